From an optimization exercise on the open Yosys and OpenROAD flow, aimed at small area, a short achievable clock period and few clock cycles; shortcuts taken in it are not production practice. The RTL was checked by simulation tests, not by an equivalence proof against the original design. The runs stand in the order in which they began. Some may have run side by side, so a run need not build on the results above it, and the first need not be the original design. Some runs may be left out. An edit can pass the tests and still lose a function that they never use. Power is estimated from default activity; no workload was simulated.

[flow/config.mk]
export PLATFORM = sky130hd
export DESIGN_NAME = mulPipeChip
export DESIGN_NICKNAME = mulPipeChip
export VERILOG_FILES = /design/flow/design.v
export SDC_FILE = /design/flow/constraint.sdc
export NUM_CORES = 4
export LEC_CHECK = 0
export CAP_MARGIN = 20
export CORE_MARGIN = 2
export CORE_UTILIZATION = 40
export SLEW_MARGIN = 20
[flow/constraint.sdc]
create_clock -name core_clock -period 13.0 [get_ports {clk}]
set_input_delay 2.6000 -clock core_clock [delete_from_list [all_inputs] [get_ports {clk}]]
set_output_delay 2.6000 -clock core_clock [all_outputs]
set_load 0.01 [all_outputs]
[flow/design.v]
package mulPkg;
	localparam int OperandWidth = 32;
	localparam int ProductWidth = 2 * OperandWidth;
	localparam int DefaultRowsPerStage = 8;
	typedef logic [OperandWidth-1:0] operandT;
	typedef struct packed {
		logic valid;
		operandT a;
		operandT b;
	} mulReqT;
	typedef struct packed {
		operandT hi;
		operandT lo;
	} productHalvesT;
	typedef union packed {
		logic [ProductWidth-1:0] full;
		productHalvesT half;
	} productT;
	typedef struct packed {
		logic valid;
		productT product;
	} mulRspT;
endpackage
`timescale 1ns/1ps
module prefixAdder #(
	parameter int Width = mulPkg::OperandWidth
) (
	input logic [Width-1:0] a,
	input logic [Width-1:0] b,
	output logic [Width-1:0] sum,
	output logic cout
);
	localparam int Levels = $clog2(Width);
	logic [Width-1:0] genBits;
	logic [Width-1:0] propBits;
	assign genBits = a & b;
	assign propBits = a ^ b;
	for (genvar lvl = 0; lvl < Levels; lvl++) begin : genLevel
		localparam int Span = 1 << lvl;
		logic [Width-1:0] gIn;
		logic [Width-1:0] pIn;
		logic [Width-1:0] gOut;
		if (lvl == 0) begin : genLeaf
			assign gIn = genBits;
			assign pIn = propBits;
		end else begin : genNode
			assign pIn = genLevel[lvl-1].pIn & (genLevel[lvl-1].pIn << (Span / 2));
			assign gIn = genLevel[lvl-1].gOut;
		end
		assign gOut = gIn | (pIn & (gIn << Span));
	end
	assign sum = propBits ^ {genLevel[Levels-1].gOut[Width-2:0], 1'b0};
	assign cout = genLevel[Levels-1].gOut[Width-1];
endmodule
`timescale 1ns/1ps
module mulRow #(
	parameter int Width = mulPkg::OperandWidth
) (
	input logic [Width-1:0] acc,
	input logic accCarry,
	input logic [Width-1:0] a,
	input logic bBit,
	output logic [Width-1:0] sum,
	output logic cout,
	output logic productBit
);
	logic [Width-1:0] partial;
	logic [Width-1:0] shifted;
	assign partial = a & {Width{bBit}};
	assign shifted = {accCarry, acc[Width-1:1]};
	assign productBit = acc[0];
	prefixAdder #(
		.Width(Width)
	) prefixAdder_i (
		.a(shifted),
		.b(partial),
		.sum(sum),
		.cout(cout)
	);
endmodule
`timescale 1ns/1ps
module mulArray #(
	parameter int Width = mulPkg::OperandWidth,
	parameter int RowsPerStage = mulPkg::DefaultRowsPerStage
) (
	input logic clk,
	input logic arstN,
	input mulPkg::mulReqT req,
	output mulPkg::mulRspT rsp
);
	logic inValid;
	logic [Width-1:0] inA;
	logic [Width-1:0] inB;
	logic outValid;
	logic [2*Width-1:0] outProduct;
	always_ff @(posedge clk or negedge arstN) begin
		if (!arstN) begin
			inValid <= 1'b0;
		end else begin
			inValid <= req.valid;
		end
	end
	always_ff @(posedge clk) begin
		if (req.valid) begin
			inA <= req.a[Width-1:0];
			inB <= req.b[Width-1:0];
		end
	end
	for (genvar k = 0; k < Width; k++) begin : genRow
		logic [Width-1:0] sumD;
		logic carryD;
		logic [Width-2:0] lowD;
		logic validD;
		logic [Width-1:0] aQ;
		logic [Width-1:0] bQ;
		if (k == 0) begin : genFirst
			assign aQ = inA;
			assign bQ = inB;
			assign sumD = aQ & {Width{bQ[0]}};
			assign carryD = 1'b0;
			assign lowD = '0;
			assign validD = inValid;
		end else begin : genChain
			logic [Width-1:0] sumQ;
			logic carryQ;
			logic [Width-2:0] lowQ;
			logic productBit;
			if (k > 1 && (k - 1) % RowsPerStage == 0) begin : genStageReg
				always_ff @(posedge clk or negedge arstN) begin
					if (!arstN) begin
						validD <= 1'b0;
					end else begin
						validD <= genRow[k-1].validD;
					end
				end
				always_ff @(posedge clk) begin
					if (genRow[k-1].validD) begin
						sumQ <= genRow[k-1].sumD;
						carryQ <= genRow[k-1].carryD;
						lowQ <= genRow[k-1].lowD;
						aQ <= genRow[k-1].aQ;
						bQ <= genRow[k-1].bQ >> 1;
					end
				end
			end else begin : genStageWire
				assign validD = genRow[k-1].validD;
				assign sumQ = genRow[k-1].sumD;
				assign carryQ = genRow[k-1].carryD;
				assign lowQ = genRow[k-1].lowD;
				assign aQ = genRow[k-1].aQ;
				assign bQ = genRow[k-1].bQ >> 1;
			end
			mulRow #(
				.Width(Width)
			) mulRow_i (
				.acc(sumQ),
				.accCarry(carryQ),
				.a(aQ),
				.bBit(bQ[0]),
				.sum(sumD),
				.cout(carryD),
				.productBit(productBit)
			);
			assign lowD = {productBit, lowQ[Width-2:1]};
		end
	end
	always_ff @(posedge clk or negedge arstN) begin
		if (!arstN) begin
			outValid <= 1'b0;
		end else begin
			outValid <= genRow[Width-1].validD;
		end
	end
	always_ff @(posedge clk) begin
		if (genRow[Width-1].validD) begin
			outProduct <= {genRow[Width-1].carryD, genRow[Width-1].sumD, genRow[Width-1].lowD};
		end
	end
	always_comb begin
		rsp.valid = outValid;
		rsp.product.full = mulPkg::ProductWidth'(outProduct);
	end
endmodule
`timescale 1ns/1ps
module mulPipeChip (
	input logic clk,
	input logic arstN,
	input logic in_valid,
	input logic [31:0] in_a,
	input logic [31:0] in_b,
	output logic out_valid,
	output logic [63:0] out_product
);
	mulPkg::mulReqT req;
	mulPkg::mulRspT rsp;
	assign req.valid = in_valid;
	assign req.a = in_a;
	assign req.b = in_b;
	assign out_valid = rsp.valid;
	assign out_product = rsp.product.full;
	mulArray #(
		.Width(mulPkg::OperandWidth),
		.RowsPerStage(mulPkg::DefaultRowsPerStage)
	) mulArray_i (
		.clk(clk),
		.arstN(arstN),
		.req(req),
		.rsp(rsp)
	);
endmodule
[flow/run.sh]
#!/bin/bash
# synth_recipe.tcl (not shown) runs the flow's synth.tcl, then flattens the netlist and writes it again
# the make line also repeats each setting of config.mk as NAME=value (left out here)
make -C /OpenROAD-flow-scripts/flow DESIGN_CONFIG=/design/flow/config.mk WORK_HOME=/design/flow/orfs CLKGATE_MAP_FILE= SYNTH_SCRIPT=/design/flow/synth_recipe.tcl finish
==> results by group, run 1 <==
Timing
  • Pins Over Slew Limit: 0
  • RSZ-0062 raised after global routing: yes
  • Post-layout min period: 12.43 ns
  • Part of the cycle the worst path needs: 0.9560
  • Relative slew slack: 0.2803
  • Final Hold Fails: 0
  • Skew final: 0.06473 ns
  • F_max: 80.47 MHz
  • Final setup viols: 0
  • Worst-Margin Slew: 1.080 ns
  • Final worst slack: 0.5724 ns

CTS
  • CTS tree: built
  • Worst-path clk slew: 0.08 ns
  • H-tree depth: 2
  • Clock sinks: 421
  • Hold-fix buffers, CTS: 0
  • TritonCTS Buffers: 52
  • CTS root buf: clkbuf_16
  • Clock Path Buffers: 3
  • Clock latency at the later pin of the worst-skew pair: 0.71 ns

Routing
  • DR top layer: met5
  • Metal3 WL: 6795 um
  • Vias per cell: 5.597
  • Final wirelength: 188700 um
  • 1st-pass router iterations: 18
  • WL met1: 89470 um
  • Wire length per cell: 17.79 um
  • DRT iter0 DRCs: 3515
  • DRC: 0
  • Routed wl met2: 87390 um
  • Routed Antenna Nets: 0
  • Vias post-DR: 59360

Yosys
  • Synth top area share: 0.1881
  • Leading area contributor after synthesis: edfxtp_1
  • Synth Instances: 8103
  • Synth top area cells: edfxtp_1, ha_1, and2_1
  • YS warnings: 1
  • Mapped cell area: 0.06641 sq mm
  • Syn_area_per_cell: 8.196 sq um
  • Post-synthesis sequential area ratio: 0.1900
  • Netlist cell types: 89
  • Ys async rst share: 0.01188
  • Commonest cells in the netlist: and2_1, ha_1, a21oi_1, xnor2_1, a21o_1
  • Synth Flop Type: edfxtp_1
  • Most numerous cell in the Yosys netlist: and2_1
  • Post-synth EDFFs: 416
  • Register bit total from synthesis: 421

Status
  • Status: no timing/DRC/antenna violations

Floorplan
  • Die H: 411.5 um
  • Initial core utilization: 0.4025
  • I/O pin total: 132
  • Die area: 0.1693 sq mm
  • Core Area: 0.1650 sq mm
  • Die W: 411.5 um
  • FP Rows: 149

Layout
  • Area grow syn2layout: 12.91%
  • Fin cells: 10610
  • FF/Latch Area: 0.01263 sq mm
  • Final nets: 9460
  • Multi-input gate area: 0.05345 sq mm
  • Layout cell share with drive strength beyond 1: 0.08417
  • Final Util: 0.4545
  • Fill cells: 16300
  • Final instance area: 0.07498 sq mm

Setup path
  • Largest stage delay on the critical path: 0.46 ns
  • Crit Path Category: reg2reg
  • Family with the most delay on the worst path: compound AO/OA/AOI/OAI gates
  • Arr. time, crit path: 12.83 ns
  • CP Data Required Time: 13.40 ns
  • Slowest CP cell: a2111oi_1
  • Setup crit end kind: flip-flop
  • Worst setup SP type: flip-flop
  • Critical path's most frequent cell: a21oi_1
  • Flop-to-flop setup slack: 0.57 ns
  • CP bufs+invs: 5
  • Critical path peak fanout: 9

Placement
  • Dpl hpwl: 149300 um
  • Pre-CTS setup slack: -0.3186 ns
  • Dpl cells: 10410
  • GPL Wtd Cong: 0.9163
  • Placed cell areas: 0.07103 sq mm
  • Port Buffers: 131

Global routing
  • Number of global-route vias before repair: 55720
  • First-pass GRT wire length: 295200 um
  • Total grt overflow: 0
  • Largest net degree at the start of global routing: 71
  • Initial antenna violation count: 13
  • Total GRT Usage: 0.2124

Worst hold path
  • Hold Crit Class: reg2reg

Run
  • Max_cap viols: 0
==> layout by cell type (no fill, tap or decap), types with 54 or more instances in the layout <==
cell and n:
nand4_1 90, o21a_1 130, nand3_1 155, clkbuf_16 54, o21ai_0 284, a21o_1 536, a211oi_1 69, nor2_1 429
xnor2_1 607, nand2_1 398, nor2b_1 117, a21oi_1 774, clkdlybuf4s50_1 130, ha_1 920, inv_1 301, nor3_1 87
o21bai_1 131, a31oi_1 57, and2_1 1024, ha_2 59, edfxtp_1 416, and3_1 67, xor2_1 236, o21ai_1 158
nand2b_1 112, buf_4 259, a21oi_2 57
==> through the flow <==
stage               hold slack [ns]  TNS (ns)
finish                       0.3712         0
global route                 0.3868    -1.075
CTS                          0.3625         0
detailed placement           0.4045    -1.267
global placement             0.4024   -0.9271
floorplan                    0.4003         0
==> registers in the layout, indices dropped and copies added, names as in the netlist <==
register,flops
mulArray_i.outValid,1
mulArray_i.genRow.aQ,96
mulArray_i.inValid,1
mulArray_i.inB,32
mulArray_i.genRow.validD,3
mulArray_i.genRow.bQ,45
mulArray_i.genRow.genChain.lowQ,48
mulArray_i.inA,32
mulArray_i.genRow.genChain.carryQ,3
mulArray_i.genRow.genChain.sumQ,96
mulArray_i.outProduct,64
==> logic make-up after synthesis <==
logic type	after synthesis	share of synthesized area
flip-flops	421	0.1900
AO/OA/AOI/OAI	2641	0.2560
adder cells (fa/ha/maj)	1022	0.1961
XOR/XNOR	856	0.1129
buffers and inverters	484	0.02743
AND/OR/NAND/NOR	2675	0.2171
multiplexers	4	0.0006029
==> metal layers <==
layer	up-vias	global-route usage
li1	30140	-
met4	2	0.05387
met2	1099	0.3625
met3	226	0.01642
met1	27900	0.2884
met5	-	0
==> area by class of cell <==
type / count / area share
multi-input cells: 7198 / 0.7129
flip-flops and latches: 421 / 0.1685
repair buffers: 395 / 0.04480
well taps: 2189 / 0.03653
clock buffers: 67 / 0.01877
inverters: 303 / 0.01520
clock inverters: 28 / 0.003237
diodes: 4 / 0.0001335
==> timing repair <==
item                                    CTS  global route
pin swaps                                 3           148
setup buffers                             5            92
cloned                                    0             2
endpoints found under the setup margin    9            46
resized for setup                        18           348
==> worst paths after layout <==
path,to,depth (start not counted),from
worst max-delay path,mulArray_i.genRow[17].genChain.sumQ[28],57,mulArray_i.genRow[9].bQ[0]
worst min-delay path,mulArray_i.genRow[17].bQ[2],0,mulArray_i.genRow[9].bQ[10]
worst max register to register,mulArray_i.genRow[17].genChain.sumQ[28],57,mulArray_i.genRow[9].bQ[0]
worst min register to register,mulArray_i.genRow[17].bQ[2],0,mulArray_i.genRow[9].bQ[10]
max in group asynchronous,mulArray_i.genRow[9].validD,1,arstN
min in group asynchronous,mulArray_i.inValid,1,arstN
==> worst register-to-register path: cells and delay by family, from the launching register on <==
| family | cells | cell delay, ns |
|---|---|---|
| fa+ha+maj | 8 | 2.73 |
| buf+inv | 5 | 0.67 |
| compound gates | 25 | 5.22 |
| simple gates | 12 | 1.96 |
| flops | 1 | 0.35 |
| xor+xnor | 7 | 1.23 |
Testbench counts, summed over its fixed seeds: cycles 16,040.
Power of run 1 is not shown: default switching activity piles up to over one toggle a cycle in this logic, so the estimate is an artifact.
## Run 2: large edit since run 1, in outline
flow/design.v: 210 -> 2609 lines; modules unchanged: 2
  mulArray: edited, 102 -> 2508 lines, shown in part
  mulPipeChip: edited, 26 -> 19 lines
==> module mulArray, changes in run 2, first 68 of 2599 lines <==
@@ -1,102 +1,2508 @@
-module mulArray #(
-	parameter int Width = mulPkg::OperandWidth,
-	parameter int RowsPerStage = mulPkg::DefaultRowsPerStage
-) (
+module mulArray (
 	input logic clk,
 	input logic arstN,
-	input mulPkg::mulReqT req,
-	output mulPkg::mulRspT rsp
+	input logic in_valid,
+	input logic [31:0] in_a,
+	input logic [31:0] in_b,
+	output logic out_valid,
+	output logic [63:0] out_product
 );
-	logic inValid;
-	logic [Width-1:0] inA;
-	logic [Width-1:0] inB;
-	logic outValid;
-	logic [2*Width-1:0] outProduct;
-	always_ff @(posedge clk or negedge arstN) begin
-		if (!arstN) begin
-			inValid <= 1'b0;
-		end else begin
-			inValid <= req.valid;
-		end
-	end
-	always_ff @(posedge clk) begin
-		if (req.valid) begin
-			inA <= req.a[Width-1:0];
-			inB <= req.b[Width-1:0];
-		end
-	end
-	for (genvar k = 0; k < Width; k++) begin : genRow
-		logic [Width-1:0] sumD;
-		logic carryD;
-		logic [Width-2:0] lowD;
-		logic validD;
-		logic [Width-1:0] aQ;
-		logic [Width-1:0] bQ;
-		if (k == 0) begin : genFirst
-			assign aQ = inA;
-			assign bQ = inB;
-			assign sumD = aQ & {Width{bQ[0]}};
-			assign carryD = 1'b0;
-			assign lowD = '0;
-			assign validD = inValid;
-		end else begin : genChain
-			logic [Width-1:0] sumQ;
-			logic carryQ;
-			logic [Width-2:0] lowQ;
-			logic productBit;
-			if (k > 1 && (k - 1) % RowsPerStage == 0) begin : genStageReg
-				always_ff @(posedge clk or negedge arstN) begin
-					if (!arstN) begin
-						validD <= 1'b0;
-					end else begin
-						validD <= genRow[k-1].validD;
-					end
-				end
-				always_ff @(posedge clk) begin
-					if (genRow[k-1].validD) begin
-						sumQ <= genRow[k-1].sumD;
-						carryQ <= genRow[k-1].carryD;
-						lowQ <= genRow[k-1].lowD;
-						aQ <= genRow[k-1].aQ;
-						bQ <= genRow[k-1].bQ >> 1;
==> module mulPipeChip as of run 2 <==
module mulPipeChip (
	input logic clk,
	input logic arstN,
	input logic in_valid,
	input logic [31:0] in_a,
	input logic [31:0] in_b,
	output logic out_valid,
	output logic [63:0] out_product
);
	mulArray mulArray_i (
		.clk(clk),
		.arstN(arstN),
		.in_valid(in_valid),
		.in_a(in_a),
		.in_b(in_b),
		.out_valid(out_valid),
		.out_product(out_product)
	);
endmodule
removed: flow/run.sh
==> flow/flow/run.sh (new file) <==
#!/bin/bash
set -euo pipefail
MARGIN=$(cat flow/margin.txt)
bash standard.sh SYNTH_ARGS=-noabc SETUP_SLACK_MARGIN="$MARGIN" finish > standard_flow.log 2>&1
==> flow/flow/margin.txt (new file) <==
9.3
==> flow/standard.sh (new file) <==
#!/bin/bash
# synth_recipe.tcl (not shown) runs the flow's synth.tcl, then flattens the netlist and writes it again
# the make line also repeats each setting of config.mk as NAME=value (left out here)
make -C /OpenROAD-flow-scripts/flow DESIGN_CONFIG=/design/flow/config.mk WORK_HOME=/design/flow/orfs CLKGATE_MAP_FILE= SYNTH_SCRIPT=/design/flow/synth_recipe.tcl "${@:-finish}"
==> flow/config.mk (replaced) <==
export PLATFORM = sky130hd
export DESIGN_NAME = mulPipeChip
export DESIGN_NICKNAME = mulPipeChip
export VERILOG_FILES = /design/flow/design.v
export SDC_FILE = /design/flow/constraint.sdc
export NUM_CORES = 4
export LEC_CHECK = 0
export CAP_MARGIN = 50
export CORE_MARGIN = 2
export CORE_UTILIZATION = 55
export SLEW_MARGIN = 80
==> run 2 against run 1 <==
Against the previous run:
- still clean on timing, DRC and antenna
- clock skew shrank 0.043 ns
- final cell count down 68%
- via count fell by 62%
- global-route usage is 15 points higher
- worst setup slack better by 8.8 ns
- maximum frequency rose to 3.4 times the previous value
- first-iteration DRC count down 15%
- largest cell class unchanged
==> results by group, run 2 <==
Setup path
  • Setup crit end kind: flip-flop
  • CP Cell Sequence: buf_12 > buf_4 > clkbuf_16 > a22oi_1 > xnor2_1 > fa_1 > fa_1 > fa_1 > fa_1 > fa_1
  • Arr. time, crit path: 4.11 ns (-8.72 ns)
  • Crit Path Category: reg2reg
  • Largest stage delay on the critical path: 0.51 ns (+0.05 ns)
  • Critical path peak fanout: 11 (+2)
  • Critical Path Source: mulArray_i.a_q[11]
  • CP Data Required Time: 13.43 ns (+0.03 ns)
  • Worst r2r src: mulArray_i.a_q[11]
  • Worst setup SP type: flip-flop
  • Slowest CP cell: fa_1
  • Critical path's most frequent cell: fa_1

Global routing
  • Initial antenna violation count: 0 (-13)
  • Total grt overflow: 0 (unchanged)
  • First-pass GRT wire length: 146600 um (-50%)
  • Total GRT Usage: 0.3635 (+0.1510)
  • Largest net degree at the start of global routing: 35 (-51%)
  • Number of global-route vias before repair: 23530 (-58%)

Layout
  • Final instance area: 0.03480 sq mm (-54%)
  • Final nets: 3394 (-64%)
  • Layout cell share with drive strength beyond 1: 0.1813 (+0.09716)
  • Most frequent cells in the layout: xnor2_1, a22oi_1, fa_1
  • Max reg flops: 138
  • Top Registers: mulArray_i.mid_q (138), mulArray_i.out_product (64), mulArray_i.a_q (32)
  • Area grow syn2layout: 21.16%
  • Biggest register: mulArray_i.mid_q
  • Most common cell after layout, fill and taps aside: xnor2_1
  • Final Util: 0.6756 (+0.2211)

Placement
  • Placed cell areas: 0.03257 sq mm (-54%)
  • Dpl hpwl: 70070 um (-53%)
  • Pre-CTS setup slack: 9.184 ns (+9.503 ns)
  • GPL Wtd Cong: 0.8755 (-4.5%)
  • Port Buffers: 131 (unchanged)

Floorplan
  • Initial core utilization: 0.5576 (+0.1551)
  • I/O pin total: 132 (unchanged)
  • Die H: 232.5 um (-43%)
  • FP Rows: 83 (-44%)
  • Core Area: 0.05151 sq mm (-69%)
  • Die W: 232.5 um (-43%)
  • Die area: 0.05407 sq mm (-68%)

Routing
  • Vias post-DR: 22360 (-62%)
  • Vias per cell: 6.493 (+16%)
  • DRC: 0 (unchanged)
  • Wire length per cell: 28.73 um (+61%)
  • 1st-pass router iterations: 9 (-9)
  • Final wirelength: 98940 um (-48%)
  • Routed Antenna Nets: 0 (unchanged)
  • DRT iter0 DRCs: 2980 (-15%)

Yosys
  • Netlist cell types: 55 (-38%)
  • Synth top area share: 0.3401 (+0.1520)
  • Leading area contributor after synthesis: fa_1
  • Register bit total from synthesis: 286 (-32%)
  • Syn_area_per_cell: 10.87 sq um (+33%)
  • Post-synth EDFFs: 0 (-100%)
  • Synth Instances: 2642 (-67%)
  • Commonest cells in the netlist: xnor2_1, a22oi_1, fa_1, dfxtp_1, clkbuf_1
  • YS warnings: 1 (unchanged)
  • Ys async rst share: 0.01049 (-0.001387)
  • Synth top area cells: fa_1, dfxtp_1, xnor2_1
  • Post-synthesis sequential area ratio: 0.1999 (+0.009864)
  • Most numerous cell in the Yosys netlist: xnor2_1
  • Synth Flop Type: dfxtp_1
  • Mapped cell area: 0.02872 sq mm (-57%)

CTS
  • TritonCTS Buffers: 34 (-35%)
  • Clock Path Buffers: 3 (unchanged)
  • CTS root buf: clkbuf_16
  • Hold-fix buffers, CTS: 0 (unchanged)
  • Worst-path clk slew: 0.06 ns (-0.02 ns)
  • Clock sinks: 286 (-32%)
  • Clock latency at the later pin of the worst-skew pair: 0.56 ns (-0.15 ns)
  • H-tree depth: 2 (unchanged)
  • CTS tree: built

Timing
  • Relative slew slack: 0.7884 (+0.5080)
  • RSZ-0062 raised after global routing: yes
  • Part of the cycle the worst path needs: 0.2828 (-0.6732)
  • Skew final: 0.02125 ns (-0.04348 ns)
  • Worst-Margin Slew: 0.3175 ns (-0.7621 ns)
  • Final setup viols: 0 (unchanged)
  • Setup TNS: 0 ns (unchanged)
  • Post-layout min period: 3.676 ns (-8.751 ns)
  • Pins Over Slew Limit: 0 (unchanged)
  • F_max: 272.0 MHz (+240%)
  • Final worst slack: 9.324 ns (+8.751 ns)
  • Final Hold Fails: 0 (unchanged)

Pwr
  • P per Cell Area: 267.6 mW/mm^2
  • Lkg Pwr: 13.53 nW
  • Total chip power: 9.312 mW
  • Worst VDD drop: 0.1507 mV

Status
  • Status: no timing/DRC/antenna violations

Run
  • Max_cap viols: 0 (unchanged)

Worst hold path
  • Hold_sp: mulArray_i.v1_q
  • Hold Crit Class: reg2reg
## run 2: cell types whose count changed after synthesis, sizes merged, moves of 153 or more
cell and delta:
a22oi +492, ha -893, nand3 -153, a21o -522, edfxtp -416, nand2 -308
fa +457, o21ai -436, inv -225, dfxtp +283, xor2 -187, nor2 -400
a21oi -807, and2 -1022
## run 2: final timing paths
path / to / slack, ns / cells after the start
max: mulArray_i.mid_q[41] / 9.32 / 10
min: mulArray_i.out_valid / 0.35 / 0
max reg2reg: mulArray_i.mid_q[41] / 9.32 / 10
min reg2reg: mulArray_i.out_valid / 0.35 / 0
max in group asynchronous: mulArray_i.out_valid / 10.63 / 1
min in group asynchronous: mulArray_i.v0_q / 2.23 / 1
## run 2: power breakdown
group / internal, mW / total [mW] / switching [mW]
clock: 0.561 / 0.941 / 0.380
sequential: 1.40 / 1.57 / 0.167
combinational: 3.10 / 6.81 / 3.71
total: 5.06 / 9.31 / 4.25
## run 2: critical path: cells and delay by family, from the launching register on
family | cells | cell delay [ns]
AOI/OAI and AO/OA | 1 | 0.10
xor gates and xnor gates | 1 | 0.16
adders and majority gates | 5 | 2.33
buffers and inverters | 3 | 0.58
DFF | 1 | 0.37
## run 2: cells by family after synthesis
logic type	synth area share
flip-flops	0.1999
AO/OA/AOI/OAI	0.1554
adder cells (fa/ha/maj)	0.3828
XOR/XNOR	0.1756
AND/OR/NAND/NOR	0.03811
buffers and inverters	0.04822
## run 2: through the flow
stage / cells / hold slack [ns]
after floorplan: 2642 / 0.3312
after global placement: 3216 / 0.3382
after detailed placement: 3328 / 0.3365
after CTS: 3393 / 0.3492
after global routing: 3443 / 0.3666
final: 3444 / 0.3462
## run 2: routing by layer
layer / track usage / vias to the layer above / part of all wire
li1: - / 9124 / -
met1: 0.5021 / 11260 / 0.40
met2: 0.5338 / 1629 / 0.43
met3: 0.1208 / 344 / 0.13
met4: 0.1296 / 2 / 0.047
met5: 0 / - / 0.00033
## run 2: cell type report
| cell class | count | area, sq um |
|---|---|---|
| Antenna cell | 1 | 2.502 |
| Clock buffer | 47 | 929.6 |
| Clock inverter | 11 | 152.6 |
| Fill cell | 3921 | 16710 |
| Inverter | 78 | 292.8 |
| Multi-Input combinational cell | 1987 | 22130 |
| Sequential cell | 286 | 5884 |
| Tap cell | 680 | 850.8 |
| Timing Repair Buffer | 354 | 4556 |
## run 2: repair_timing
| action | CTS | global route |
|---|---|---|
| pin swaps | 14 | 72 |
| resized for setup | 259 | 104 |
| gates cloned | 0 | 8 |
| setup endpoints to repair | 97 | 69 |
| setup buffers | 7 | 28 |
Testbench counts for the RTL of run 2, summed over its fixed seeds: cycles 16,024.
==> run 3, diff against run 2 <==
==> flow/config.mk (replaced) <==
export PLATFORM = sky130hd
export DESIGN_NAME = mulPipeChip
export DESIGN_NICKNAME = mulPipeChip
export VERILOG_FILES = /design/flow/design.v
export SDC_FILE = /design/flow/constraint.sdc
export NUM_CORES = 4
export LEC_CHECK = 0
export CAP_MARGIN = 20
export CORE_MARGIN = 2
export CORE_UTILIZATION = 65
export PLACE_DENSITY = 0.75
export SLEW_MARGIN = 20
==> run 3 against run 2 <==
Against the previous run:
- global-route usage increased by 4.7 points
- final area decreased by 3.5%
- final cell count decreased by 4.0%
- sequential power about the same
- sequential cell count unchanged
- utilization increased by 8.9 points
- non-clock buffer count decreased by 47
- critical endpoint is now out_product[63]
- largest power group unchanged
- highest routed layer unchanged
==> results by group, run 3 <==
Status
  • Status: no timing/DRC/antenna violations

Yosys
  • Syn_area_per_cell: 10.87 sq um (unchanged)
  • Synth top area cells: fa_1, dfxtp_1, xnor2_1
  • Post-synthesis sequential area ratio: 0.1999 (unchanged)
  • Most numerous cell in the Yosys netlist: xnor2_1
  • Mapped cell area: 0.02872 sq mm (unchanged)
  • Register bit total from synthesis: 286 (unchanged)
  • Largest family of logic cells by synthesized area: adder cells
  • Compound-Gate Fraction of Synth Area: 0.1554 (unchanged)
  • Commonest cells in the netlist: xnor2_1, a22oi_1, fa_1, dfxtp_1, clkbuf_1
  • Synth top area share: 0.3401 (unchanged)
  • Leading area contributor after synthesis: fa_1
  • Mux cell area share after synthesis: 0 (unchanged)
  • Ys async rst share: 0.01049 (unchanged)
  • Synth Instances: 2642 (unchanged)
  • Post-synthesis xor/xnor area fraction: 0.1756 (unchanged)
  • Adder-cell share of the synthesized area: 0.3828 (unchanged)
  • Post-synth EDFFs: 0 (unchanged)
  • Synth Flop Type: dfxtp_1
  • YS warnings: 1 (unchanged)
  • Post-synthesis simple-gate area fraction: 0.03811 (unchanged)
  • Netlist cell types: 55 (unchanged)

Setup path
  • Largest stage delay on the critical path: 0.35 ns (-0.16 ns)
  • Crit Path Category: reg2out
  • CP Cell Sequence: buf_6
  • Worst setup SP type: flip-flop
  • Slowest CP cell: dfxtp_2
  • Arr. time, crit path: 1.10 ns (-3.01 ns)
  • RR Endpoint: mulArray_i.mid_q[65]
  • Setup crit end kind: output pin
  • Flop-to-flop setup slack: 9.31 ns (about the same)
  • Worst r2r src: mulArray_i.two_q[7]
  • CP Data Required Time: 10.40 ns (-3.03 ns)
  • Critical path peak fanout: 1 (-10)
  • CP bufs+invs: 1 (-2)
  • Family with the most delay on the worst path: flip-flops
  • Worst-case reg-to-reg path depth: 8 (-2)

Global routing
  • First-pass GRT wire length: 143100 um (-2.4%)
  • Total grt overflow: 0 (unchanged)
  • Total GRT Usage: 0.4106 (+0.04711)
  • Number of global-route vias before repair: 24040 (+2.2%)
  • Initial antenna violation count: 1 (+1)
  • Largest net degree at the start of global routing: 38 (+8.6%)

Placement
  • Port Buffers: 131 (unchanged)
  • Dpl hpwl: 56520 um (-19%)
  • GPL Wtd Cong: 0.9123 (+4.2%)

Routing
  • Wire length per cell: 31.86 um (+11%)
  • DRC: 0 (unchanged)
  • Routed Antenna Nets: 0 (unchanged)
  • 1st-pass router iterations: 15 (+6)
  • DRT iter0 DRCs: 4227 (+42%)
  • Vias post-DR: 23840 (+6.6%)
  • Vias per cell: 7.207 (+11%)
  • Final wirelength: 105400 um (+6.5%)

Layout
  • Biggest register: mulArray_i.mid_q
  • Most common cell after layout, fill and taps aside: xnor2_1
  • Area grow syn2layout: 16.93%
  • # diodes: 0 (-1)
  • Top Registers: mulArray_i.mid_q (138), mulArray_i.out_product (64), mulArray_i.a_q (32)
  • Multi-input gate area: 0.02168 sq mm (-2.0%)
  • Most frequent cells in the layout: xnor2_1, a22oi_1, fa_1
  • Fill cells: 2858 (-27%)
  • FF/Latch Area: 0.005902 sq mm (+0.30%)
  • Final nets: 3344 (-1.5%)
  • Layout cell share with drive strength beyond 1: 0.1433 (-0.03805)
  • Max reg flops: 138 (unchanged)

Pwr
  • Lkg Pwr: 13.14 nW (-2.9%)
  • P per Cell Area: 268.0 mW/mm^2 (+0.15%)
  • Worst VDD drop: 0.2875 mV (+91%)

CTS
  • CTS root buf: clkbuf_16
  • Worst-path clk slew: 0.06 ns (about the same)
  • Clock Path Buffers: 3 (unchanged)
  • H-tree depth: 1 (-1)
  • Clock latency at the later pin of the worst-skew pair: 0.65 ns (+0.09 ns)
  • TritonCTS Buffers: 31 (-8.8%)
  • CTS tree: built
  • Clock sinks: 286 (unchanged)

Timing
  • Relative slew slack: 0.5902 (-0.1982)
  • Worst-Margin Slew: 0.6122 ns (+0.2947 ns)
  • Skew final: 0.05090 ns (+0.02964 ns)
  • F_max: 270.6 MHz (-0.54%)
  • Pins Over Slew Limit: 0 (unchanged)
  • RSZ-0062 raised after global routing: yes
  • Post-layout min period: 3.696 ns (+0.01983 ns)
  • Final Hold Slack: 0.3535 ns (+0.007309 ns)
  • Part of the cycle the worst path needs: 0.2843 (+0.001525)
  • Final Hold Fails: 0 (unchanged)
  • Final setup viols: 0 (unchanged)
  • Setup TNS: 0 ns (unchanged)

Floorplan
  • Core Area: 0.04393 sq mm (-15%)
  • Die H: 214.2 um (-7.9%)
  • Die area: 0.04589 sq mm (-15%)
  • Die W: 214.2 um (-7.9%)
  • I/O pin total: 132 (unchanged)
  • FP Rows: 77 (-7.2%)
  • Initial core utilization: 0.6538 (+0.09618)

Worst hold path
  • Hold Path Depth: 0 (unchanged)
  • Hold Crit Class: reg2reg
  • Hold_sp: mulArray_i.v1_q
  • Worst Hold Endpoint: mulArray_i.out_valid

Run
  • Max_cap viols: 0 (unchanged)
run 3: cell counts after synthesis:
Identical to the previous run, type by type.
run 3: through the flow:
step	cell area [sq um]	power [mW]	util	setup slack (ns)	std cells
2_1_floorplan	28760	5.883	-	9.288	2642
3_3_place_gp	30250	7.578	0.6885	8.840	3145
3_5_place_dp	30250	7.791	0.6885	8.823	3145
4_1_cts	31590	8.706	0.7190	9.267	3214
5_1_grt	33590	9.757	0.7645	9.213	3307
6_report	33590	9.001	0.7645	9.304	3307
run 3: timing repair:
| action | CTS | global route |
|---|---|---|
| gates cloned | 0 | 30 |
| setup buffers | 12 | 63 |
| setup endpoints to repair | 139 | 52 |
| gates resized for setup | 363 | 213 |
| pin swaps | 0 | 29 |
| hold buffers | 0 | 0 |
run 3: cells by family (layout without fill, tap and decap cells):
kind of cell,count (synthesis),after routing
fa+ha+maj,586,586
compound gates,602,602
buf+inv,369,442
xor+xnor,576,576
simple gates,223,223
flops,286,286
run 3: layout make-up:
class | instances | share of cell area
inverters | 78 | 0.008717
well taps | 592 | 0.02205
clock buffers | 45 | 0.02645
multi-input cells | 1987 | 0.6456
flip-flops and latches | 286 | 0.1757
repair buffers | 307 | 0.1173
clock inverters | 12 | 0.004172
run 3: worst max path at each step:
stage	cells past startpoint	endpoint	slack, ns	startpoint
after floorplan	8	mulArray_i.mid_q[56]	9.29	mulArray_i.neg_q[13]
after global placement	8	mulArray_i.mid_q[56]	8.84	mulArray_i.a_q[11]
after detailed placement	8	mulArray_i.mid_q[56]	8.82	mulArray_i.a_q[11]
after CTS	8	mulArray_i.mid_q[53]	9.27	mulArray_i.two_q[4]
after global routing	13	mulArray_i.out_product[63]	9.21	mulArray_i.mid_q[48]
final	1	out_product[63]	9.30	mulArray_i.out_product[63]
run 3: power by group:
group / switching, mW / total, mW / internal (mW)
clock network: 0.383 / 0.897 / 0.514
logic: 3.62 / 6.53 / 2.91
registers: 0.175 / 1.58 / 1.40
total: 4.18 / 9.00 / 4.82
run 3: per-layer routing:
layer,wire length [um],global-route usage,share of wire
met1,35150,0.5276,0.33
met2,41870,0.6023,0.40
met3,18960,0.1830,0.18
met4,9207,0.1813,0.087
met5,195,0,0.0019
==> run 4, diff against run 3 <==
==> flow/flow/run.sh (replaced) <==
#!/bin/bash
# The standard ORFS layout (standard.sh) with these changes:
# - SYNTH_ARGS=-noabc: Yosys's generic synth skips its early "abc -fast", so
#   extract_fa sees the full adders as the RTL writes them (no inverters
#   between adders); everything else in synthesis is the standard script;
# - clock tree synthesis uses larger sink clusters (a shallower, balanced
#   tree) and no dummy loads.
set -euo pipefail
MARGIN=$(cat flow/margin.txt)
CTS="$(cat flow/cts_args.txt)"
bash standard.sh SYNTH_ARGS=-noabc SETUP_SLACK_MARGIN="$MARGIN" "CTS_ARGS=$CTS" finish > standard_flow.log 2>&1
==> flow/flow/cts_args.txt (new file) <==
-sink_clustering_enable -repair_clock_nets -sink_clustering_size 30 -sink_clustering_max_diameter 200 -dont_use_dummy_load
--- a/flow/config.mk
+++ b/flow/config.mk
@@ -7,6 +7,6 @@
 export LEC_CHECK = 0
 export CAP_MARGIN = 20
 export CORE_MARGIN = 2
-export CORE_UTILIZATION = 65
-export PLACE_DENSITY = 0.75
+export CORE_UTILIZATION = 60
+export PLACE_DENSITY = 0.7
 export SLEW_MARGIN = 20
==> run 4 against run 3 <==
Against the previous run:
- sequential share of layout area increased by 0.72 points
- synthesized area stayed put
- utilization shrank 9.3 points
- register-to-register slack lost 0.02 ns
- sequential power barely moved
- synthesized cell count stayed put
- hold slack better by 0.0058 ns
- combinational power down 2%
- critical path depth grew 6
- die area grew 8.2%
- non-clock buffer count is 63 lower
- highest routed layer unchanged
==> results by group, run 4 <==
CTS
  • Clock latency at the later pin of the worst-skew pair: 0.57 ns (-0.08 ns)
  • TritonCTS Buffers: 13 (-58%)
  • CTS tree: built
  • CTS root buf: clkbuf_16
  • Hold-fix buffers, CTS: 0 (unchanged)
  • Clock Path Buffers: 3 (unchanged)
  • H-tree depth: 1 (unchanged)
  • Worst-path clk slew: 0.12 ns (+0.06 ns)
  • Clock sinks: 286 (unchanged)

Floorplan
  • I/O pin total: 132 (unchanged)
  • Die area: 0.04964 sq mm (+8.2%)
  • Initial core utilization: 0.6041 (-0.04969)
  • FP Rows: 80 (+3.9%)
  • Core Area: 0.04755 sq mm (+8.2%)
  • Die H: 222.8 um (+4.0%)
  • Die W: 222.8 um (+4.0%)

Layout
  • Biggest register: mulArray_i.mid_q
  • Max reg flops: 138 (unchanged)
  • Most common cell after layout, fill and taps aside: xnor2_1
  • Area grow syn2layout: 11.09%
  • Fill cells: 3569 (+25%)
  • Layout cell share with drive strength beyond 1: 0.1024 (-0.04090)
  • Most frequent cells in the layout: xnor2_1, a22oi_1, fa_1
  • Final nets: 3263 (-2.4%)
  • Top Registers: mulArray_i.mid_q (138), mulArray_i.out_product (64), mulArray_i.a_q (32)

Timing
  • Relative slew slack: 0.5446 (-0.04558)
  • F_max: 269.9 MHz (-0.25%)
  • Part of the cycle the worst path needs: 0.2850 (+0.0007215)
  • Setup TNS: 0 ns (unchanged)
  • Worst-Margin Slew: 0.6802 ns (+0.06808 ns)
  • Post-layout min period: 3.705 ns (+0.009380 ns)
  • Skew final: 0.04668 ns (-0.004221 ns)
  • RSZ-0062 raised after global routing: yes
  • Pins Over Slew Limit: 0 (unchanged)
  • Final Hold Fails: 0 (unchanged)
  • Final setup viols: 0 (unchanged)

Yosys
  • Synth top area cells: fa_1, dfxtp_1, xnor2_1
  • Synth top area share: 0.3401 (unchanged)
  • Synth Flop Type: dfxtp_1
  • Post-synth EDFFs: 0 (unchanged)
  • Syn_area_per_cell: 10.87 sq um (unchanged)
  • Ys async rst share: 0.01049 (unchanged)
  • Post-synthesis sequential area ratio: 0.1999 (unchanged)
  • Most numerous cell in the Yosys netlist: xnor2_1
  • YS warnings: 1 (unchanged)
  • Leading area contributor after synthesis: fa_1
  • Mapped cell area: 0.02872 sq mm (unchanged)
  • Register bit total from synthesis: 286 (unchanged)
  • Netlist cell types: 55 (unchanged)
  • Commonest cells in the netlist: xnor2_1, a22oi_1, fa_1, dfxtp_1, clkbuf_1
  • Synth Instances: 2642 (unchanged)

Setup path
  • Crit Path Category: reg2reg
  • Arr. time, crit path: 4.18 ns (+3.08 ns)
  • Worst setup SP type: flip-flop
  • CP Data Required Time: 13.47 ns (+3.07 ns)
  • Critical path peak fanout: 35 (+34)
  • Setup crit end kind: flip-flop

Worst hold path
  • Hold Crit Class: reg2reg

Placement
  • Dpl hpwl: 56050 um (-0.82%)
  • Port Buffers: 131 (unchanged)
  • GPL Wtd Cong: 0.8765 (-3.9%)

Global routing
  • M1 GR Usage: 0.4947 (-0.03287)
  • M3 GR Usage: 0.1285 (-0.05444)
  • GR met2 Demand/Resource: 0.5793 (-0.02294)
  • Largest net degree at the start of global routing: 38 (unchanged)
  • Total GRT Usage: 0.3808 (-0.02981)
  • Total grt overflow: 0 (unchanged)
  • Most crowded layer after global routing: met2
  • Number of global-route vias before repair: 23510 (-2.2%)
  • Initial antenna violation count: 4 (+3)
  • First-pass GRT wire length: 142300 um (-0.61%)

Pwr
  • Lkg Pwr: 12.26 nW (-6.7%)
  • P per Cell Area: 265.2 mW/mm^2 (-1.0%)
  • Worst VDD drop: 0.1639 mV (-43%)
  • Total chip power: 8.463 mW (-6.0%)

Routing
  • DRC: 0 (unchanged)
  • Vias per cell: 6.851 (-5.0%)
  • DRT iter0 DRCs: 3117 (-26%)
  • Vias post-DR: 22090 (-7.3%)
  • 1st-pass router iterations: 8 (-7)
  • Final wirelength: 95170 um (-9.7%)
  • Wire length per cell: 29.51 um (-7.4%)
  • Routed Antenna Nets: 0 (unchanged)

Run
  • Max_cap viols: 0 (unchanged)

Status
  • Status: no timing/DRC/antenna violations
==> run 4: cell counts after synthesis <==
Identical to the previous run, type by type.
==> run 4: per-layer routing <==
layer / vias up / wire, um
met2: 1806 / 41540
met1: 11040 / 34210
li1: 8826 / -
met3: 416 / 14220
met4: 6 / 5106
met5: - / 84
==> run 4: worst paths after layout <==
path                                      startpoint              endpoint  slack, ns  depth (start not counted)
worst max-delay path            mulArray_i.neg_q[11]  mulArray_i.mid_q[96]       9.29                          7
worst min-delay path                 mulArray_i.v0_q       mulArray_i.v1_q       0.36                          0
worst max register to register  mulArray_i.neg_q[11]  mulArray_i.mid_q[96]       9.29                          7
worst min register to register       mulArray_i.v0_q       mulArray_i.v1_q       0.36                          0
max in group asynchronous                      arstN  mulArray_i.out_valid      10.62                          1
min in group asynchronous                      arstN       mulArray_i.v1_q       2.24                          1
==> run 4: repair_timing <==
item | in CTS | in global routing
setup endpoints to repair | 132 | 85
gates resized for setup | 283 | 198
setup buffers | 11 | 26
pin swaps | 0 | 9
cloned | 0 | 6
==> run 4: cell families (layout without fill, tap and decap cells) <==
family | after synthesis | count (layout) | synth area share
xor+xnor | 576 | 576 | 0.1756
flops | 286 | 286 | 0.1999
other cells | 0 | 2 | 0
fa+ha+maj | 586 | 586 | 0.3828
simple gates | 223 | 223 | 0.03811
compound gates | 602 | 602 | 0.1554
buf+inv | 369 | 335 | 0.04822
==> run 4: area by class of cell <==
cell class | instances | area, sq um | share of cell area
well taps | 615 | 769.5 | 0.02412
diodes | 2 | 5.005 | 0.0001569
multi-input cells | 1987 | 21710 | 0.6803
repair buffers | 244 | 2972 | 0.09313
clock buffers | 13 | 325.3 | 0.01020
inverters | 78 | 292.8 | 0.009176
flip-flops and latches | 286 | 5838 | 0.1830
==> run 4: critical path: stages, from the launching register on <==
cell and delay (ns):
dfxtp_2 0.34, clkbuf_8 0.41, xnor2_1 0.18, fa_1 0.51, fa_1 0.52, fa_1 0.51, fa_1 0.51, fa_1 0.54
==> run 4: power by group <==
part           switching [mW]  total (mW)  internal (mW)
clock                   0.282       0.464          0.182
combinational            3.57        6.43           2.87
sequential              0.166        1.57           1.40
==> run 4: stage by stage <==
step	cell area, sq um	std cells	setup slack [ns]	util	hold WS (ns)
3_3_place_gp	30270	3167	8.941	0.6367	0.3390
6_report	31910	3225	9.295	0.6711	0.3593
5_1_grt	31910	3224	9.231	0.6711	0.3668
2_1_floorplan	28760	2642	9.288	-	0.3312
3_5_place_dp	30270	3167	8.917	0.6367	0.3362
4_1_cts	31080	3191	9.247	0.6536	0.3636
==> run 5, diff against run 4 <==
==> flow/flow/cts_args.txt (replaced) <==
-sink_clustering_enable -repair_clock_nets -sink_clustering_size 20 -sink_clustering_max_diameter 150 -dont_use_dummy_load
==> run 5 against run 4 <==
Against the previous run:
- highest routed layer unchanged
- worst setup slack got worse by 0.0037 ns
- hold slack got worse by 0.0073 ns
- non-clock buffer count increased by 31
- power increased by 1.5%
==> results by group, run 5 <==
Floorplan
  • Core Area: 0.04755 sq mm (unchanged)
  • Die W: 222.8 um (unchanged)
  • I/O pin total: 132 (unchanged)
  • Die area: 0.04964 sq mm (unchanged)
  • Initial core utilization: 0.6041 (unchanged)
  • Die H: 222.8 um (unchanged)
  • FP Rows: 80 (unchanged)

Yosys
  • Synth top area cells: fa_1, dfxtp_1, xnor2_1
  • Synth top area share: 0.3401 (unchanged)
  • Register bit total from synthesis: 286 (unchanged)
  • Commonest cells in the netlist: xnor2_1, a22oi_1, fa_1, dfxtp_1, clkbuf_1
  • Leading area contributor after synthesis: fa_1
  • Synth Instances: 2642 (unchanged)
  • Syn_area_per_cell: 10.87 sq um (unchanged)
  • Post-synthesis simple-gate area fraction: 0.03811 (unchanged)
  • YS warnings: 1 (unchanged)
  • Largest family of logic cells by synthesized area: adder cells
  • Post-synthesis sequential area ratio: 0.1999 (unchanged)
  • Synth Flop Type: dfxtp_1
  • Compound-Gate Fraction of Synth Area: 0.1554 (unchanged)
  • Ys async rst share: 0.01049 (unchanged)
  • Netlist cell types: 55 (unchanged)
  • Post-synth EDFFs: 0 (unchanged)
  • Mux cell area share after synthesis: 0 (unchanged)
  • Adder-cell share of the synthesized area: 0.3828 (unchanged)
  • Mapped cell area: 0.02872 sq mm (unchanged)
  • Most numerous cell in the Yosys netlist: xnor2_1
  • Post-synthesis xor/xnor area fraction: 0.1756 (unchanged)

Global routing
  • First-pass GRT wire length: 142600 um (+0.26%)
  • Largest net degree at the start of global routing: 38 (unchanged)
  • Total grt overflow: 0 (unchanged)
  • Initial antenna violation count: 2 (-2)
  • Total GRT Usage: 0.3812 (+0.0004755)
  • Number of global-route vias before repair: 23680 (+0.72%)

Layout
  • Most common cell after layout, fill and taps aside: xnor2_1
  • Biggest register: mulArray_i.mid_q
  • FF/Latch Area: 0.005863 sq mm (+0.43%)
  • Fill cells: 3463 (-3.0%)
  • Most frequent cells in the layout: xnor2_1, a22oi_1, fa_1
  • Final nets: 3299 (+1.1%)
  • Area grow syn2layout: 13.68%
  • Max reg flops: 138 (unchanged)
  • Multi-input gate area: 0.02169 sq mm (about the same)
  • Layout cell share with drive strength beyond 1: 0.1131 (+0.01071)
  • Final instance area: 0.03265 sq mm (+2.3%)
  • Top Registers: mulArray_i.mid_q (138), mulArray_i.out_product (64), mulArray_i.a_q (32)

Setup path
  • Critical path's most frequent cell: fa_1
  • Slowest CP cell: dfxtp_4
  • Flop-to-flop setup slack: 9.29 ns (about the same)
  • Arr. time, crit path: 4.10 ns (-0.08 ns)
  • Largest stage delay on the critical path: 0.64 ns (+0.10 ns)
  • Crit Path Category: reg2reg
  • CP Data Required Time: 13.39 ns (-0.08 ns)
  • Worst setup SP type: flip-flop
  • CP bufs+invs: 1 (unchanged)
  • CP Cell Sequence: buf_16 > a22oi_1 > xnor2_1 > fa_1 > fa_1 > fa_1 > fa_1 > fa_1
  • Setup crit end kind: flip-flop
  • Critical path peak fanout: 17 (-51%)
  • Family with the most delay on the worst path: adder cells

Timing
  • Post-layout min period: 3.709 ns (+0.003720 ns)
  • Worst-Margin Slew: 0.6835 ns (+0.003303 ns)
  • Setup TNS: 0 ns (unchanged)
  • Final Hold Fails: 0 (unchanged)
  • Skew final: 0.06926 ns (+0.02259 ns)
  • Part of the cycle the worst path needs: 0.2853 (+0.0002862)
  • F_max: 269.6 MHz (-0.10%)
  • Final setup viols: 0 (unchanged)
  • Pins Over Slew Limit: 0 (unchanged)
  • RSZ-0062 raised after global routing: yes
  • Relative slew slack: 0.5424 (-0.002211)

CTS
  • Clock latency at the later pin of the worst-skew pair: 0.57 ns (about the same)
  • TritonCTS Buffers: 18 (+5)
  • Worst-path clk slew: 0.09 ns (-0.03 ns)
  • CTS root buf: clkbuf_16
  • H-tree depth: 1 (unchanged)
  • CTS tree: built
  • Clock sinks: 286 (unchanged)
  • Clock Path Buffers: 3 (unchanged)
  • Hold-fix buffers, CTS: 0 (unchanged)

Routing
  • DRC: 0 (unchanged)
  • DR top layer: met5
  • Routed wl met2: 42330 um (+1.9%)
  • WL met1: 34810 um (+1.8%)
  • 1st-pass router iterations: 8 (unchanged)
  • Final wirelength: 100700 um (+5.8%)
  • Routed Antenna Nets: 0 (unchanged)
  • Vias post-DR: 22710 (+2.8%)
  • DRT iter0 DRCs: 3662 (+17%)
  • Vias per cell: 6.965 (+1.7%)
  • Wire length per cell: 30.88 um (+4.7%)
  • Metal3 WL: 16430 um (+16%)

Placement
  • Port Buffers: 131 (unchanged)
  • Dpl hpwl: 56050 um (unchanged)
  • Placed cell areas: 0.03027 sq mm (unchanged)
  • GPL Wtd Cong: 0.8765 (unchanged)

Pwr
  • P per Cell Area: 263.0 mW/mm^2 (-0.84%)
  • Total chip power: 8.588 mW (+1.5%)
  • Lkg Pwr: 12.63 nW (+3.0%)
  • Worst VDD drop: 0.1577 mV (-3.8%)

Run
  • Max_cap viols: 0 (unchanged)

Status
  • Status: no timing/DRC/antenna violations

Worst hold path
  • Hold Crit Class: reg2reg
run 5: kinds of logic after synthesis:
family,after synthesis
AO/OA/AOI/OAI,602
adder cells (fa/ha/maj),586
XOR/XNOR,576
buffers and inverters,369
flip-flops,286
AND/OR/NAND/NOR,223
run 5: timing repair:
| action | in CTS | in global routing |
|---|---|---|
| setup buffers | 11 | 42 |
| endpoints found under the setup margin | 130 | 92 |
| pin swaps | 0 | 15 |
| gates cloned | 0 | 21 |
| gates resized for setup | 268 | 216 |
run 5: layout make-up:
cell class,instances,area share
multi-input cells,1987,0.6642
flip-flops and latches,286,0.1796
repair buffers,275,0.1097
well taps,615,0.02357
clock buffers,18,0.01379
inverters,78,0.008967
diodes,2,0.0001533
run 5: path summary, 6_finish.rpt:
path,start,endpoint,cells after the start
max,mulArray_i.one_q[8],mulArray_i.mid_q[53],8
min,mulArray_i.v0_q,mulArray_i.v1_q,0
max reg2reg,mulArray_i.one_q[8],mulArray_i.mid_q[53],8
min reg2reg,mulArray_i.v0_q,mulArray_i.v1_q,0
max in group asynchronous,arstN,mulArray_i.v0_q,1
min in group asynchronous,arstN,mulArray_i.v1_q,1
run 5: report_power, final:
group          switching, mW  internal (mW)  total [mW]
Sequential             0.169           1.40        1.57
Clock                  0.298          0.246       0.544
Combinational           3.59           2.88        6.48
run 5: metrics by stage:
step           cells    util  worst slack (ns)  hold WS (ns)
2_1_floorplan   2642       -             9.288        0.3312
3_3_place_gp    3167  0.6367             8.941        0.3390
3_5_place_dp    3167  0.6367             8.917        0.3362
4_1_cts         3196  0.6563             9.250        0.3548
5_1_grt         3259  0.6867             9.224        0.3582
6_report        3261  0.6868             9.291        0.3520
run 5: per-layer routing:
layer / global-route usage / up-vias
met2: 0.5789 / 2059
met4: 0.1762 / 5
li1: - / 8910
met5: 0 / -
met3: 0.1313 / 569
met1: 0.4930 / 11170
==> run 6, diff against run 5 <==
--- a/flow/config.mk
+++ b/flow/config.mk
@@ -7,6 +7,6 @@
 export LEC_CHECK = 0
 export CAP_MARGIN = 20
 export CORE_MARGIN = 2
-export CORE_UTILIZATION = 60
-export PLACE_DENSITY = 0.7
+export CORE_UTILIZATION = 65
+export PLACE_DENSITY = 0.75
 export SLEW_MARGIN = 20
==> run 6 against run 5 <==
Against the previous run:
- power grew 1.1%
- hold slack improved by 0.0088 ns
- clock skew fell by 0.022 ns
- still clean on timing, DRC and antenna
- non-clock buffer count grew 17
- largest power group unchanged
- global-route usage is 2.7 points higher
- maximum frequency decreased by 0.67%
- synthesized cell count stayed put
- sequential share of layout area is essentially flat
- critical path type unchanged
- utilization up 6.6 points
- synthesized area is the same
- worst setup slack lost 0.025 ns
==> results by group, run 6 <==
Status
  • Status: no timing/DRC/antenna violations

Placement
  • Port Buffers: 131 (unchanged)
  • GPL Wtd Cong: 0.9123 (+4.1%)
  • Placed cell areas: 0.03025 sq mm (about the same)
  • Dpl hpwl: 56520 um (+0.83%)

Timing
  • F_max: 267.8 MHz (-0.67%)
  • Final setup viols: 0 (unchanged)
  • Final Hold Fails: 0 (unchanged)
  • RSZ-0062 raised after global routing: yes
  • Final Hold Slack: 0.3609 ns (+0.008833 ns)
  • Setup TNS: 0 ns (unchanged)
  • Worst-Margin Slew: 0.6562 ns (-0.02736 ns)
  • Relative slew slack: 0.5607 (+0.01831)
  • Post-layout min period: 3.734 ns (+0.02493 ns)
  • Pins Over Slew Limit: 0 (unchanged)
  • Part of the cycle the worst path needs: 0.2872 (+0.001918)
  • Skew final: 0.04747 ns (-0.02180 ns)

Worst hold path
  • Worst Hold Endpoint: mulArray_i.v1_q
  • Hold Crit Class: reg2reg
  • Hold Path Depth: 0 (unchanged)
  • Hold_sp: mulArray_i.v0_q

Pwr
  • Lkg Pwr: 12.82 nW (+1.5%)
  • P per Cell Area: 262.7 mW/mm^2 (-0.14%)
  • Worst VDD drop: 0.3010 mV (+91%)

Yosys
  • YS warnings: 1 (unchanged)
  • Synth top area share: 0.3401 (unchanged)
  • Mapped cell area: 0.02872 sq mm (unchanged)
  • Adder-cell share of the synthesized area: 0.3828 (unchanged)
  • Most numerous cell in the Yosys netlist: xnor2_1
  • Ys async rst share: 0.01049 (unchanged)
  • Synth Instances: 2642 (unchanged)
  • Netlist cell types: 55 (unchanged)
  • Synth top area cells: fa_1, dfxtp_1, xnor2_1
  • Synth Flop Type: dfxtp_1
  • Leading area contributor after synthesis: fa_1
  • Post-synthesis simple-gate area fraction: 0.03811 (unchanged)
  • Largest family of logic cells by synthesized area: adder cells
  • Commonest cells in the netlist: xnor2_1, a22oi_1, fa_1, dfxtp_1, clkbuf_1
  • Register bit total from synthesis: 286 (unchanged)
  • Mux cell area share after synthesis: 0 (unchanged)
  • Syn_area_per_cell: 10.87 sq um (unchanged)
  • Compound-Gate Fraction of Synth Area: 0.1554 (unchanged)
  • Post-synth EDFFs: 0 (unchanged)
  • Post-synthesis sequential area ratio: 0.1999 (unchanged)
  • Post-synthesis xor/xnor area fraction: 0.1756 (unchanged)

Floorplan
  • Core Area: 0.04393 sq mm (-7.6%)
  • Die W: 214.2 um (-3.9%)
  • FP Rows: 77 (-3.8%)
  • Die H: 214.2 um (-3.9%)
  • Die area: 0.04589 sq mm (-7.6%)
  • I/O pin total: 132 (unchanged)
  • Initial core utilization: 0.6538 (+0.04969)

Setup path
  • Worst-case reg-to-reg path depth: 8 (unchanged)
  • Critical path's most frequent cell: fa_1
  • Setup crit end kind: flip-flop
  • Crit Path Category: reg2reg
  • RR Endpoint: mulArray_i.mid_q[59]
  • Worst r2r src: mulArray_i.one_q[12]
  • Flop-to-flop setup slack: 9.27 ns (-0.02 ns)
  • Slowest CP cell: dfxtp_4
  • Family with the most delay on the worst path: adder cells
  • CP bufs+invs: 1 (unchanged)
  • Critical path peak fanout: 13 (-4)
  • Worst setup SP type: flip-flop
  • Largest stage delay on the critical path: 0.56 ns (-0.08 ns)
  • CP Cell Sequence: buf_4 > a22oi_1 > xnor2_1 > fa_1 > fa_1 > fa_1 > fa_1 > fa_1
  • Arr. time, crit path: 4.15 ns (+0.05 ns)
  • CP Data Required Time: 13.42 ns (+0.03 ns)

Layout
  • Layout cell share with drive strength beyond 1: 0.1293 (+0.01619)
  • Biggest register: mulArray_i.mid_q
  • Top Registers: mulArray_i.mid_q (138), mulArray_i.out_product (64), mulArray_i.a_q (32)
  • Final nets: 3316 (+0.52%)
  • Multi-input gate area: 0.02173 sq mm (+0.17%)
  • Fill cells: 2949 (-15%)
  • FF/Latch Area: 0.005919 sq mm (+0.96%)
  • Most common cell after layout, fill and taps aside: xnor2_1
  • Most frequent cells in the layout: xnor2_1, a22oi_1, fa_1
  • Final instance area: 0.03305 sq mm (+1.2%)
  • Area grow syn2layout: 15.08%
  • Max reg flops: 138 (unchanged)

Global routing
  • Initial antenna violation count: 1 (-1)
  • First-pass GRT wire length: 142600 um (about the same)
  • Largest net degree at the start of global routing: 38 (unchanged)
  • Number of global-route vias before repair: 23910 (+1.0%)
  • Total grt overflow: 0 (unchanged)
  • Total GRT Usage: 0.4087 (+0.02748)

Routing
  • Wire length per cell: 32.09 um (+3.9%)
  • 1st-pass router iterations: 12 (+4)
  • DRT iter0 DRCs: 4114 (+12%)
  • Routed Antenna Nets: 0 (unchanged)
  • DRC: 0 (unchanged)
  • Vias per cell: 7.241 (+4.0%)
  • Final wirelength: 104400 um (+3.7%)
  • Vias post-DR: 23560 (+3.7%)

CTS
  • Hold-fix buffers, CTS: 0 (unchanged)
  • CTS tree: built
  • H-tree depth: 1 (unchanged)
  • Clock Path Buffers: 3 (unchanged)
  • TritonCTS Buffers: 18 (unchanged)
  • Clock latency at the later pin of the worst-skew pair: 0.57 ns (about the same)
  • CTS root buf: clkbuf_16
  • Worst-path clk slew: 0.08 ns (about the same)
  • Clock sinks: 286 (unchanged)

Run
  • Max_cap viols: 0 (unchanged)
[run 6: final cells by class]
class | instances | share of cell area
flip-flops and latches | 286 | 0.1791
multi-input cells | 1987 | 0.6573
repair buffers | 292 | 0.1187
diodes | 1 | 0.00007571
inverters | 78 | 0.008858
well taps | 592 | 0.02241
clock buffers | 18 | 0.01363
[run 6: stage by stage]
| stage | total power, mW | util | setup WS, ns | instances |
|---|---|---|---|---|
| finish | 8.682 | 0.7524 | 9.266 | 3254 |
| global route | 9.437 | 0.7523 | 9.204 | 3253 |
| CTS | 8.401 | 0.7119 | 9.300 | 3178 |
| detailed placement | 7.791 | 0.6885 | 8.823 | 3145 |
| global placement | 7.578 | 0.6885 | 8.840 | 3145 |
| floorplan | 5.883 | - | 9.288 | 2642 |
[run 6: power breakdown]
group	switching (mW)	internal, mW	leakage [nW]
clock network	0.304	0.246	0.222
registers	0.173	1.40	2.44
logic	3.64	2.91	10.2
[run 6: logic make-up after synthesis]
logic type,Yosys count
flops,286
xor+xnor,576
fa+ha+maj,586
simple gates,223
compound gates,602
buf+inv,369
[run 6: what timing repair did]
action                                  CTS  global route
pin swaps                                 0            30
endpoints found under the setup margin  139            81
gates resized for setup                 292           256
gates cloned                              0            32
setup buffers                            15            43
hold endpoints to repair                  0             0
[run 6: how the worst max path moves through the flow]
stage                                     from                   end  slack (ns)  depth (start not counted)
global placement            mulArray_i.a_q[11]  mulArray_i.mid_q[56]        8.84                          8
detailed placement          mulArray_i.a_q[11]  mulArray_i.mid_q[56]        8.82                          8
CTS                 mulArray_i.out_product[57]       out_product[57]        9.30                          1
finish                    mulArray_i.one_q[12]  mulArray_i.mid_q[59]        9.27                          8
floorplan                 mulArray_i.neg_q[13]  mulArray_i.mid_q[56]        9.29                          8
global route                 mulArray_i.a_q[5]  mulArray_i.mid_q[31]        9.20                          8
[run 6: worst reg2reg max path: cells and delay by family, from the launching register on]
| kind | cells | cell delay [ns] |
|---|---|---|
| adders and majority gates | 5 | 2.48 |
| DFF | 1 | 0.56 |
| xor gates and xnor gates | 1 | 0.25 |
| buffers and inverters | 1 | 0.22 |
| AOI/OAI and AO/OA | 1 | 0.07 |
[run 6: layer usage]
metal  track usage  vias up  part of all wire
li1              -     8930                 -
met1        0.5293    11550              0.34
met2        0.5961     2373              0.40
met3        0.1816      700              0.18
met4        0.1773        8             0.082
met5      0.007292        -            0.0011
==> run 7, diff against run 6 <==
==> flow/flow/run.sh (replaced) <==
#!/bin/bash
# The standard ORFS layout (standard.sh) with these changes:
# - SYNTH_ARGS=-noabc: Yosys's generic synth skips its early "abc -fast", so
#   extract_fa sees the full adders as the RTL writes them (no inverters
#   between adders); everything else in synthesis is the standard script;
# - clock tree synthesis uses larger sink clusters (a shallower, balanced
#   tree) and no dummy loads;
# - REMOVE_ABC_BUFFERS=1: the buffers ABC put in are taken out at floorplan
#   and the placement-aware repairs buffer the nets again.
set -euo pipefail
MARGIN=$(cat flow/margin.txt)
CTS="$(cat flow/cts_args.txt)"
bash standard.sh SYNTH_ARGS=-noabc REMOVE_ABC_BUFFERS=1 SETUP_SLACK_MARGIN="$MARGIN" "CTS_ARGS=$CTS" finish > standard_flow.log 2>&1
--- a/flow/config.mk
+++ b/flow/config.mk
@@ -7,6 +7,6 @@
 export LEC_CHECK = 0
 export CAP_MARGIN = 20
 export CORE_MARGIN = 2
-export CORE_UTILIZATION = 65
-export PLACE_DENSITY = 0.75
+export CORE_UTILIZATION = 60
+export PLACE_DENSITY = 0.7
 export SLEW_MARGIN = 20
==> run 7 against run 6 <==
Against the previous run:
- still clean
- sequential cell count unchanged
- worst setup slack improved by 0.029 ns
- clock power increased by 1%
- critical path type unchanged
- critical endpoint is now mulArray_i.mid_q[53]
==> results by group, run 7 <==
Status
  • Status: no timing/DRC/antenna violations

Yosys
  • Mapped cell area: 0.02872 sq mm (unchanged)
  • Post-synth EDFFs: 0 (unchanged)
  • Synth top area share: 0.3401 (unchanged)
  • Leading area contributor after synthesis: fa_1
  • Post-synthesis sequential area ratio: 0.1999 (unchanged)
  • Synth Flop Type: dfxtp_1
  • Ys async rst share: 0.01049 (unchanged)
  • Register bit total from synthesis: 286 (unchanged)
  • Most numerous cell in the Yosys netlist: xnor2_1
  • Synth Instances: 2642 (unchanged)
  • Commonest cells in the netlist: xnor2_1, a22oi_1, fa_1, dfxtp_1, clkbuf_1
  • Netlist cell types: 55 (unchanged)
  • Syn_area_per_cell: 10.87 sq um (unchanged)
  • YS warnings: 1 (unchanged)
  • Synth top area cells: fa_1, dfxtp_1, xnor2_1

Setup path
  • RR Endpoint: mulArray_i.mid_q[53]
  • Slowest CP cell: fa_1
  • Largest stage delay on the critical path: 0.70 ns (+0.14 ns)
  • Family with the most delay on the worst path: adder cells
  • Worst setup SP type: flip-flop
  • CP Data Required Time: 13.42 ns (about the same)
  • Flop-to-flop setup slack: 9.30 ns (+0.03 ns)
  • CP bufs+invs: 1 (unchanged)
  • Crit Path Category: reg2reg
  • Worst-case reg-to-reg path depth: 7 (-1)
  • CP Cell Sequence: buf_6 > xnor2_1 > fa_1 > fa_1 > fa_1 > fa_1 > fa_1
  • Critical path's most frequent cell: fa_1
  • Worst r2r src: mulArray_i.neg_q[5]
  • Setup crit end kind: flip-flop
  • Critical path peak fanout: 35 (+22)
  • Arr. time, crit path: 4.13 ns (-0.02 ns)

Pwr
  • P per Cell Area: 265.5 mW/mm^2 (+1.1%)
  • Lkg Pwr: 12.45 nW (-2.9%)
  • Worst VDD drop: 0.2316 mV (-23%)

CTS
  • CTS root buf: clkbuf_16
  • CTS tree: built
  • Hold-fix buffers, CTS: 0 (unchanged)
  • TritonCTS Buffers: 18 (unchanged)
  • H-tree depth: 1 (unchanged)
  • Worst-path clk slew: 0.09 ns (about the same)
  • Clock Path Buffers: 3 (unchanged)
  • Clock latency at the later pin of the worst-skew pair: 0.58 ns (about the same)
  • Clock sinks: 286 (unchanged)

Routing
  • Routed Antenna Nets: 0 (unchanged)
  • Routed wl met2: 42540 um (+2.1%)
  • Vias per cell: 7.068 (-2.4%)
  • DR top layer: met5
  • Wire length per cell: 31.46 um (-2.0%)
  • 1st-pass router iterations: 8 (-4)
  • DRC: 0 (unchanged)
  • WL met1: 34130 um (-3.2%)
  • Metal3 WL: 17150 um (-9.0%)
  • Vias post-DR: 22880 (-2.9%)
  • DRT iter0 DRCs: 3916 (-4.8%)
  • Final wirelength: 101800 um (-2.5%)

Timing
  • Worst-Margin Slew: 0.5700 ns (-0.08621 ns)
  • Skew final: 0.08919 ns (+0.04172 ns)
  • RSZ-0062 raised after global routing: yes
  • Relative slew slack: 0.6200 (+0.05932)
  • Setup TNS: 0 ns (unchanged)
  • Final Hold Fails: 0 (unchanged)
  • Pins Over Slew Limit: 0 (unchanged)
  • Part of the cycle the worst path needs: 0.2850 (-0.002242)
  • Final setup viols: 0 (unchanged)
  • Post-layout min period: 3.705 ns (-0.02914 ns)
  • F_max: 269.9 MHz (+0.79%)

Global routing
  • Number of global-route vias before repair: 24060 (+0.64%)
  • First-pass GRT wire length: 144600 um (+1.4%)
  • Largest net degree at the start of global routing: 38 (unchanged)
  • Total GRT Usage: 0.3895 (-0.01924)
  • Initial antenna violation count: 2 (+1)
  • Total grt overflow: 0 (unchanged)

Placement
  • Port Buffers: 131 (unchanged)
  • GPL Wtd Cong: 0.9188 (+0.71%)
  • Dpl hpwl: 56980 um (+0.82%)

Floorplan
  • Die W: 222.8 um (+4.0%)
  • I/O pin total: 132 (unchanged)
  • Die H: 222.8 um (+4.0%)
  • FP Rows: 80 (+3.9%)
  • Core Area: 0.04755 sq mm (+8.2%)
  • Die area: 0.04964 sq mm (+8.2%)
  • Initial core utilization: 0.6041 (-0.04969)

Layout
  • Final nets: 3277 (-1.2%)
  • Max reg flops: 138 (unchanged)
  • Top Registers: mulArray_i.mid_q (138), mulArray_i.out_product (64), mulArray_i.a_q (32)
  • # diodes: 0 (-1)
  • Biggest register: mulArray_i.mid_q
  • Area grow syn2layout: 12.47%
  • Final Util: 0.6794 (-0.07294)
  • Most frequent cells in the layout: xnor2_1, a22oi_1, fa_1
  • Layout cell share with drive strength beyond 1: 0.1125 (-0.01677)
  • Most common cell after layout, fill and taps aside: xnor2_1

Worst hold path
  • Worst Hold Endpoint: mulArray_i.out_valid
  • Hold_sp: mulArray_i.v1_q
  • Hold Crit Class: reg2reg
  • Hold Path Depth: 0 (unchanged)

Run
  • Max_cap viols: 0 (unchanged)
-- run 7: metrics by stage --
step           total power [mW]  worst slack, ns  instances  cell area (sq um)  hold WS [ns]
2_1_floorplan             5.850            8.809       2351              27630        0.3312
4_1_cts                   8.370            9.274       3195              31180        0.3644
3_3_place_gp              7.600            8.393       3167              30270        0.3390
3_5_place_dp              7.815            8.865       3168              30290        0.3402
6_report                  8.576            9.295       3237              32300        0.3607
5_1_grt                   9.359            9.225       3237              32300        0.3754
-- run 7: layout make-up --
type	instances	area (sq um)
Clock buffer	18	450.4
Multi-Input combinational cell	1987	21690
Timing Repair Buffer	253	3228
Tap cell	615	769.5
Sequential cell	286	5871
Fill cell	3447	15240
Inverter	78	292.8
-- run 7: power breakdown --
group          leakage (nW)  internal (mW)  switching [mW]
Sequential             2.43           1.40           0.161
Combinational          9.80           2.89            3.57
Clock                 0.222          0.247           0.312
-- run 7: logic make-up (layout without fill, tap and decap cells) --
kind of cell,count (synthesis),after routing,synth area share
buffers and inverters,369,349,0.04822
AOI/OAI and AO/OA,602,602,0.1554
DFF,286,286,0.1999
adders and majority gates,586,586,0.3828
xor gates and xnor gates,576,576,0.1756
and+or+nand+nor,223,223,0.03811
-- run 7: how the worst max path moves through the flow --
stage                   startpoint                   end  slack [ns]  depth (start not counted)
2_1_floorplan  mulArray_i.neg_q[2]  mulArray_i.mid_q[27]        8.81                          6
3_3_place_gp    mulArray_i.a_q[29]  mulArray_i.mid_q[98]        8.39                          8
3_5_place_dp    mulArray_i.a_q[17]  mulArray_i.mid_q[29]        8.87                          7
4_1_cts         mulArray_i.a_q[21]  mulArray_i.mid_q[29]        9.27                          8
5_1_grt        mulArray_i.neg_q[5]  mulArray_i.mid_q[53]        9.22                          7
6_report       mulArray_i.neg_q[5]  mulArray_i.mid_q[53]        9.30                          7
-- run 7: per-layer routing --
layer,up-vias,track usage
li1,8842,-
met1,11200,0.4830
met2,2147,0.5777
met3,686,0.1517
met4,6,0.2286
met5,-,0.01369
-- run 7: repair_timing --
item	in CTS	in global routing
cloned	0	14
setup endpoints to repair	137	83
resized for setup	316	193
setup buffers	9	28
pin swaps	0	12
-- run 7: worst reg2reg max path, delay by kind of cell (launching register included) --
family	cells	cell delay [ns]
DFF	1	0.33
buffers and inverters	1	0.41
adders and majority gates	5	2.55
xor gates and xnor gates	1	0.26
==> run 8, diff against run 7 <==
==> flow/flow/run.sh (replaced) <==
#!/bin/bash
# The standard ORFS layout (standard.sh) with these changes:
# - SYNTH_ARGS=-noabc: Yosys's generic synth skips its early "abc -fast", so
#   extract_fa sees the full adders as the RTL writes them (no inverters
#   between adders); everything else in synthesis is the standard script;
# - clock tree synthesis uses larger sink clusters (a shallower, balanced
#   tree) and no dummy loads;
# - MATCH_CELL_FOOTPRINT=0: the repairs may swap a cell for one of another
#   footprint (a faster port buffer or adder, say).
set -euo pipefail
MARGIN=$(cat flow/margin.txt)
CTS="$(cat flow/cts_args.txt)"
bash standard.sh SYNTH_ARGS=-noabc MATCH_CELL_FOOTPRINT=0 SETUP_SLACK_MARGIN="$MARGIN" "CTS_ARGS=$CTS" finish > standard_flow.log 2>&1
==> flow/flow/cts_args.txt (replaced) <==
-sink_clustering_enable -repair_clock_nets -sink_clustering_size 25 -sink_clustering_max_diameter 150 -dont_use_dummy_load
==> run 8 against run 7 <==
Against the previous run:
- clock-buffer cell count down 3
- combinational power barely moved
- sequential share of layout area decreased by 0.28 points
- sequential power about the same
- via count shrank 2.2%
- worst setup slack better by 0.019 ns
- final cell count grew 0.49%
- first-iteration DRC count fell by 21%
- critical path type is now reg2out
==> results by group, run 8 <==
Status
  • Status: no timing/DRC/antenna violations

Yosys
  • Synth top area share: 0.3401 (unchanged)
  • Mapped cell area: 0.02872 sq mm (unchanged)
  • Adder-cell share of the synthesized area: 0.3828 (unchanged)
  • Synth Flop Type: dfxtp_1
  • Ys async rst share: 0.01049 (unchanged)
  • Mux cell area share after synthesis: 0 (unchanged)
  • Most numerous cell in the Yosys netlist: xnor2_1
  • YS warnings: 1 (unchanged)
  • Post-synth EDFFs: 0 (unchanged)
  • Synth top area cells: fa_1, dfxtp_1, xnor2_1
  • Post-synthesis sequential area ratio: 0.1999 (unchanged)
  • Largest family of logic cells by synthesized area: adder cells
  • Synth Instances: 2642 (unchanged)
  • Leading area contributor after synthesis: fa_1
  • Netlist cell types: 55 (unchanged)
  • Register bit total from synthesis: 286 (unchanged)
  • Post-synthesis simple-gate area fraction: 0.03811 (unchanged)
  • Compound-Gate Fraction of Synth Area: 0.1554 (unchanged)
  • Commonest cells in the netlist: xnor2_1, a22oi_1, fa_1, dfxtp_1, clkbuf_1
  • Post-synthesis xor/xnor area fraction: 0.1756 (unchanged)
  • Syn_area_per_cell: 10.87 sq um (unchanged)

Timing
  • Pins Over Slew Limit: 0 (unchanged)
  • Relative slew slack: 0.6150 (-0.005044)
  • Final setup viols: 0 (unchanged)
  • Final worst slack: 9.314 ns (+0.01912 ns)
  • Setup TNS: 0 ns (unchanged)
  • Skew final: 0.07710 ns (-0.01209 ns)
  • F_max: 271.3 MHz (+0.52%)
  • Part of the cycle the worst path needs: 0.2835 (-0.001471)
  • RSZ-0062 raised after global routing: yes
  • Final Hold Fails: 0 (unchanged)
  • Post-layout min period: 3.686 ns (-0.01912 ns)
  • Worst-Margin Slew: 0.5775 ns (+0.007566 ns)

Pwr
  • Sequential power share: 0.184 (+0.002)
  • Int Pwr: 4.532 mW (about the same)
  • Worst VDD drop: 0.1493 mV (-36%)
  • Switch Pwr: 3.999 mW (-1.0%)
  • Total chip power: 8.531 mW (-0.52%)
  • Switching Fraction: 0.4688 (-0.002394)
  • Comb pwr share: 0.757 (+0.004)
  • Clock group share of total power: 0.059 (-0.006)
  • P per Cell Area: 260.2 mW/mm^2 (-2.0%)
  • Lkg Pwr: 13.06 nW (+4.9%)

CTS
  • Hold-fix buffers, CTS: 0 (unchanged)
  • H-tree depth: 1 (unchanged)
  • Clock sinks: 286 (unchanged)
  • TritonCTS Buffers: 15 (-3)
  • Clock latency at the later pin of the worst-skew pair: 0.59 ns (about the same)
  • Clock Path Buffers: 3 (unchanged)
  • CTS tree: built
  • Worst-path clk slew: 0.10 ns (about the same)
  • CTS root buf: clkbuf_16

Floorplan
  • Initial core utilization: 0.6041 (unchanged)
  • Die W: 222.8 um (unchanged)
  • I/O pin total: 132 (unchanged)
  • Die H: 222.8 um (unchanged)
  • Core Area: 0.04755 sq mm (unchanged)
  • Die area: 0.04964 sq mm (unchanged)
  • FP Rows: 80 (unchanged)

Global routing
  • Total GRT Usage: 0.3801 (-0.009346)
  • First-pass GRT wire length: 142300 um (-1.5%)
  • Largest net degree at the start of global routing: 38 (unchanged)
  • Number of global-route vias before repair: 23520 (-2.3%)
  • Initial antenna violation count: 0 (-2)
  • Total grt overflow: 0 (unchanged)

Layout
  • Max reg flops: 138 (unchanged)
  • Most frequent cells in the layout: xnor2_1, a22oi_1, fa_1
  • Final nets: 3292 (+0.46%)
  • Top Registers: mulArray_i.mid_q (138), mulArray_i.out_product (64), mulArray_i.a_q (32)
  • FF/Latch Area: 0.005867 sq mm (about the same)
  • Fin cells: 3253 (+0.49%)
  • Fill cells: 3435 (-0.35%)
  • Multi-input gate area: 0.02170 sq mm (about the same)
  • Area grow syn2layout: 14.13%
  • Biggest register: mulArray_i.mid_q
  • Layout cell share with drive strength beyond 1: 0.09139 (-0.02112)
  • Most common cell after layout, fill and taps aside: xnor2_1
  • Final instance area: 0.03278 sq mm (+1.5%)

Routing
  • Wire length per cell: 29.91 um (-4.9%)
  • Vias per cell: 6.880 (-2.7%)
  • 1st-pass router iterations: 8 (unchanged)
  • DRT iter0 DRCs: 3112 (-21%)
  • Routed Antenna Nets: 0 (unchanged)
  • Final wirelength: 97290 um (-4.5%)
  • Vias post-DR: 22380 (-2.2%)
  • DRC: 0 (unchanged)

Setup path
  • Arr. time, crit path: 1.09 ns (-3.04 ns)
  • CP Data Required Time: 10.40 ns (-3.02 ns)
  • CP Cell Sequence: clkbuf_2
  • Largest stage delay on the critical path: 0.36 ns (-0.34 ns)
  • Slowest CP cell: dfxtp_1
  • Setup crit end kind: output pin
  • Worst setup SP type: flip-flop
  • Family with the most delay on the worst path: flip-flops
  • CP bufs+invs: 1 (unchanged)
  • Crit Path Category: reg2out
  • Critical path peak fanout: 1 (-97%)

Placement
  • Dpl cells: 3166 (-0.063%)
  • Pre-CTS setup slack: 8.836 ns (-0.02916 ns)
  • Dpl hpwl: 56180 um (-1.4%)
  • GPL Wtd Cong: 0.8707 (-5.2%)
  • Placed cell areas: 0.03027 sq mm (about the same)
  • Port Buffers: 131 (unchanged)

Worst hold path
  • Hold Crit Class: reg2reg

Run
  • Max_cap viols: 0 (unchanged)
-- run 8: cell types whose count changed in the layout (fill, tap and decap cells not counted), sizes merged --
cell           before  now
dlygate4sd2         2    0
clkdlybuf4s15       8    0
clkbuf             49   40
diode               0    1
buf               146  118
dlymetal6s2s        0   62
-- run 8: cell families (layout without fill, tap and decap cells) --
| family | count (synthesis) | count (layout) |
|---|---|---|
| AOI/OAI and AO/OA | 602 | 602 |
| adders and majority gates | 586 | 586 |
| xor gates and xnor gates | 576 | 576 |
| buffers and inverters | 369 | 364 |
| DFF | 286 | 286 |
| and+or+nand+nor | 223 | 223 |
| other | 0 | 1 |
-- run 8: stage by stage --
step	hold WS (ns)	utilization
4_1_cts	0.3628	0.6622
5_1_grt	0.3731	0.6895
3_3_place_gp	0.3386	0.6366
6_report	0.3588	0.6895
3_5_place_dp	0.3363	0.6366
2_1_floorplan	0.3312	-
-- run 8: repair_timing --
item	CTS	global route
setup buffers	15	40
pin swaps	0	13
endpoints found under the hold margin	0	0
endpoints found under the setup margin	133	57
resized for setup	177	165
cloned	0	16
-- run 8: path summary, 6_finish.rpt --
kind	from	end	slack, ns	cells past startpoint
worst max-delay path	mulArray_i.out_product[63]	out_product[63]	9.31	1
worst min-delay path	mulArray_i.v1_q	mulArray_i.out_valid	0.36	0
worst max register to register	mulArray_i.a_q[10]	mulArray_i.mid_q[26]	9.33	8
worst min register to register	mulArray_i.v1_q	mulArray_i.out_valid	0.36	0
max in group asynchronous	arstN	mulArray_i.v0_q	10.62	1
min in group asynchronous	arstN	mulArray_i.out_valid	2.25	1
-- run 8: power by group through the flow --
stage / clock [mW] / combinational [mW] / sequential (mW)
after floorplan: 0 / 4.30 / 1.58
after global placement: 0 / 6.02 / 1.60
after detailed placement: 0 / 6.20 / 1.61
after CTS: 0.512 / 6.30 / 1.57
after global routing: 0.540 / 7.22 / 1.60
final: 0.500 / 6.46 / 1.57
-- run 8: layout make-up --
class | instances | share of cell area
clock buffers | 15 | 0.01145
inverters | 78 | 0.008931
multi-input cells | 1987 | 0.6618
diodes | 1 | 0.00007633
well taps | 615 | 0.02347
repair buffers | 271 | 0.1153
flip-flops and latches | 286 | 0.1790
-- run 8: routing by layer --
metal / global-route usage / share of wire
met5: 0 / 0.0012
met4: 0.1654 / 0.057
met3: 0.1539 / 0.16
met2: 0.5737 / 0.43
met1: 0.4836 / 0.35
-- run 8: worst register-to-register path, stage by stage (launching register included) --
cell,delay [ns]
dfxtp_4,0.49
buf_6,0.29
a22oi_1,0.15
xnor2_1,0.19
fa_1,0.48
fa_1,0.46
fa_1,0.49
fa_1,0.52
fa_1,0.51
## Run 9: large edit since run 8, in outline
flow/design.v: 2609 -> 2699 lines; modules unchanged: 3
  mulArray: edited, 2508 -> 2598 lines, shown in part
==> module mulArray, changes in run 9, first 53 of 4997 lines <==
@@ -8,142 +8,427 @@
 	output logic [63:0] out_product
 );
 	logic v0_q, v1_q;
+	logic vp_q;
+	logic [31:0] ap_q, bp_q;
 	logic [31:0] a_q;
-	logic [15:0] neg_q, one_q, two_q;
-	logic b31_q;
-	logic [15:0] neg_d, one_d, two_d;
-	logic [33:0] bx;
-	assign bx = {1'b0, in_b, 1'b0};
-	for (genvar i = 0; i < 16; i++) begin : genEnc
-		assign neg_d[i] = bx[2*i+2] & ~(bx[2*i+1] & bx[2*i]);
-		assign one_d[i] = bx[2*i+1] ^ bx[2*i];
-		assign two_d[i] = (bx[2*i+2] & ~bx[2*i+1] & ~bx[2*i]) | (~bx[2*i+2] & bx[2*i+1] & bx[2*i]);
+	logic [33:1] t_q;
+	logic [15:0] s1_q, s2_q, s3_q;
+	logic [33:0] t_d;
+	logic [15:0] s1_d, s2_d, s3_d;
+	logic [32:0] p3, g3;
+	assign p3 = {1'b0, ap_q} ^ {ap_q, 1'b0};
+	assign g3 = {1'b0, ap_q} & {ap_q, 1'b0};
+	logic g3_0_1, p3_0_1;
+	assign g3_0_1 = g3[1] | (p3[1] & g3[0]);
+	assign p3_0_1 = p3[1] & p3[0];
+	logic g3_0_3, p3_0_3;
+	assign g3_0_3 = g3[3] | (p3[3] & g3[2]);
+	assign p3_0_3 = p3[3] & p3[2];
+	logic g3_0_5, p3_0_5;
+	assign g3_0_5 = g3[5] | (p3[5] & g3[4]);
+	assign p3_0_5 = p3[5] & p3[4];
+	logic g3_0_7, p3_0_7;
+	assign g3_0_7 = g3[7] | (p3[7] & g3[6]);
+	assign p3_0_7 = p3[7] & p3[6];
+	logic g3_0_9, p3_0_9;
+	assign g3_0_9 = g3[9] | (p3[9] & g3[8]);
+	assign p3_0_9 = p3[9] & p3[8];
+	logic g3_0_11, p3_0_11;
+	assign g3_0_11 = g3[11] | (p3[11] & g3[10]);
+	assign p3_0_11 = p3[11] & p3[10];
+	logic g3_0_13, p3_0_13;
+	assign g3_0_13 = g3[13] | (p3[13] & g3[12]);
+	assign p3_0_13 = p3[13] & p3[12];
+	logic g3_0_15, p3_0_15;
+	assign g3_0_15 = g3[15] | (p3[15] & g3[14]);
+	assign p3_0_15 = p3[15] & p3[14];
+	logic g3_0_17, p3_0_17;
+	assign g3_0_17 = g3[17] | (p3[17] & g3[16]);
+	assign p3_0_17 = p3[17] & p3[16];
+	logic g3_0_19, p3_0_19;
+	assign g3_0_19 = g3[19] | (p3[19] & g3[18]);
+	assign p3_0_19 = p3[19] & p3[18];
==> flow/flow/run.sh (replaced) <==
#!/bin/bash
# The standard ORFS layout (standard.sh) with these changes:
# - SYNTH_ARGS=-noabc: Yosys's generic synth skips its early "abc -fast", so
#   extract_fa sees the full adders as the RTL writes them (no inverters
#   between adders); everything else in synthesis is the standard script;
# - clock tree synthesis uses larger sink clusters (a shallower, balanced
#   tree) and no dummy loads.
set -euo pipefail
MARGIN=$(cat flow/margin.txt)
CTS="$(cat flow/cts_args.txt)"
bash standard.sh SYNTH_ARGS=-noabc SETUP_SLACK_MARGIN="$MARGIN" "CTS_ARGS=$CTS" finish > standard_flow.log 2>&1
==> flow/flow/cts_args.txt (replaced) <==
-sink_clustering_enable -repair_clock_nets -sink_clustering_size 20 -sink_clustering_max_diameter 150 -dont_use_dummy_load
--- a/flow/config.mk
+++ b/flow/config.mk
@@ -6,7 +6,9 @@
 export NUM_CORES = 4
 export LEC_CHECK = 0
 export CAP_MARGIN = 20
+export CELL_PAD_IN_SITES_DETAIL_PLACEMENT = 2
+export CELL_PAD_IN_SITES_GLOBAL_PLACEMENT = 3
 export CORE_MARGIN = 2
-export CORE_UTILIZATION = 60
-export PLACE_DENSITY = 0.7
+export CORE_UTILIZATION = 40
+export PLACE_DENSITY = 0.55
 export SLEW_MARGIN = 20
==> run 9 against run 8 <==
Against the previous run:
- power shrank 10%
- combinational power shrank 21%
- sequential power grew about 20%
- synthesized cell count shrank 18%
- via count shrank 3.2%
- critical endpoint is now mulArray_i.mid_q[23]
- largest power group unchanged
- highest routed layer is now met4
==> results by group, run 9 <==
Setup path
  • Crit Path Category: reg2reg
  • CP Data Required Time: 13.48 ns (+3.08 ns)
  • Flop-to-flop setup slack: 9.23 ns (-0.10 ns)
  • Setup crit end kind: flip-flop
  • RR Endpoint: mulArray_i.mid_q[23]
  • Worst-case reg-to-reg path depth: 8 (unchanged)
  • Worst r2r src: mulArray_i.s1_q[4]
  • Critical path peak fanout: 9 (+8)
  • Arr. time, crit path: 4.25 ns (+3.16 ns)
  • Worst setup SP type: flip-flop

Global routing
  • First-pass GRT wire length: 155600 um (+9.3%)
  • Initial antenna violation count: 1 (+1)
  • Number of global-route vias before repair: 23570 (+0.25%)
  • Total grt overflow: 0 (unchanged)
  • Largest net degree at the start of global routing: 35 (-7.9%)
  • Total GRT Usage: 0.3037 (-0.07639)

Yosys
  • Synth top area share: 0.3385 (-0.001578)
  • Post-synth EDFFs: 0 (unchanged)
  • Syn_area_per_cell: 12.24 sq um (+13%)
  • Synth Flop Type: dfxtp_1
  • Register bit total from synthesis: 372 (+30%)
  • Netlist cell types: 54 (-1.8%)
  • Mapped cell area: 0.02637 sq mm (-8.2%)
  • Synth Instances: 2155 (-18%)
  • Most numerous cell in the Yosys netlist: a222oi_1
  • YS warnings: 1 (unchanged)
  • Commonest cells in the netlist: a222oi_1, fa_1, dfxtp_1, clkbuf_1, ha_1
  • Synth top area cells: fa_1, dfxtp_1, a222oi_1
  • Leading area contributor after synthesis: fa_1
  • Post-synthesis sequential area ratio: 0.2831 (+0.08327)
  • Ys async rst share: 0.01075 (+0.0002632)

Run
  • Max_cap viols: 0 (unchanged)

Timing
  • RSZ-0062 raised after global routing: yes
  • Setup TNS: 0 ns (unchanged)
  • Part of the cycle the worst path needs: 0.2898 (+0.006286)
  • Final setup viols: 0 (unchanged)
  • Worst-Margin Slew: 0.6682 ns (+0.09065 ns)
  • Relative slew slack: 0.5545 (-0.06043)
  • Post-layout min period: 3.768 ns (+0.08172 ns)
  • Final Hold Fails: 0 (unchanged)
  • F_max: 265.4 MHz (-2.2%)
  • Pins Over Slew Limit: 0 (unchanged)
  • Skew final: 0.07075 ns (-0.006354 ns)

Floorplan
  • I/O pin total: 132 (unchanged)
  • Die W: 260.8 um (+17%)
  • FP Rows: 94 (+18%)
  • Initial core utilization: 0.4026 (-0.2015)
  • Die area: 0.06801 sq mm (+37%)
  • Core Area: 0.06551 sq mm (+38%)
  • Die H: 260.8 um (+17%)

Worst hold path
  • Worst Hold Endpoint: mulArray_i.out_product[1]
  • Hold Path Depth: 0 (unchanged)
  • Hold_sp: mulArray_i.mid_q[120]
  • Hold Crit Class: reg2reg

Layout
  • Area grow syn2layout: 11.90%
  • Max reg flops: 127 (-8.0%)
  • Top Registers: mulArray_i.mid_q (127), mulArray_i.out_product (64), mulArray_i.t_q (33)
  • Most frequent cells in the layout: a222oi_1, fa_1, dfxtp_1
  • # diodes: 0 (-1)
  • Biggest register: mulArray_i.mid_q
  • Layout cell share with drive strength beyond 1: 0.1558 (+0.06444)
  • Final nets: 2689 (-18%)
  • Most common cell after layout, fill and taps aside: a222oi_1

Pwr
  • Comb pwr share: 0.664 (-0.093)
  • Total chip power: 7.662 mW (-10%)
  • P per Cell Area: 259.6 mW/mm^2 (-0.23%)
  • Lkg Pwr: 10.21 nW (-22%)
  • Worst VDD drop: 0.1489 mV (-0.28%)
  • Clock group share of total power: 0.089 (+0.030)
  • Switch Pwr: 3.422 mW (-14%)
  • Int Pwr: 4.240 mW (-6.4%)
  • Switching Fraction: 0.4466 (-0.02217)
  • Sequential power share: 0.246 (+0.062)

Routing
  • Vias post-DR: 21670 (-3.2%)
  • Routed Antenna Nets: 0 (unchanged)
  • 1st-pass router iterations: 13 (+5)
  • DRC: 0 (unchanged)
  • Wire length per cell: 36.55 um (+22%)
  • Final wirelength: 108000 um (+11%)
  • Vias per cell: 7.329 (+6.5%)
  • DRT iter0 DRCs: 5617 (+80%)

CTS
  • Clock Path Buffers: 3 (unchanged)
  • CTS root buf: clkbuf_16
  • CTS tree: built
  • Clock sinks: 372 (+30%)
  • Worst-path clk slew: 0.08 ns (-0.02 ns)
  • TritonCTS Buffers: 22 (+7)
  • H-tree depth: 1 (unchanged)
  • Clock latency at the later pin of the worst-skew pair: 0.62 ns (+0.03 ns)
  • Hold-fix buffers, CTS: 0 (unchanged)

Placement
  • GPL Wtd Cong: 0.8654 (-0.61%)
  • Port Buffers: 131 (unchanged)
  • Dpl hpwl: 69490 um (+24%)

Status
  • Status: no timing/DRC/antenna violations
## run 9: cell types whose count changed after synthesis, moves of 52 or more
cell	change
a22oi_1	-480
xnor2_1	-495
nand2_1	-58
dfxtp_1	+85
a222oi_1	+496
clkbuf_1	+52
## run 9: how the worst max path moves through the flow
| stage | start | cells past startpoint | slack [ns] | endpoint |
|---|---|---|---|---|
| 2_1_floorplan | mulArray_i.mid_q[9] | 13 | 9.30 | mulArray_i.out_product[60] |
| 3_3_place_gp | mulArray_i.mid_q[9] | 13 | 8.88 | mulArray_i.out_product[60] |
| 3_5_place_dp | mulArray_i.mid_q[9] | 13 | 8.78 | mulArray_i.out_product[59] |
| 4_1_cts | mulArray_i.out_valid | 1 | 9.24 | out_valid |
| 5_1_grt | mulArray_i.mid_q[11] | 14 | 9.13 | mulArray_i.out_product[60] |
| 6_report | mulArray_i.s1_q[4] | 8 | 9.23 | mulArray_i.mid_q[23] |
## run 9: repair_timing
action                     4_1_cts  5_1_grt
pin swaps                       47      100
setup buffers                    9       20
cloned                           0        4
setup endpoints to repair      143       65
gates resized for setup        371       89
## run 9: power groups by stage
stage               Combinational, mW  Clock [mW]  Sequential [mW]
finish                           5.09       0.685             1.89
detailed placement               4.92           0             1.91
floorplan                        3.29           0             1.80
global route                     5.75       0.770             1.92
CTS                              5.07       0.724             1.88
global placement                 4.70           0             1.89
## run 9: cells by family after synthesis
logic type	share of synthesized area
AO/OA/AOI/OAI	0.2284
XOR/XNOR	0.02325
adder cells (fa/ha/maj)	0.3774
buffers and inverters	0.05195
flip-flops	0.2831
AND/OR/NAND/NOR	0.03582
## run 9: stage by stage
| stage | hold slack [ns] | area, sq um | worst slack (ns) | utilization | cells |
|---|---|---|---|---|---|
| floorplan | 0.3096 | 26390 | 9.304 | - | 2155 |
| finish | 0.3004 | 29510 | 9.232 | 0.4505 | 2956 |
| CTS | 0.2989 | 28800 | 9.243 | 0.4396 | 2932 |
| global route | 0.3086 | 29510 | 9.134 | 0.4505 | 2956 |
| global placement | 0.3137 | 28160 | 8.884 | 0.4298 | 2901 |
| detailed placement | 0.3136 | 28160 | 8.781 | 0.4298 | 2901 |
## run 9: area by class of cell
cell class              count  area, sq um
fillers                  6302        36000
multi-input cells        1418        17770
flip-flops and latches    372         7636
repair buffers            237         2317
well taps                 864         1081
clock buffers              22        550.5
inverters                  43        161.4
## run 9: critical path, stage by stage, from the launching register on
cell and delay [ns]:
dfxtp_4 0.36, buf_12 0.15, buf_12 0.15, a222oi_1 0.48, fa_1 0.54, fa_2 0.43, fa_1 0.52, fa_2 0.57
fa_2 0.44
## run 9: per-layer routing
metal,routed length [um],vias up,part of all wire,track usage
li1,-,8321,-,-
met1,40890,11190,0.38,0.4069
met2,49050,1829,0.45,0.4794
met3,13810,322,0.13,0.07148
met4,4289,0,0.040,0.1108
met5,0,-,0,0.002849
Testbench counts for the RTL of run 9, summed over its fixed seeds: cycles 16,032.

afterwards: timing with drivers on the ports:
Ports are ideal in the flow. The routed layouts listed here were re-timed in OpenROAD. Step 1 (the two cells are an assumption about what drives the block):
set clk [get_ports {clk}]
set_driving_cell -lib_cell sky130_fd_sc_hd__clkbuf_16 $clk
set_driving_cell -lib_cell sky130_fd_sc_hd__buf_2 [delete_from_list [all_inputs] $clk]
Step 2 also shifts input and output timing later by t, the mid clock arrival at the registers, as if the neighbouring blocks saw the same clock. Three values: no drivers, after step 1, after step 2; two values: the first two.
| run | t, ns | slack for setup (ns) | latest minus earliest clock arrival (ns) |
|---|---|---|---|
| run 1 | 0.754 | 0.572 / 0.572 / 0.572 | 0.069 / 0.069 |
| run 2 | 0.614 | 9.324 / 9.265 / 9.324 | 0.022 / 0.022 |
| run 3 | 0.684 | 9.304 / 9.243 / 9.262 | 0.051 / 0.051 |
| run 4 | 0.603 | 9.295 / 9.265 / 9.295 | 0.048 / 0.047 |
| run 5 | 0.596 | 9.291 / 9.264 / 9.291 | 0.069 / 0.070 |
| run 6 | 0.615 | 9.266 / 9.251 / 9.266 | 0.049 / 0.050 |
| run 7 | 0.601 | 9.295 / 9.270 / 9.295 | 0.089 / 0.090 |
| run 8 | 0.617 | 9.314 / 9.252 / 9.320 | 0.077 / 0.077 |
| run 9 | 0.645 | 9.232 / 9.227 / 9.232 | 0.073 / 0.073 |
After both steps every run listed still meets setup and hold. The setup slack of run 3, which loses most, moves by -0.061 ns with the drivers and by -0.042 ns with both steps.
